Background: an optimization exercise with open tools, aiming at small area and a short achievable clock period. Do not read the settings as production practice. Where RTL was checked, it was by simulation tests only, not by an equivalence proof against the original. The runs stand in the order in which they began. Some may have run side by side, so a run need not build on the results above it, and the first need not be the original design. Some runs may be left out. An edit can pass the tests and still lose a function that they never use. No functional check of the RTL was part of run 1. No driver is modelled on the clock port, so clocking that relies on it looks cheaper here than on a real chip.

==> config.mk <==
export PLATFORM = sky130hd
export DESIGN_NAME = mem_responder
export DESIGN_NICKNAME = mem_responder
export VERILOG_FILES = /design/flow/design.v
export SDC_FILE = /design/flow/constraint.sdc
export NUM_CORES = 4
export LEC_CHECK = 0
export CAP_MARGIN = 20
export CORE_MARGIN = 2
export CORE_UTILIZATION = 70
export CTS_CLUSTER_DIAMETER = 100
export CTS_CLUSTER_SIZE = 30
export SETUP_SLACK_MARGIN = 2.6
export SLEW_MARGIN = 20
==> constraint.sdc <==
create_clock -name core_clock -period 5.0 [get_ports {clk}]
set_input_delay 1.0000 -clock core_clock [delete_from_list [all_inputs] [get_ports {clk}]]
set_output_delay 1.0000 -clock core_clock [all_outputs]
set_load 0.01 [all_outputs]
==> design.v <==
package mem_pkg;
    localparam logic [31:0] FAULT_RDATA = 32'h0000_0000;
    function automatic integer mem_log2(input integer v);
        integer i;
        mem_log2 = 0;
        for (i = 0; i < 31; i = i + 1) begin
            if ((1 << i) < v) mem_log2 = i + 1;
        end
    endfunction
endpackage
module mem_array #(
    parameter int DEPTH = 64
) (
    input  logic             clk,
    input  logic [DEPTH-1:0] i_we,
    input  logic [DEPTH-1:0] i_rsel,
    input  logic [31:0]      i_wdata,
    output logic [31:0]      o_rdata
);
    logic [31:0] r_mem [DEPTH];
    always_ff @(posedge clk) begin
        for (int k = 0; k < DEPTH; k++)
            if (i_we[k]) r_mem[k] <= i_wdata;
    end
    always_comb begin
        o_rdata = '0;
        for (int k = 0; k < DEPTH; k++)
            o_rdata = o_rdata | (r_mem[k] & {32{i_rsel[k]}});
    end
endmodule
module mem_responder #(
    parameter int          DEPTH      = 64,
    parameter logic [31:0] ADDR_BASE  = 32'h0000_0000,
    parameter int          RD_LATENCY = 2,
    parameter int          WR_LATENCY = 1
) (
    input  logic           clk,
    input  logic           reset,
    input  logic           MemReq,
    input  logic           MemWrite,
    input  logic [31:0]    Adr,
    input  logic [31:0]    WriteData,
    output logic [31:0]    ReadData,
    output logic           Ready,
    output logic           Err
);
    localparam int          AW   = mem_pkg::mem_log2(DEPTH);
    localparam logic [31:0] SPAN = 32'(4 * DEPTH);
    logic             r_b1;
    logic             r_b0;
    logic             r_ready;
    logic             r_err;
    logic             r_write;
    logic             r_fault;
    logic             r_wcommit;
    logic [DEPTH-1:0] r_sel;
    logic [31:0]      r_wdata;
    logic [31:0]      r_rdata;
    logic             w_idle;
    logic             w_accept;
    logic [31:0]      w_offset;
    logic             w_fault;
    logic [AW-1:0]    w_idx;
    logic [DEPTH-1:0] w_we;
    logic [31:0]      w_ram_rdata;
    assign w_idle   = !r_b1 && !r_b0 && !r_ready;
    assign w_accept = w_idle && MemReq;
    assign w_offset = Adr - ADDR_BASE;
    assign w_fault  = (w_offset[1:0] != 2'b00) || (w_offset >= SPAN);
    assign w_idx    = w_offset[AW+1:2];
    assign w_we = r_sel & {DEPTH{r_wcommit}};
    mem_array #(
        .DEPTH (DEPTH)
    ) u_mem (
        .clk     (clk),
        .i_we    (w_we),
        .i_rsel  (r_sel),
        .i_wdata (r_wdata),
        .o_rdata (w_ram_rdata)
    );
    always_ff @(posedge clk) begin
        if (w_idle) begin
            r_wdata <= WriteData;
            for (int k = 0; k < DEPTH; k++)
                r_sel[k] <= (w_idx == AW'(k)) && !w_fault;
            r_fault <= w_fault;
            r_write <= MemWrite;
        end
    end
    always_ff @(posedge clk) begin
        if (!reset) begin
            r_b1    <= 1'b0;
            r_b0    <= 1'b0;
            r_ready <= 1'b0;
            r_err   <= 1'b0;
            r_wcommit <= 1'b0;
        end else begin
            r_b1    <= w_accept && !MemWrite;
            r_b0    <= r_b1 || (w_accept && MemWrite);
            r_ready <= r_b0;
            r_err   <= r_b0 && r_fault;
            r_wcommit <= r_b0 && r_write;
        end
    end
    always_ff @(posedge clk) begin
        if (!reset)
            r_rdata <= mem_pkg::FAULT_RDATA;
        else if (r_b0 && !r_write)
            r_rdata <= w_ram_rdata;
    end
    assign ReadData = r_rdata;
    assign Ready    = r_ready;
    assign Err      = r_err;
endmodule
==> run.sh <==
#!/bin/bash
# synth_recipe.tcl (not shown) runs the flow's synth.tcl, then flattens the netlist and writes it again
# the make line also repeats each setting of config.mk as NAME=value (left out here)
make -C /OpenROAD-flow-scripts/flow DESIGN_CONFIG=/design/flow/config.mk WORK_HOME=/design/flow/orfs CLKGATE_MAP_FILE= SYNTH_SCRIPT=/design/flow/synth_recipe.tcl finish
==> results list, run 1 <==
* Non-Filler Cell Area, Final: ~85,000 µm²
* Leading cell type in the layout, fill and taps excluded: sky130_fd_sc_hd__edfxtp_1
* Max Cap Violations: 0
- Setup repair after global routing could not meet its margin everywhere.
- Final std cells w/o fill: 5,797
* Post-placement setup slack: roughly 1.7 ns
- Including well taps, the total number of placed cells is ~5.6k.
* Number of different library cells in the post-synthesis netlist: 29
* Min-delay worst type: reg2reg
* Share of the synthesized area in compound gates (AO/OA/AOI/OAI): between 10% and 20%
- Counting along the longest clock path gives a buffer depth of 3.
* Std-Cell Core Area: approximately 110,000 µm²
- In this run the core area contains 122 standard-cell rows.
- Clk Tree Root Cell: sky130_fd_sc_hd__clkbuf_16
- The clock drives about 2.2k sinks.
- Largest clock skew in the final design: 0.01944 ns
* Top-Level Pins: just over 100
- Across every metal layer, demand over resource in global routing totals between 50 and 60%.
* Post-route DRC violation count: 0
- The first detailed-routing pass ran for 9 iterations.
- The number of global-route vias before repair was 44.87k.
* Iteration-0 DRC Markers: 12.12k
- Once detail routing completed, the nets flagged for antenna violations numbered 0.
- After clock tree synthesis, the clock-pin slew on the worst setup and hold paths is between 0.1 and 0.15 ns.
* Setup slack, reg-to-reg: roughly 2.4 ns
- The share of the Yosys chip area taken by registers is a little over four fifths.
* Maximum number of pins on one net before global-route repair: ~100
- Mapped Area: a little under 80,000 µm²
- Synthesis inferred around 2.2k register bits.
- Count of port buffers added during placement: between 100 and 150
* Largest fanout of any net on the critical path: 15
* GR Overflow Total: 0
- Post-route fraction of the period consumed by the critical path: 51.73%
* Fraction of the mapped netlist area in simple logic gates: under 10%
* Setup Crit Path Kind: reg2reg
* Combinational family with the most area after synthesis: compound AO/OA/AOI/OAI gates
- TritonCTS built the clock tree.
- Highest clock rate: around 390 MHz
* Capturing element type of the critical path: flip-flop
- The routed design has around 290 mm of wire.
- Critical path startpoint category: flip-flop
- For the worst setup path, the data arrival time is between 2 and 3 ns.
- The H-tree was split into 3 levels.
- In this run the mean area of a mapped cell was just under 20 µm².
* Setup violation total in the final timing report: 0
- Die H: roughly 340 µm
* Initial antenna violation count: 14
- Outcome: complete, no violations
- After detailed routing, the number of vias per cell comes to ~8.4.
- Minimum setup slack in the final design: about 2.4 ns
- The later pin in the worst-skew pair is clocked with a latency of between 0.7 and 0.8 ns.
- After detailed placement, the total cell area comes to 81,070 µm².
- After detailed routing, the average wire length per cell comes to a little under 50 µm.
- Relative slew slack: around 18%
* Mux cell area share after synthesis: 0%
- P&R area growth vs syn: 9.341%
* Crit path time final: about 2.6 ns
- The floorplan step defined a die boundary enclosing 113,300 µm².
* Accumulated negative setup slack: 0 ns
- Half-perimeter wire length after placement: between 150 and 200 mm
- The number of endpoints with negative hold slack in the final report is 0.
- Syn_nets: slightly above 4k
- Fraction of final layout cells with drive strength greater than 1: between 10 and 15%
* Clock buffers created by TritonCTS: ~80
- Across all layers, the routed design uses 48.79k vias.
- Max-slew violation total from the final report: 0
* Post-synthesis cell count: about 4k
- The synthesized netlist devotes 0% of its cell area to XOR and XNOR gates.
- Initial Util: a little over two thirds
* Worst Path Required: around 5.4 ns
- Final weighted congestion in routability-driven placement: 0.9397
- Wire length of the first global-routing pass: 376.0 mm
* NumNets Final: roughly 4.3k
* Die X-Extent: roughly 340 µm
- For this run, the number of Yosys warnings is 3.
- Worst-margin pin slew: around 1.2 ns
- Share of synthesized cell area in full adder, half adder and majority cells: 0%
* Top library cells by usage in the layout, fill and taps aside: sky130_fd_sc_hd__edfxtp_1, sky130_fd_sc_hd__a22oi_1, sky130_fd_sc_hd__buf_4, sky130_fd_sc_hd__nand4_1, sky130_fd_sc_hd__clkbuf_16
==> critical path: stages, from the launching register on <==
cell	delay, ns
sky130_fd_sc_hd__edfxtp_1	0.75
sky130_fd_sc_hd__buf_4	0.46
sky130_fd_sc_hd__and2_4	0.56
sky130_fd_sc_hd__buf_4	0.45
==> metrics by stage <==
stage	util, %	hold WS (ns)
finish	76.81	0.5513
floorplan	-	0.4433
detailed placement	73.55	0.5459
global route	76.77	0.5668
CTS	76.42	0.5500
global placement	73.43	0.5232
==> Yosys cell counts <==
cell	number	area, µm²
sky130_fd_sc_hd__edfxtp_1	2146	64440
sky130_fd_sc_hd__dfxtp_1	37	740.7
sky130_fd_sc_hd__nor2_1	67	251.5
sky130_fd_sc_hd__and4b_1	1	10.01
sky130_fd_sc_hd__nor4_1	38	237.7
sky130_fd_sc_hd__a22o_1	80	700.7
sky130_fd_sc_hd__nor3_1	33	165.2
sky130_fd_sc_hd__a221oi_2	7	105.1
sky130_fd_sc_hd__a22oi_1	800	6006
sky130_fd_sc_hd__buf_2	62	310.3
sky130_fd_sc_hd__and2_1	65	406.6
sky130_fd_sc_hd__a222oi_1	32	320.3
sky130_fd_sc_hd__clkbuf_1	163	611.8
sky130_fd_sc_hd__nand4_1	210	1314
sky130_fd_sc_hd__nand3b_4	3	60.06
sky130_fd_sc_hd__a21oi_1	64	320.3
sky130_fd_sc_hd__o21ai_0	32	160.2
sky130_fd_sc_hd__nand2b_1	1	6.260
sky130_fd_sc_hd__buf_6	10	112.6
sky130_fd_sc_hd__a221oi_1	73	639.4
sky130_fd_sc_hd__nand3_4	1	17.52
sky130_fd_sc_hd__nand3_1	23	115.1
sky130_fd_sc_hd__a31oi_1	2	12.51
sky130_fd_sc_hd__and3_1	34	212.7
sky130_fd_sc_hd__nor2b_1	6	37.54
sky130_fd_sc_hd__buf_1	16	60.06
sky130_fd_sc_hd__inv_1	1	3.750
sky130_fd_sc_hd__nand2_1	9	33.78
sky130_fd_sc_hd__nor2_4	1	11.26
==> state kept, by name (all words and copies together), names as in the netlist <==
name and cells:
r_b0 1, r_b1 1, r_err 1, r_fault 1
r_rdata 32, r_ready 1, r_sel 64, r_wcommit 1
r_wdata 32, r_write 1, u_mem.r_mem 2048
==> routing by layer <==
metal  up-vias  part of all wire [%]  track usage (%)
met5         -                 0.026                0
met4        10                   9.1            36.26
met3      1318                    20            21.50
met2      6247                    41            68.76
met1     23880                    30            66.28
li1      17340                     -                -
==> worst paths after layout <==
kind / to / cells after the start / startpoint
max: u_mem.r_mem[31][9] / 3 / r_sel[31]
min: r_ready / 1 / r_b0
max reg2reg: u_mem.r_mem[31][9] / 3 / r_sel[31]
min reg2reg: r_ready / 1 / r_b0
==> cell families after synthesis <==
group	Yosys count
AO/OA/AOI/OAI	1090
buffers and inverters	252
AND/OR/NAND/NOR	492
flip-flops	2183
==> area by class of cell <==
type / count / area [µm²]
inverters: 1 / 3.754
fillers: 6125 / 25550
well taps: 1488 / 1862
flip-flops and latches: 2183 / 65230
clock inverters: 2 / 17.52
diodes: 22 / 55.05
repair buffers: 370 / 3327
clock buffers: 145 / 2395
multi-input cells: 1586 / 11770
==> what timing repair did <==
action / 4_1_cts / 5_1_grt
resized for setup: 181 / 53
setup endpoints to repair: 980 / 203
pin swaps: 15 / 25
hold buffers: 0 / 0
setup buffers: 45 / 18
gates cloned: 5 / 1
endpoints found under the hold margin: 0 / 0
Power of run 1 is not shown: the default activity estimate is doubtful for this run.
==> run 2, diff against run 1 <==
--- a/design.v
+++ b/design.v
@@ -17,16 +17,25 @@
     input  logic [31:0]      i_wdata,
     output logic [31:0]      o_rdata
 );
+    localparam int HALF = DEPTH / 2;
     logic [31:0] r_mem [DEPTH];
+    logic [31:0] r_lo;
+    logic [31:0] w_lo;
+    logic [31:0] w_hi;
     always_ff @(posedge clk) begin
         for (int k = 0; k < DEPTH; k++)
             if (i_we[k]) r_mem[k] <= i_wdata;
     end
     always_comb begin
-        o_rdata = '0;
-        for (int k = 0; k < DEPTH; k++)
-            o_rdata = o_rdata | (r_mem[k] & {32{i_rsel[k]}});
+        w_lo = '0;
+        w_hi = '0;
+        for (int k = 0; k < HALF; k++) begin
+            w_lo = w_lo | (r_mem[k]        & {32{i_rsel[k]}});
+            w_hi = w_hi | (r_mem[k + HALF] & {32{i_rsel[k + HALF]}});
+        end
     end
+    always_ff @(posedge clk) r_lo <= w_lo;
+    assign o_rdata = r_lo | w_hi;
 endmodule
 module mem_responder #(
     parameter int          DEPTH      = 64,
@@ -52,7 +61,7 @@
     logic             r_err;
     logic             r_write;
     logic             r_fault;
-    logic             r_wcommit;
+    logic [DEPTH-1:0] r_we;
     logic [DEPTH-1:0] r_sel;
     logic [31:0]      r_wdata;
     logic [31:0]      r_rdata;
@@ -61,19 +70,17 @@
     logic [31:0]      w_offset;
     logic             w_fault;
     logic [AW-1:0]    w_idx;
-    logic [DEPTH-1:0] w_we;
     logic [31:0]      w_ram_rdata;
     assign w_idle   = !r_b1 && !r_b0 && !r_ready;
     assign w_accept = w_idle && MemReq;
     assign w_offset = Adr - ADDR_BASE;
     assign w_fault  = (w_offset[1:0] != 2'b00) || (w_offset >= SPAN);
     assign w_idx    = w_offset[AW+1:2];
-    assign w_we = r_sel & {DEPTH{r_wcommit}};
     mem_array #(
         .DEPTH (DEPTH)
     ) u_mem (
         .clk     (clk),
-        .i_we    (w_we),
+        .i_we    (r_we),
         .i_rsel  (r_sel),
         .i_wdata (r_wdata),
         .o_rdata (w_ram_rdata)
@@ -93,13 +100,13 @@
             r_b0    <= 1'b0;
             r_ready <= 1'b0;
             r_err   <= 1'b0;
-            r_wcommit <= 1'b0;
+            r_we    <= '0;
         end else begin
             r_b1    <= w_accept && !MemWrite;
             r_b0    <= r_b1 || (w_accept && MemWrite);
             r_ready <= r_b0;
             r_err   <= r_b0 && r_fault;
-            r_wcommit <= r_b0 && r_write;
+            r_we    <= r_sel & {DEPTH{r_b0 && r_write}};
         end
     end
     always_ff @(posedge clk) begin
--- a/config.mk
+++ b/config.mk
@@ -10,5 +10,5 @@
 export CORE_UTILIZATION = 70
 export CTS_CLUSTER_DIAMETER = 100
 export CTS_CLUSTER_SIZE = 30
-export SETUP_SLACK_MARGIN = 2.6
+export SETUP_SLACK_MARGIN = 2.9
 export SLEW_MARGIN = 20
==> run 2 against run 1 <==
Compared with the run above: global-route usage shrank 8.6 points; register-to-register slack gained 0.43 ns; area after synthesis grew 3.5%; critical path depth shrank 2; first-iteration DRC count shrank 25%; synthesized cell count grew 6.2%; hold slack lost 0.050 ns; largest cell class unchanged.
==> results list, run 2 <==
- The critical path is of the reg2out type.
- Die Area: 117,200 µm² (+3.4%)
- The die boundary height was 342.3 µm (+1.7%).
- The via count was 45.58k (-6.6%).
- Clock buffers created by TritonCTS: 85 (+3.7%)
- The largest buffer count on any clock path came to 3 (unchanged).
* Max Cap Violations: 0 (unchanged)
- The placed wire-length estimate is 128.1 mm (-20%).
- Post-synthesis xor/xnor area fraction: 0% (unchanged)
- The chip width was 342.3 µm (+1.7%).
* Average wire length per cell after detail routing: 40.96 µm (-17%)
- The post-placement setup slack came to 2.128 ns (+0.4677 ns).
- The net count after synthesis came to 4,333 (+6.1%).
* Cell with the most instances after synthesis: sky130_fd_sc_hd__edfxtp_1
- By area the synthesized netlist is led by sky130_fd_sc_hd__edfxtp_1, sky130_fd_sc_hd__a22oi_1, sky130_fd_sc_hd__dfxtp_1.
* Number of different library cells in the post-synthesis netlist: 28 (-3.4%)
- Top register by number of flip-flops: u_mem.r_mem
* Chain of cells forming the critical path: buf_6
- The all-layer global routing usage came to 42.02% (-8.6 points).
- The final number of max-transition violations came to 0 (unchanged).
* Clock sink count: 2,278 (+4.4%)
- Clk Tree Root Cell: sky130_fd_sc_hd__clkbuf_16
- Mapped Area: 80,120 µm² (+3.5%)
- The endpoint identified for the worst register-to-register timing path is u_mem.r_lo[7].
- Endpoint, Worst Hold: u_mem.r_mem[31][25]
- Max reg flops: 2,048 (unchanged)
* Worst Path Required: 4.00 ns (-1.40 ns)
- The maximum number of pins on one net before global-route repair came to 101 (unchanged).
- The routability-driven placement congestion ratio is 0.8711 (-7.3%).
- Share of synthesized cell area in full adder, half adder and majority cells: 0% (unchanged)
- Count of port buffers added during placement: 101 (unchanged)
- The maximum net fanout on the critical path came to 2 (-13).
- The number of endpoints failing setup at the final stage came to 0 (unchanged).
- The number of antenna violations at the first check in global routing was 7 (-7).
* Worst path max stage delay: 0.44 ns (-0.31 ns)
* CTS H-Tree Depth: 3 (unchanged)
* Worst Hold Margin: 0.5012 ns (-0.05012 ns)
- Setup repair after global routing could not meet its margin everywhere.
- Number of enable-type register cells in the synthesized netlist: 2,146 (unchanged)
- The slew at the pin closest to its max-slew limit is 1.084 ns (-0.1473 ns).
- The initial core utilization came to 70.36% (+0.11 points).
- Worst hold start: r_we[31]
* Accumulated negative setup slack: 0 ns (unchanged)
* Number of cell rows: 124 (+1.6%)
- The run finished with no timing, DRC or antenna violations.
- Min-Delay Path Depth: 0 (-1)
- Capturing element type of the critical path: output port
- Post-synthesis register bit count: 2,278 (+4.4%)
* Arrival time of the worst setup path: 1.28 ns (-1.70 ns)
- Placed insts: 5,773 (+3.8%)
* GR Overflow Total: 0 (unchanged)
* Prevailing post-synth register cell: sky130_fd_sc_hd__edfxtp_1
- The number of global-route vias before repair is 42.30k (-5.7%).
* Largest clock skew in the final design: 0.01747 ns (-0.001969 ns)
* Reg-to-Reg Start: r_sel[12]
* Leading cell type in the layout, fill and taps excluded: sky130_fd_sc_hd__edfxtp_1
- CTS tree: built
- The maximum clock frequency is 438.6 MHz (+13%).
- The clock slew seen by the registers of the worst setup and hold paths was 0.11 ns (about the same).
* Wire length of the first global-routing pass: 332.1 mm (-12%)
- The total number of nets in the final design was 4,474 (+4.2%).
- Final std cells w/o fill: 5,993 (+3.4%)
- The largest individual stage delay along the critical path comes from the cell sky130_fd_sc_hd__dfxtp_4.
- The residual antenna-violating net count after detailed routing is 0 (unchanged).
- Leaving out fill and tap cells, the most frequent cells in the layout are sky130_fd_sc_hd__edfxtp_1, sky130_fd_sc_hd__a22oi_1, sky130_fd_sc_hd__buf_4, sky130_fd_sc_hd__nand4_1, sky130_fd_sc_hd__nand2_1.
- Syn. warnings: 3 (unchanged)
* Top-Level Pins: 102 (unchanged)
- The clock latency at the later pin of the worst-skew pair is 0.72 ns (-0.02 ns).
* Share of the synthesized area in compound gates (AO/OA/AOI/OAI): 9.924% (-0.75 points)
- Fraction of the mapped netlist area in simple logic gates: 4.216% (+0.50 points)
- Yosys top cell by area: sky130_fd_sc_hd__edfxtp_1
- The post-route clock period utilization came to 45.60% (-6.1 points).
* Critical path startpoint category: flip-flop
* Min-delay worst type: reg2reg
- The minimum setup slack among reg-to-reg paths came to 2.84 ns (+0.43 ns).
- Post-synthesis cell count: 4,265 (+6.2%)
- After synthesis, the largest family of logic cells by area is compound AO/OA/AOI/OAI gates.
- Cell family with most CP delay: flip-flops
- Post-route DRC violation count: 0 (unchanged)
- DR pass1 iterations: 8 (-1)
- Post-synthesis sequential area ratio: 83.73% (-0.46 points)
- The mean number of vias per cell was 7.605 (-9.6%).
- The iteration-0 DRC count of the detailed router was 9,045 (-25%).
* Fraction of final layout cells with drive strength greater than 1: 10.70% (-1.5 points)
- Minimum setup slack in the final design: 2.720 ns (+0.3067 ns)
- Final hold violations: 0 (unchanged)
* Relative slew slack: 27.70% (+9.8 points)
* Std-Cell Core Area: 113,900 µm² (+3.3%)
* Hold Buf Count CTS: 0 (unchanged)
- The average size of a mapped cell is 18.79 µm² (-2.5%).
* Registers with the most flip-flops: u_mem.r_mem (2048), r_sel (64), r_we (64)
- Total length of routed wires: 245.5 mm (-14%)
* Most used standard cells in the synthesized netlist: sky130_fd_sc_hd__edfxtp_1, sky130_fd_sc_hd__a22oi_1, sky130_fd_sc_hd__nand4_1
* Buffers and inverters on the worst path: 1 (-1)
* Mux cell area share after synthesis: 0% (unchanged)
- Post-synthesis async set-or-reset flop share: 0% (unchanged)
- Worst r2r path cells: 4 (+1)
- P&R area growth vs syn: 7.518%
* Synth top area share: 80.43% (-2.8 points)
* Crit path time final: 2.280 ns (-0.3067 ns)
run 2: changes by cell type after synthesis, sizes merged, moves of 32 or more:
cell,before,now
a22o,80,1
or4,0,32
dfxtp,37,132
nor3,33,1
buf,88,126
a221oi,80,1
a22oi,800,990
nand2,9,105
nand3,24,70
a222oi,32,0
run 2: per-layer routing:
metal,track usage [%],wire length (µm),vias up
li1,-,-,17800
met5,0,54,-
met3,8.333,34680,735
met2,66.67,116200,4020
met4,20.07,14040,8
met1,57.19,80450,23010
run 2: kinds of logic (layout without fill, tap and decap cells):
family	count (synthesis)	after routing
flops	2278	2278
compound gates	1089	1089
simple gates	618	619
buf+inv	280	489
other cells	0	6
run 2: how the worst max path moves through the flow:
stage,from,to,slack [ns],depth (start not counted)
finish,r_rdata[10],ReadData[10],2.72,1
global route,r_rdata[10],ReadData[10],2.71,1
CTS,r_rdata[10],ReadData[10],2.71,1
detailed placement,Adr[1],r_sel[34],2.13,5
global placement,Adr[27],r_sel[59],2.17,5
floorplan,r_b0,r_fault,1.85,1
run 2: layout make-up:
type | count | area, µm²
sequential | 2278 | 67300
timing repair buffer | 333 | 3020
antenna | 6 | 15.01
clock buffer | 156 | 2489
fill | 6483 | 27730
multi-input combinational | 1708 | 11430
tap | 1512 | 1892
run 2: timing repair:
action / CTS / global route
setup buffers: 49 / 8
setup endpoints to repair: 101 / 173
gates resized for setup: 245 / 16
pin swaps: 0 / 1
cloned: 1 / 0
run 2: through the flow:
stage	area, µm²	util, %
finish	86150	75.65
global placement	82840	72.74
CTS	85990	75.51
global route	86130	75.64
detailed placement	82850	72.76
floorplan	80140	-
Power of run 2 is not shown: the default activity estimate is doubtful for this run.
==> run 3, diff against run 2 <==
--- a/config.mk
+++ b/config.mk
@@ -9,6 +9,6 @@
 export CORE_MARGIN = 2
 export CORE_UTILIZATION = 70
 export CTS_CLUSTER_DIAMETER = 100
-export CTS_CLUSTER_SIZE = 30
+export CTS_CLUSTER_SIZE = 25
 export SETUP_SLACK_MARGIN = 2.9
 export SLEW_MARGIN = 20
==> run 3 against run 2 <==
Compared with the run above: non-clock buffer count grew 5; area after synthesis is the same; cell area grew 0.59%; global-route usage grew 0.30 points; critical endpoint unchanged.
==> results list, run 3 <==
- The flow ran to the end and the layout has no timing, DRC or antenna violations.
- The row count was 124 (unchanged).
* Top register by number of flip-flops: u_mem.r_mem
- The proportion of register bits with asynchronous set or reset after synthesis came to 0% (unchanged).
- GR Overflow Total: 0 (unchanged)
- The number of buffer cells added on primary ports is 101 (unchanged).
- The number of cells on the critical path was 1 (unchanged).
- The accumulated negative setup slack is 0 ns (unchanged).
- The final number of max-transition violations was 0 (unchanged).
- The largest registers in the layout are u_mem.r_mem (2048), r_sel (64), r_we (64).
- Clk latency of the worst-skew pair: 0.75 ns (+0.03 ns)
- The worst hold slack across all endpoints came to 0.4868 ns (-0.01438 ns).
- The fraction of layout cells with a size suffix above 1 is 11.19% (+0.49 points).
- DR pass1 iterations: 9 (+1)
* Syn_nets: 4,333 (unchanged)
- Buffers and inverters on the worst path: 1 (unchanged)
- STA classifies the critical path endpoint as an output port.
- The residual antenna-violating net count after detailed routing was 0 (unchanged).
- Die H: 342.3 µm (unchanged)
- Post-synthesis cell count: 4,265 (unchanged)
* Largest clock skew in the final design: 0.03730 ns (+0.01982 ns)
* Worst-path clk slew: 0.10 ns (about the same)
- Die X-Extent: 342.3 µm (unchanged)
- The worst hold path stage count was 0 (unchanged).
- Leaving out fill and tap cells, the most frequent cell in the layout is sky130_fd_sc_hd__edfxtp_1.
- The iteration-0 DRC count of the detailed router is 9,194 (+1.6%).
- For this run, the leading register cell type out of synthesis is sky130_fd_sc_hd__edfxtp_1.
- Worst Path Required: 4.00 ns (about the same)
- The number of flip-flops in the largest register was 2,048 (unchanged).
- The number of antenna violations at the first check in global routing was 5 (-2).
- Top library cells by usage in the layout, fill and taps aside: sky130_fd_sc_hd__edfxtp_1, sky130_fd_sc_hd__a22oi_1, sky130_fd_sc_hd__buf_4, sky130_fd_sc_hd__nand4_1, sky130_fd_sc_hd__nand2_1
- The arrival time of the worst setup path is 1.29 ns (about the same).
* Hold Buf Count CTS: 0 (unchanged)
- Cell family with most CP delay: flip-flops
- Mapped Area: 80,120 µm² (unchanged)
- The routability-driven placement congestion ratio was 0.8711 (unchanged).
* Die Area: 117,200 µm² (unchanged)
- The via count was 45.97k (+0.87%).
- The all-layer global routing usage was 42.32% (+0.30 points).
- The post-route clock period utilization was 45.72% (+0.12 points).
- Total length of routed wires: 247.5 mm (+0.83%)
- The core box area came to 113,900 µm² (unchanged).
- Post-route DRC violation count: 0 (unchanged)
* Clk Tree Root Cell: sky130_fd_sc_hd__clkbuf_16
- Clock buffers created by TritonCTS: 101 (+19%)
- TritonCTS built the clock tree.
- The worst hold path belongs to the class reg2reg.
- Crit path time final: 2.286 ns (+0.005890 ns)
- The sequential element share of the synthesized area is 83.73% (unchanged).
- Traced cell by cell, the critical path runs through buf_6.
* Clock sink count: 2,278 (unchanged)
- The total number of nets in the final design came to 4,495 (+0.47%).
* Final hold violations: 0 (unchanged)
- The worst setup path is launched from a flip-flop.
* Initial Util: 70.36% (unchanged)
- Highest clock rate: 437.5 MHz (-0.26%)
- The mean number of vias per cell is 7.625 (+0.27%).
- Worst-margin pin slew: 1.093 ns (+0.008486 ns)
- Half-perimeter wire length after placement: 128.1 mm (unchanged)
- CTS H-Tree Depth: 3 (unchanged)
- The largest buffer count on any clock path was 3 (unchanged).
- sky130_fd_sc_hd__edfxtp_1 takes more of the synthesized area than any other cell.
- The maximum net fanout on the critical path came to 2 (unchanged).
* Setup violation total in the final timing report: 0 (unchanged)
* Top-Level Pins: 102 (unchanged)
- Number of global-route vias before repair: 42.68k (+0.90%)
- The slowest stage of the critical path is the sky130_fd_sc_hd__dfxtp_4 cell.
- Worst r2r path cells: 4 (unchanged)
- Number of enable-type register cells in the synthesized netlist: 2,146 (unchanged)
- Worst path max stage delay: 0.43 ns (about the same)
- Average wire length per cell after detail routing: 41.05 µm (+0.23%)
- Setup repair after global routing missed its margin: yes
- The count of max-cap constraint violations came to 0 (unchanged).
- Mean Syn Cell Area: 18.79 µm² (unchanged)
- The critical path in this run is classified as reg2out.
- The worst-case headroom to the max-slew limit was 27.14% (-0.57 points).
- Wire length of the first global-routing pass: 334.4 mm (+0.69%)
- Syn. warnings: 3 (unchanged)
* Leading post-synthesis cells by cell area: sky130_fd_sc_hd__edfxtp_1, sky130_fd_sc_hd__a22oi_1, sky130_fd_sc_hd__dfxtp_1
- Sorting the synthesized cells by how often they occur yields sky130_fd_sc_hd__edfxtp_1, sky130_fd_sc_hd__a22oi_1, sky130_fd_sc_hd__nand4_1.
- The area growth from synthesis to layout is 8.150%.
- Cell with the most instances after synthesis: sky130_fd_sc_hd__edfxtp_1
- The maximum number of pins on one net before global-route repair is 101 (unchanged).
- The top cell type's share of synthesized area was 80.43% (unchanged).
- Number of different library cells in the post-synthesis netlist: 28 (unchanged)
- The number of register bits inferred by synthesis came to 2,278 (unchanged).
## run 3: cell type report
class / count / area, µm²
fillers: 6420 / 27230
diodes: 6 / 15.01
clock buffers: 182 / 2895
repair buffers: 338 / 3035
multi-input cells: 1708 / 11440
well taps: 1512 / 1892
flip-flops and latches: 2278 / 67300
clock inverters: 5 / 72.57
## run 3: logic make-up after synthesis
group	share of synthesized area [%]
and+or+nand+nor	4.216
DFF	83.73
buffers and inverters	2.132
AOI/OAI and AO/OA	9.924
## run 3: path summary, 6_finish.rpt
kind                                       endpoint        start  slack (ns)
worst min-delay path            u_mem.r_mem[31][25]     r_we[31]        0.49
worst max-delay path                   ReadData[10]  r_rdata[10]        2.71
worst min register to register  u_mem.r_mem[31][25]     r_we[31]        0.49
worst max register to register       u_mem.r_lo[16]    r_sel[23]        2.84
## run 3: per-layer routing
| layer | share of wire, % | GRT usage (%) | vias up |
|---|---|---|---|
| li1 | - | - | 17860 |
| met1 | 32 | 57.19 | 23180 |
| met2 | 47 | 67.34 | 4119 |
| met3 | 14 | 8.306 | 807 |
| met4 | 6.1 | 20.78 | 4 |
| met5 | 0.010 | 0 | - |
## run 3: what timing repair did
item	4_1_cts	5_1_grt
pin swaps	0	1
gates cloned	1	0
gates resized for setup	241	23
setup endpoints to repair	96	156
setup buffers	59	3
## run 3: per-stage QoR
| stage | instances | instance area (µm²) | util, % | setup slack [ns] |
|---|---|---|---|---|
| global route | 6024 | 86640 | 76.08 | 2.690 |
| finish | 6029 | 86650 | 76.09 | 2.714 |
| detailed placement | 5773 | 82850 | 72.76 | 2.128 |
| floorplan | 4265 | 80140 | - | 1.851 |
| CTS | 6020 | 86520 | 75.97 | 2.694 |
| global placement | 5772 | 82840 | 72.74 | 2.169 |
Power of run 3 is not shown: the default activity estimate is doubtful for this run.
==> run 4, diff against run 3 <==
--- a/design.v
+++ b/design.v
@@ -20,6 +20,7 @@
     localparam int HALF = DEPTH / 2;
     logic [31:0] r_mem [DEPTH];
     logic [31:0] r_lo;
+    logic [31:0] r_hi;
     logic [31:0] w_lo;
     logic [31:0] w_hi;
     always_ff @(posedge clk) begin
@@ -34,8 +35,11 @@
             w_hi = w_hi | (r_mem[k + HALF] & {32{i_rsel[k + HALF]}});
         end
     end
-    always_ff @(posedge clk) r_lo <= w_lo;
-    assign o_rdata = r_lo | w_hi;
+    always_ff @(posedge clk) begin
+        r_lo <= w_lo;
+        r_hi <= w_hi;
+    end
+    assign o_rdata = r_lo | r_hi;
 endmodule
 module mem_responder #(
     parameter int          DEPTH      = 64,
@@ -61,7 +65,8 @@
     logic             r_err;
     logic             r_write;
     logic             r_fault;
-    logic [DEPTH-1:0] r_we;
+    logic             r_wcommit;
+    logic [DEPTH-1:0] w_we;
     logic [DEPTH-1:0] r_sel;
     logic [31:0]      r_wdata;
     logic [31:0]      r_rdata;
@@ -76,11 +81,12 @@
     assign w_offset = Adr - ADDR_BASE;
     assign w_fault  = (w_offset[1:0] != 2'b00) || (w_offset >= SPAN);
     assign w_idx    = w_offset[AW+1:2];
+    assign w_we = r_sel & {DEPTH{r_wcommit}};
     mem_array #(
         .DEPTH (DEPTH)
     ) u_mem (
         .clk     (clk),
-        .i_we    (r_we),
+        .i_we    (w_we),
         .i_rsel  (r_sel),
         .i_wdata (r_wdata),
         .o_rdata (w_ram_rdata)
@@ -100,13 +106,13 @@
             r_b0    <= 1'b0;
             r_ready <= 1'b0;
             r_err   <= 1'b0;
-            r_we    <= '0;
+            r_wcommit <= 1'b0;
         end else begin
             r_b1    <= w_accept && !MemWrite;
             r_b0    <= r_b1 || (w_accept && MemWrite);
             r_ready <= r_b0;
             r_err   <= r_b0 && r_fault;
-            r_we    <= r_sel & {DEPTH{r_b0 && r_write}};
+            r_wcommit <= r_b0 && r_write;
         end
     end
     always_ff @(posedge clk) begin
==> run 4 against run 3 <==
Compared with the run above: count of clock-buffer cells in the layout is 4 lower; first-iteration DRC count is 21% higher; area after synthesis is 1.3% lower; cell count is 1.6% lower; via count is 3.8% higher; wire length is 4.3% higher; register-to-register slack worse by 0.06 ns; sequential share of layout area is 1.0 points lower; setup slack better by 0.039 ns; hold slack better by 0.029 ns; synthesized cell count is 2.8% lower; die area is 1.3% lower.
==> results list, run 4 <==
- Largest clock skew in the final design: 0.02439 ns (-0.01290 ns)
* Leading cell type in the layout, fill and taps excluded: sky130_fd_sc_hd__edfxtp_1
- Initial Util: 70.40% (about the same)
- The number of enable flip-flop cells after synthesis came to 2,146 (unchanged).
- Met3 routed wirelength: 50.51 mm (+46%)
- The accumulated negative setup slack is 0 ns (unchanged).
* Final weighted congestion in routability-driven placement: 0.8797 (+0.99%)
- Worst Path Required: 4.00 ns (about the same)
* Number of global-route vias before repair: 44.90k (+5.2%)
- The aggregate global routing overflow is 0 (unchanged).
- Post-route DRC violation count: 0 (unchanged)
- Total global routing track utilization: 44.48% (+2.2 points)
* Worst-path clk slew: 0.10 ns (about the same)
- The via count came to 47.71k (+3.8%).
* Yosys top cell by area: sky130_fd_sc_hd__edfxtp_1
* Syn. warnings: 3 (unchanged)
- Cell family with most CP delay: flip-flops
- The area of the die is 115,700 µm² (-1.3%).
- Initial antenna violation count: 7 (+2)
- The die boundary height came to 340.1 µm (-0.64%).
- Post-synthesis register bit count: 2,247 (-1.4%)
* Worst-margin pin slew: 1.161 ns (+0.06809 ns)
- The core box area is 112,300 µm² (-1.3%).
- Post-synthesis cell count: 4,147 (-2.8%)
- The arrival time of the worst setup path came to 1.25 ns (-0.04 ns).
- The total number of nets in the final design is 4,421 (-1.6%).
- Share of the synthesized area in compound gates (AO/OA/AOI/OAI): 9.728% (-0.20 points)
- Registers with the most flip-flops: u_mem.r_mem (2048), r_sel (64)
- The count of max-cap constraint violations was 0 (unchanged).
* CTS H-Tree Depth: 3 (unchanged)
- Fill cell instance count of the final layout: 6,118 (-4.7%)
* Buffers and inverters on the worst path: 1 (unchanged)
* Crit path time final: 2.246 ns (-0.03950 ns)
* Outcome: complete, no violations
- Iteration-0 DRC Markers: 11.09k (+21%)
- Worst path max stage delay: 0.41 ns (-0.02 ns)
* Synth top area share: 81.48% (+1.1 points)
- The post-route clock period utilization came to 44.93% (-0.79 points).
* Relative slew slack: 22.60% (-4.5 points)
- For this run, the leading register cell type out of synthesis is sky130_fd_sc_hd__edfxtp_1.
- Post-synthesis sequential area ratio: 84.04% (+0.31 points)
- Antenna-violating nets left: 0 (unchanged)
- The maximum clock frequency came to 445.2 MHz (+1.8%).
- Average wire length per cell after detail routing: 43.48 µm (+5.9%)
- The net count after synthesis came to 4,215 (-2.7%).
- Total length of routed wires: 258.0 mm (+4.3%)
* Number of cell rows: 123 (-0.81%)
* Clock buffers created by TritonCTS: 99 (-2.0%)
- Share of synthesized cell area in full adder, half adder and majority cells: 0% (unchanged)
- DR pass1 iterations: 7 (-2)
* Met2 layer wire length in the routed design: 109.0 mm (-7.1%)
- The detailed router used layers up to and including met5.
- Wire length of the first global-routing pass: 350.1 mm (+4.7%)
- Setup Crit Path Kind: reg2out
- Chain of cells forming the critical path: buf_6
- The worst setup path is captured at an output port.
- By area, the combinational part of the netlist is dominated by compound AO/OA/AOI/OAI gates.
- Setup repair after global routing missed its margin: yes
- Clk latency of the worst-skew pair: 0.73 ns (-0.02 ns)
* CTS tree: built
- The hold buffer count at cts is 0 (unchanged).
* Footprint of the multi-input gates: 11,960 µm² (+4.5%)
* Number of different library cells in the post-synthesis netlist: 25 (-11%)
- The post-synthesis simple-gate area fraction came to 4.624% (+0.41 points).
* Largest fanout of any net on the critical path: 2 (unchanged)
- The maximum number of pins on one net before global-route repair is 75 (-26%).
- The proportion of register bits with asynchronous set or reset after synthesis was 0% (unchanged).
- The final number of max-transition violations was 0 (unchanged).
- Clock tree synthesis selected as its root buffer the cell sky130_fd_sc_hd__clkbuf_16.
- The fraction of layout cells with a size suffix above 1 came to 13.40% (+2.2 points).
- Final hold violations: 0 (unchanged)
- The number of top-level design ports is 102 (unchanged).
* Most used standard cells in the synthesized netlist: sky130_fd_sc_hd__edfxtp_1, sky130_fd_sc_hd__a22oi_1, sky130_fd_sc_hd__nand4_1
- The mean number of vias per cell came to 8.040 (+5.4%).
- Cell with the most instances after synthesis: sky130_fd_sc_hd__edfxtp_1
* Max reg flops: 2,048 (unchanged)
* Half-perimeter wire length after placement: 135.1 mm (+5.4%)
* P&R area growth vs syn: 9.712%
* Library cell contributing the largest single delay on the critical path: sky130_fd_sc_hd__dfxtp_4
* Mean Syn Cell Area: 19.07 µm² (+1.5%)
* Top register by number of flip-flops: u_mem.r_mem
- Die X-Extent: 340.1 µm (-0.64%)
* Leading post-synthesis cells by cell area: sky130_fd_sc_hd__edfxtp_1, sky130_fd_sc_hd__a22oi_1, sky130_fd_sc_hd__dfxtp_1
* Min-delay worst type: reg2reg
* Setup violation total in the final timing report: 0 (unchanged)
- Clock sink count: 2,247 (-1.4%)
- Count of port buffers added during placement: 101 (unchanged)
- The multiplexer share of the synthesized area is 0% (unchanged).
- FF/Latch Area: 66,510 µm² (-1.2%)
- Worst-case clock buffer depth: 3 (unchanged)
- Top library cells by usage in the layout, fill and taps aside: sky130_fd_sc_hd__edfxtp_1, sky130_fd_sc_hd__a22oi_1, sky130_fd_sc_hd__nand4_1, sky130_fd_sc_hd__buf_4, sky130_fd_sc_hd__clkbuf_16
- The worst setup path is launched from a flip-flop.
- The synthesized area came to 79,090 µm² (-1.3%).
- Post-synthesis xor/xnor area fraction: 0% (unchanged)
- The detailed-routing wirelength on met1 came to 85.20 mm (+6.0%).
==> run 4: cell count changes after synthesis, moves of 63 or more <==
cell | previous run | this run
sky130_fd_sc_hd__a21oi_1 | 64 | 0
sky130_fd_sc_hd__buf_2 | 39 | 145
sky130_fd_sc_hd__buf_6 | 75 | 1
sky130_fd_sc_hd__nand2_1 | 105 | 9
sky130_fd_sc_hd__nand3_1 | 69 | 6
sky130_fd_sc_hd__nand4_1 | 193 | 258
sky130_fd_sc_hd__nor2_1 | 99 | 36
sky130_fd_sc_hd__nor3_1 | 1 | 96
==> run 4: cell families after synthesis <==
logic type             Yosys count
flip-flops                    2247
AO/OA/AOI/OAI                 1025
AND/OR/NAND/NOR                591
buffers and inverters          284
==> run 4: what timing repair did <==
action                     in CTS  in global routing
pin swaps                      18                 22
setup endpoints to repair    1705                536
gates resized for setup       325                 58
setup buffers                  91                 26
cloned                         10                  5
==> run 4: routing by layer <==
layer	track usage, %	up-vias
met2	62.16	5395
met3	15.54	783
li1	-	17750
met1	65.32	23780
met4	18.37	6
met5	0	-
==> run 4: cell type report <==
class	count	share of cell area, %
Clock buffer	178	3.295
Tap cell	1500	2.163
Multi-Input combinational cell	1629	13.78
Clock inverter	2	0.01586
Timing Repair Buffer	376	4.087
Antenna cell	2	0.005768
Sequential cell	2247	76.65
==> run 4: through the flow <==
stage | cells | util [%] | area [µm²] | hold WS [ns] | setup WS [ns]
finish | 5934 | 77.23 | 86770 | 0.5157 | 2.754
global route | 5932 | 77.23 | 86760 | 0.5437 | 2.756
CTS | 5898 | 76.76 | 86240 | 0.5154 | 2.747
detailed placement | 5617 | 73.08 | 82100 | 0.4991 | 1.897
global placement | 5610 | 72.94 | 81940 | 0.4878 | 1.753
floorplan | 4147 | - | 79150 | 0.4509 | 1.822
==> run 4: final timing paths <==
| path | end | start | cells after the start | slack [ns] |
|---|---|---|---|---|
| hold / removal | r_rdata[21] | r_rdata[21] | 2 | 0.52 |
| setup reg to reg | u_mem.r_hi[28] | r_sel[32] | 4 | 2.78 |
| hold reg to reg | r_rdata[21] | r_rdata[21] | 2 | 0.52 |
| setup / recovery | ReadData[6] | r_rdata[6] | 1 | 2.75 |
Power of run 4 is not shown: the default activity estimate is doubtful for this run.
==> run 5, diff against run 4 <==
--- a/config.mk
+++ b/config.mk
@@ -7,7 +7,7 @@
 export LEC_CHECK = 0
 export CAP_MARGIN = 20
 export CORE_MARGIN = 2
-export CORE_UTILIZATION = 70
+export CORE_UTILIZATION = 76
 export CTS_CLUSTER_DIAMETER = 100
 export CTS_CLUSTER_SIZE = 25
 export SETUP_SLACK_MARGIN = 2.9
==> run 5 against run 4 <==
Compared with the run above: area after synthesis did not move; fmax shrank 3.1%; die area decreased by 7.8%; cell count decreased by 2.3%; hold slack worse by 0.0081 ns; via count up 2.4%; sequential share of layout area grew 0.31 points; critical path depth up 2; highest routed layer unchanged; first-iteration DRC count rose by 5.8%; setup slack worse by 0.073 ns; clock skew is 0.013 ns higher; non-clock buffer count down 26.
==> results list, run 5 <==
- Top register by number of flip-flops: u_mem.r_mem
- The clock slew seen by the registers of the worst setup and hold paths is 0.10 ns (about the same).
- Number of global-route vias before repair: 45.87k (+2.2%)
- Prevailing post-synth register cell: sky130_fd_sc_hd__edfxtp_1
- In the final layout, the registers with the most flip-flops are u_mem.r_mem (2048), r_sel (64).
* Die H: 326.6 µm (-4.0%)
- The chip width is 326.6 µm (-4.0%).
- Half-perimeter wire length after placement: 132.0 mm (-2.3%)
- The number of flip-flops in the largest register was 2,048 (unchanged).
* Total global routing track utilization: 47.75% (+3.3 points)
- Leading post-synthesis cells by cell area: sky130_fd_sc_hd__edfxtp_1, sky130_fd_sc_hd__a22oi_1, sky130_fd_sc_hd__dfxtp_1
- Highest clock rate: 431.2 MHz (-3.1%)
- The worst-case headroom to the max-slew limit was 23.04% (+0.44 points).
* Post-route DRC violation count: 0 (unchanged)
- The length of the first detailed-routing pass in iterations was 9 (+2).
* Worst r2r path cells: 3 (-1)
- Capturing element type of the critical path: flip-flop
- The share of the core filled with cells in the final layout is 83.63% (+6.4 points).
* Drt via density: 8.422 (+4.7%)
- sky130_fd_sc_hd__edfxtp_1 is the most common cell in the netlist.
- Clk Tree Root Cell: sky130_fd_sc_hd__clkbuf_16
* Setup slack, reg-to-reg: 2.68 ns (-0.10 ns)
- Arrival time of the worst setup path: 2.89 ns (+1.64 ns)
- The final routed wire length divided by cell count came to 44.07 µm (+1.4%).
- The first-pass GRT wire length was 346.6 mm (-1.0%).
* Largest clock skew in the final design: 0.03744 ns (+0.01305 ns)
* Fill cell instance count of the final layout: 4,580 (-25%)
* Post-synthesis register bit count: 2,247 (unchanged)
- Initial antenna violation count: 8 (+1)
- The top cell type's share of synthesized area was 81.48% (unchanged).
* Clock sink count: 2,247 (unchanged)
* Most used standard cells in the synthesized netlist: sky130_fd_sc_hd__edfxtp_1, sky130_fd_sc_hd__a22oi_1, sky130_fd_sc_hd__nand4_1
- The proportion of register bits with asynchronous set or reset after synthesis is 0% (unchanged).
- Top-Level Pins: 102 (unchanged)
- The via count is 48.84k (+2.4%).
- The H-tree depth is 3 (unchanged).
- Yosys top cell by area: sky130_fd_sc_hd__edfxtp_1
- Maximum number of pins on one net before global-route repair: 66 (-12%)
- Number of different library cells in the post-synthesis netlist: 25 (unchanged)
* Initial Util: 76.53% (+6.1 points)
* Min-Delay Path Depth: 2 (unchanged)
- Clock buffers created by TritonCTS: 99 (unchanged)
- The clock latency at the later pin of the worst-skew pair is 0.73 ns (about the same).
- Final hold violations: 0 (unchanged)
* Total length of routed wires: 255.6 mm (-0.95%)
- Crit path time final: 2.319 ns (+0.07272 ns)
- The worst setup path is launched from a flip-flop.
- The routability-driven placement congestion ratio was 0.9080 (+3.2%).
* Std-Cell Core Area: 103,300 µm² (-8.0%)
* Hold Buf Count CTS: 0 (unchanged)
- Post-route fraction of the period consumed by the critical path: 46.38% (+1.5 points)
- The number of buffer cells added on primary ports came to 101 (unchanged).
- Max Cap Violations: 0 (unchanged)
- GR Overflow Total: 0 (unchanged)
* Outcome: complete, no violations
- The maximum net fanout on the critical path was 32 (+30).
* Worst-case clock buffer depth: 3 (unchanged)
- The number of warning messages in the yosys log came to 3 (unchanged).
* Leading cell type in the layout, fill and taps excluded: sky130_fd_sc_hd__edfxtp_1
- Accumulated negative setup slack: 0 ns (unchanged)
- Setup repair after global routing could not meet its margin everywhere.
* Post-synthesis cell count: 4,147 (unchanged)
- Max-slew violation total from the final report: 0 (unchanged)
* NumNets Final: 4,399 (-0.50%)
- The area growth from synthesis to layout is 9.287%.
* Worst-margin pin slew: 1.154 ns (-0.006601 ns)
- Setup Crit Path Kind: reg2reg
* Mapped Area: 79,090 µm² (unchanged)
- Fraction of final layout cells with drive strength greater than 1: 12.62% (-0.78 points)
* Antenna-violating nets left: 0 (unchanged)
* Worst Path Required: 5.57 ns (+1.57 ns)
- Syn_nets: 4,215 (unchanged)
- Die Area: 106,700 µm² (-7.8%)
* Iteration-0 DRC Markers: 11.74k (+5.8%)
- TritonCTS built the clock tree.
- Number of cell rows: 118 (-4.1%)
- The number of endpoints failing setup at the final stage is 0 (unchanged).
- The library cells used most frequently in the layout, excluding fill and tap cells, are sky130_fd_sc_hd__edfxtp_1, sky130_fd_sc_hd__a22oi_1, sky130_fd_sc_hd__nand4_1, sky130_fd_sc_hd__buf_4, sky130_fd_sc_hd__clkbuf_16.
- The sequential element share of the synthesized area is 84.04% (unchanged).
- Min-delay worst type: reg2reg
* Number of enable-type register cells in the synthesized netlist: 2,146 (unchanged)
* Mean Syn Cell Area: 19.07 µm² (unchanged)
## run 5: changes by cell type in the layout (fill, tap and decap cells not counted), sizes merged
cell	before	now
diode	2	7
and2	79	83
buf	305	281
## run 5: cells by family after synthesis
group           Yosys count  share of synthesized area, %
compound gates         1025                         9.728
flops                  2247                         84.04
simple gates            591                         4.624
buf+inv                 284                         1.611
## run 5: final cells by class
type / instances / area [µm²] / share of cell area (%)
clock inverter: 2 / 13.76 / 0.01592
antenna: 7 / 17.52 / 0.02027
multi-input combinational: 1633 / 11890 / 13.76
sequential: 2247 / 66520 / 76.96
timing repair buffer: 350 / 3392 / 3.924
clock buffer: 180 / 2867 / 3.316
tap: 1380 / 1727 / 1.998
## run 5: worst max-delay path: stages, from the launching register on
cell and delay (ns):
sky130_fd_sc_hd__edfxtp_1 0.45, sky130_fd_sc_hd__nand2b_2 0.66, sky130_fd_sc_hd__nor3_1 0.93, sky130_fd_sc_hd__nor3b_1 0.10
## run 5: per-stage QoR
stage	instances	area, µm²	setup WS (ns)	hold WS, ns
4_1_cts	5761	85870	2.759	0.5111
6_report	5799	86430	2.681	0.5075
2_1_floorplan	4147	79150	1.822	0.4509
3_5_place_dp	5501	81950	1.908	0.4922
3_3_place_gp	5496	81850	2.014	0.4872
5_1_grt	5792	86420	2.689	0.5474
## run 5: per-layer routing
layer / part of all wire, % / vias up / track usage [%]
met1: 30 / 23500 / 66.97
met5: 0.047 / - / 0.7986
met4: 6.2 / 6 / 22.60
met3: 21 / 1124 / 19.54
met2: 42 / 6513 / 66.71
li1: - / 17700 / -
## run 5: final timing paths
| path | from | end |
|---|---|---|
| hold reg to reg | r_rdata[9] | r_rdata[9] |
| setup / recovery | r_write | r_rdata[0] |
| setup reg to reg | r_write | r_rdata[0] |
| hold / removal | r_rdata[9] | r_rdata[9] |
## run 5: repair_timing
| action | CTS | global route |
|---|---|---|
| setup buffers | 63 | 24 |
| endpoints found under the setup margin | 2241 | 434 |
| cloned | 15 | 4 |
| resized for setup | 301 | 63 |
| pin swaps | 25 | 17 |
Power of run 5 is not shown: the default activity estimate is doubtful for this run.
==> run 6, diff against run 5 <==
--- a/design.v
+++ b/design.v
@@ -65,8 +65,7 @@
     logic             r_err;
     logic             r_write;
     logic             r_fault;
-    logic             r_wcommit;
-    logic [DEPTH-1:0] w_we;
+    logic [DEPTH-1:0] r_we;
     logic [DEPTH-1:0] r_sel;
     logic [31:0]      r_wdata;
     logic [31:0]      r_rdata;
@@ -81,21 +80,22 @@
     assign w_offset = Adr - ADDR_BASE;
     assign w_fault  = (w_offset[1:0] != 2'b00) || (w_offset >= SPAN);
     assign w_idx    = w_offset[AW+1:2];
-    assign w_we = r_sel & {DEPTH{r_wcommit}};
     mem_array #(
         .DEPTH (DEPTH)
     ) u_mem (
         .clk     (clk),
-        .i_we    (w_we),
+        .i_we    (r_we),
         .i_rsel  (r_sel),
         .i_wdata (r_wdata),
         .o_rdata (w_ram_rdata)
     );
     always_ff @(posedge clk) begin
+        for (int k = 0; k < DEPTH; k++)
+            r_sel[k] <= (w_idx == AW'(k)) && !w_fault;
+    end
+    always_ff @(posedge clk) begin
         if (w_idle) begin
             r_wdata <= WriteData;
-            for (int k = 0; k < DEPTH; k++)
-                r_sel[k] <= (w_idx == AW'(k)) && !w_fault;
             r_fault <= w_fault;
             r_write <= MemWrite;
         end
@@ -106,13 +106,13 @@
             r_b0    <= 1'b0;
             r_ready <= 1'b0;
             r_err   <= 1'b0;
-            r_wcommit <= 1'b0;
+            r_we    <= '0;
         end else begin
             r_b1    <= w_accept && !MemWrite;
             r_b0    <= r_b1 || (w_accept && MemWrite);
             r_ready <= r_b0;
             r_err   <= r_b0 && r_fault;
-            r_wcommit <= r_b0 && r_write;
+            r_we    <= r_sel & {DEPTH{r_b0 && r_write}};
         end
     end
     always_ff @(posedge clk) begin
--- a/config.mk
+++ b/config.mk
@@ -7,7 +7,7 @@
 export LEC_CHECK = 0
 export CAP_MARGIN = 20
 export CORE_MARGIN = 2
-export CORE_UTILIZATION = 76
+export CORE_UTILIZATION = 70
 export CTS_CLUSTER_DIAMETER = 100
 export CTS_CLUSTER_SIZE = 25
 export SETUP_SLACK_MARGIN = 2.9
==> run 6 against run 5 <==
Compared with the run above: still clean; die area grew 9.3%; wire length shrank 2.7%; utilization shrank 7.4 points; synthesized cell count grew 1.5%; non-clock buffer count shrank 93; critical path depth is the same; setup slack gained 0.045 ns; fmax grew 2.0%; cell area shrank 0.66%; area after synthesis grew 0.77%; critical path type unchanged; largest cell class unchanged.
==> results list, run 6 <==
- Endpoint, Worst Hold: r_rdata[20]
* Setup repair after global routing missed its margin: yes
- Worst-case clock buffer depth: 3 (unchanged)
* Arrival time of the worst setup path: 2.86 ns (-0.03 ns)
* Critical path startpoint category: flip-flop
* Worst hold start: r_rdata[20]
- The routability-driven placement congestion ratio was 0.8180 (-9.9%).
- Worst Path Required: 5.58 ns (about the same)
- Cell with the most instances after synthesis: sky130_fd_sc_hd__edfxtp_1
- The final number of max-transition violations is 0 (unchanged).
- The sequential element share of the synthesized area came to 84.17% (+0.13 points).
* Mapped Area: 79,700 µm² (+0.77%)
* DR pass1 iterations: 6 (-3)
* Setup slack, reg-to-reg: 2.73 ns (+0.04 ns)
- Initial antenna violation count: 9 (+1)
- Leading cell type in the layout, fill and taps excluded: sky130_fd_sc_hd__edfxtp_1
- GR Overflow Total: 0 (unchanged)
- STA classifies the critical path endpoint as a flip-flop.
* Iteration-0 DRC Markers: 9,805 (-16%)
- In this run the critical register-to-register path is launched from r_b0.
- The cell count after placement is 5,669 (+3.1%).
- Std-Cell Core Area: 112,700 µm² (+9.0%)
* Footprint of the multi-input gates: 11,410 µm² (-4.0%)
- Setup Crit Path Kind: reg2reg
- Top register by number of flip-flops: u_mem.r_mem
* Leading post-synthesis cells by cell area: sky130_fd_sc_hd__edfxtp_1, sky130_fd_sc_hd__a22oi_1, sky130_fd_sc_hd__dfxtp_1
- The slew at the pin closest to its max-slew limit is 1.084 ns (-0.07060 ns).
- Max Cap Violations: 0 (unchanged)
* Post-route DRC violation count: 0 (unchanged)
- In the synthesized netlist the dominant register cell turns out to be sky130_fd_sc_hd__edfxtp_1.
* Setup violation total in the final timing report: 0 (unchanged)
* Final std cells w/o fill: 5,865 (+1.1%)
* Clock buffers created by TritonCTS: 102 (+3.0%)
- The residual antenna-violating net count after detailed routing came to 0 (unchanged).
- The largest total area in the synthesized netlist belongs to sky130_fd_sc_hd__edfxtp_1.
- The fraction of layout cells with a size suffix above 1 was 10.77% (-1.9 points).
- Largest fanout of any net on the critical path: 32 (unchanged)
- Syn_nets: 4,278 (+1.5%)
- Fill cell instance count of the final layout: 6,457 (+41%)
- Clock sink count: 2,310 (+2.8%)
- The area of the die is 116,600 µm² (+9.3%).
- Die H: 341.4 µm (+4.5%)
- The number of distinct library cell variants in the gate-level netlist after synthesis is 26 (+4.0%).
- The initial core utilization is 70.75% (-5.8 points).
- In this run the worst hold path is classified as reg2reg.
- Top library cells by usage in the layout, fill and taps aside: sky130_fd_sc_hd__edfxtp_1, sky130_fd_sc_hd__a22oi_1, sky130_fd_sc_hd__nand4_1, sky130_fd_sc_hd__buf_4, sky130_fd_sc_hd__dfxtp_2
- The post-route minimum period was 2.274 ns (-0.04453 ns).
- The largest registers in the layout are u_mem.r_mem (2048), r_sel (64), r_we (64).
- The synthesized netlist cell count came to 4,210 (+1.5%).
- The maximum clock frequency is 439.7 MHz (+2.0%).
* Post-route fraction of the period consumed by the critical path: 45.49% (-0.89 points)
- Count of vias placed by the detailed router: 46.44k (-4.9%)
- Total global routing track utilization: 42.63% (-5.1 points)
- Post-synthesis register bit count: 2,310 (+2.8%)
- The H-tree depth came to 3 (unchanged).
- The area growth from synthesis to layout is 7.732%.
- Clk latency of the worst-skew pair: 0.72 ns (about the same)
- Post-synthesis async set-or-reset flop share: 0% (unchanged)
- The clock slew seen by the registers of the worst setup and hold paths came to 0.10 ns (about the same).
* CTS tree: built
- The detailed-route wire length came to 248.6 mm (-2.7%).
* Crit Reg-Reg Endpoint: r_rdata[0]
- The average size of a mapped cell was 18.93 µm² (-0.73%).
- Half-perimeter wire length after placement: 119.8 mm (-9.3%)
- Maximum number of pins on one net before global-route repair: 66 (unchanged)
* Hold Buf Count CTS: 0 (unchanged)
- The mean number of vias per cell was 7.917 (-6.0%).
- Accumulated negative setup slack: 0 ns (unchanged)
* Wire length of the first global-routing pass: 336.2 mm (-3.0%)
- The flow ran to the end and the layout has no timing, DRC or antenna violations.
* Number of cell rows: 123 (+4.2%)
* Clk Tree Root Cell: sky130_fd_sc_hd__clkbuf_16
- Antenna cells: 0 (-7)
- The number of enable flip-flop cells after synthesis was 2,082 (-3.0%).
- Average wire length per cell after detail routing: 42.39 µm (-3.8%)
* Top-Level Pins: 102 (unchanged)
* Die X-Extent: 341.4 µm (+4.5%)
* NumNets Final: 4,355 (-1.0%)
- The worst-case clock skew is 0.01839 ns (-0.01905 ns).
- Syn. warnings: 3 (unchanged)
- The area occupied by registers is 67,380 µm² (+1.3%).
- The worst hold path stage count came to 2 (unchanged).
- Final hold violations: 0 (unchanged)
* Worst r2r path cells: 3 (unchanged)
- Number of global-route vias before repair: 42.95k (-6.4%)
- Most used standard cells in the synthesized netlist: sky130_fd_sc_hd__edfxtp_1, sky130_fd_sc_hd__a22oi_1, sky130_fd_sc_hd__nand4_1
* Max reg flops: 2,048 (unchanged)
* Count of port buffers added during placement: 101 (unchanged)
- Relative slew slack: 27.59% (+4.6 points)
- The top cell type's share of synthesized area was 78.44% (-3.0 points).
==> run 6: how the worst max path moves through the flow <==
stage | from | endpoint | slack, ns
after floorplan | Adr[20] | r_sel[1] | 2.96
after global placement | reset | r_we[37] | 1.99
after detailed placement | reset | r_we[63] | 1.95
after CTS | r_rdata[6] | ReadData[6] | 2.73
after global routing | r_b0 | r_rdata[0] | 2.73
final | r_b0 | r_rdata[0] | 2.73
==> run 6: final cells by class <==
type | instances | share of cell area (%)
Multi-Input combinational cell | 1616 | 13.29
Clock inverter | 1 | 0.01894
Timing Repair Buffer | 257 | 2.632
Sequential cell | 2310 | 78.48
Tap cell | 1500 | 2.186
Clock buffer | 181 | 3.392
==> run 6: through the flow <==
step                hold WS (ns)  utilization [%]  setup slack, ns  instance area, µm²
finish                    0.5077            76.22            2.726               85860
global route              0.5198            76.22            2.731               85860
CTS                       0.5061            76.12            2.731               85750
floorplan                 0.4509                -            2.956               79710
global placement          0.4825            73.34            1.993               82620
detailed placement        0.4866            73.34            1.953               82620
==> run 6: routing by layer <==
metal  track usage (%)  up-vias  part of all wire (%)
met3             12.65      649                    18
met4             14.16       14                   4.0
met2             61.33     4900                    43
met1             63.97    23280                    34
li1                  -    17590                     -
met5            0.1634        -                 0.054
==> run 6: cells by family after synthesis <==
group	after synthesis	synth area share [%]
simple gates	591	4.589
flops	2310	84.17
compound gates	1025	9.653
buf+inv	284	1.587
==> run 6: what timing repair did <==
| action | in CTS | in global routing |
|---|---|---|
| setup buffers | 6 | 8 |
| resized for setup | 225 | 11 |
| pin swaps | 0 | 3 |
| setup endpoints to repair | 113 | 180 |
==> run 6: worst max-delay path, cell delays in order (launching register included) <==
cell,delay [ns]
sky130_fd_sc_hd__dfxtp_1,0.55
sky130_fd_sc_hd__nand2b_2,0.62
sky130_fd_sc_hd__nor3_1,0.84
sky130_fd_sc_hd__nor3b_1,0.11
Power of run 6 is not shown: the default activity estimate is doubtful for this run.
==> run 7, diff against run 6 <==
--- a/design.v
+++ b/design.v
@@ -13,6 +13,7 @@
 ) (
     input  logic             clk,
     input  logic [DEPTH-1:0] i_we,
+    input  logic [DEPTH-1:0] i_hold,
     input  logic [DEPTH-1:0] i_rsel,
     input  logic [31:0]      i_wdata,
     output logic [31:0]      o_rdata
@@ -25,7 +26,7 @@
     logic [31:0] w_hi;
     always_ff @(posedge clk) begin
         for (int k = 0; k < DEPTH; k++)
-            if (i_we[k]) r_mem[k] <= i_wdata;
+            r_mem[k] <= (i_wdata & {32{i_we[k]}}) | (r_mem[k] & {32{i_hold[k]}});
     end
     always_comb begin
         w_lo = '0;
@@ -65,7 +66,10 @@
     logic             r_err;
     logic             r_write;
     logic             r_fault;
-    logic [DEPTH-1:0] r_we;
+    logic             r_wcommit;
+    logic             r_whold;
+    logic [DEPTH-1:0] w_we;
+    logic [DEPTH-1:0] w_hold;
     logic [DEPTH-1:0] r_sel;
     logic [31:0]      r_wdata;
     logic [31:0]      r_rdata;
@@ -80,22 +84,23 @@
     assign w_offset = Adr - ADDR_BASE;
     assign w_fault  = (w_offset[1:0] != 2'b00) || (w_offset >= SPAN);
     assign w_idx    = w_offset[AW+1:2];
+    assign w_we   = r_sel & {DEPTH{r_wcommit}};
+    assign w_hold = ~r_sel | {DEPTH{r_whold}};
     mem_array #(
         .DEPTH (DEPTH)
     ) u_mem (
         .clk     (clk),
-        .i_we    (r_we),
+        .i_we    (w_we),
+        .i_hold  (w_hold),
         .i_rsel  (r_sel),
         .i_wdata (r_wdata),
         .o_rdata (w_ram_rdata)
     );
     always_ff @(posedge clk) begin
-        for (int k = 0; k < DEPTH; k++)
-            r_sel[k] <= (w_idx == AW'(k)) && !w_fault;
-    end
-    always_ff @(posedge clk) begin
         if (w_idle) begin
             r_wdata <= WriteData;
+            for (int k = 0; k < DEPTH; k++)
+                r_sel[k] <= (w_idx == AW'(k)) && !w_fault;
             r_fault <= w_fault;
             r_write <= MemWrite;
         end
@@ -106,13 +111,15 @@
             r_b0    <= 1'b0;
             r_ready <= 1'b0;
             r_err   <= 1'b0;
-            r_we    <= '0;
+            r_wcommit <= 1'b0;
+            r_whold   <= 1'b1;
         end else begin
             r_b1    <= w_accept && !MemWrite;
             r_b0    <= r_b1 || (w_accept && MemWrite);
             r_ready <= r_b0;
             r_err   <= r_b0 && r_fault;
-            r_we    <= r_sel & {DEPTH{r_b0 && r_write}};
+            r_wcommit <= r_b0 && r_write;
+            r_whold   <= !(r_b0 && r_write);
         end
     end
     always_ff @(posedge clk) begin
==> run 7 against run 6 <==
Compared with the run above: fmax about the same; non-clock buffer count is 219 higher; synthesized cell count is 65% higher; global-route usage is 13 points higher; sequential share of layout area fell by 25 points; critical path depth rose by 1; critical path type unchanged; via count grew 52%; register-to-register slack about the same.
==> results list, run 7 <==
- The run finished with no timing, DRC or antenna violations.
* Number of different library cells in the post-synthesis netlist: 29 (+12%)
- The hold buffer count at cts came to 0 (unchanged).
* Post-synthesis sequential area ratio: 57.65% (-27 points)
- Clk Tree Root Cell: sky130_fd_sc_hd__clkbuf_16
- The count of max-cap constraint violations is 0 (unchanged).
- Post-synthesis cell count: 6,940 (+65%)
- The via count was 70.60k (+52%).
- The number of antenna violations at the first check in global routing came to 13 (+4).
* CTS tree: built
- Count of port buffers added during placement: 101 (unchanged)
- Die Area: 116,700 µm² (about the same)
- Top register by number of flip-flops: u_mem.r_mem
- The worst setup path is of the reg2reg kind.
* Die X-Extent: 341.6 µm (about the same)
- Fill cell instance count of the final layout: 7,574 (+17%)
- Syn. warnings: 3 (unchanged)
- The largest buffer count on any clock path was 3 (unchanged).
- Clock sink count: 2,248 (-2.7%)
- The initial core utilization was 70.71% (about the same).
- Largest clock skew in the final design: 0.01656 ns (-0.001835 ns)
- The total number of nets in the final design came to 6,627 (+52%).
- The residual antenna-violating net count after detailed routing came to 0 (unchanged).
- Largest fanout of any net on the critical path: 20 (-38%)
- Die H: 341.6 µm (about the same)
- The slowest stage of the critical path is the sky130_fd_sc_hd__and2_2 cell.
- Post-route DRC violation count: 0 (unchanged)
* Arrival time of the worst setup path: 2.97 ns (+0.11 ns)
- Worst path max stage delay: 0.59 ns (-0.25 ns)
- Relative slew slack: 18.43% (-9.2 points)
- The clock latency at the later pin of the worst-skew pair came to 0.76 ns (+0.04 ns).
- Most used standard cells in the synthesized netlist: sky130_fd_sc_hd__dfxtp_1, sky130_fd_sc_hd__a22o_1, sky130_fd_sc_hd__a22oi_1
* P&R area growth vs syn: 7.248%
- The iteration-0 DRC count of the detailed router came to 15.34k (+56%).
- Syn_nets: 7,008 (+64%)
* CTS H-Tree Depth: 3 (unchanged)
- Leaving out fill and tap cells, the most frequent cell in the layout is sky130_fd_sc_hd__dfxtp_1.
- The setup slack after layout came to 2.724 ns (-0.001470 ns).
- Average wire length per cell after detail routing: 42.41 µm (about the same)
* Cell with the most instances after synthesis: sky130_fd_sc_hd__dfxtp_1
* Post-placement setup slack: 1.657 ns (-0.2962 ns)
- STA classifies the critical path endpoint as a flip-flop.
* Number of cell rows: 123 (unchanged)
* Std-Cell Core Area: 112,800 µm² (+0.14%)
- Top-Level Pins: 102 (unchanged)
- Buffers and inverters on the worst path: 2 (+2)
* Drt via density: 8.719 (+10%)
- The slew at the pin closest to its max-slew limit was 1.224 ns (+0.1398 ns).
* Leading post-synthesis cells by cell area: sky130_fd_sc_hd__dfxtp_1, sky130_fd_sc_hd__a22o_1, sky130_fd_sc_hd__a22oi_1
* Mapped Area: 79,770 µm² (about the same)
* Top library cells by usage in the layout, fill and taps aside: sky130_fd_sc_hd__dfxtp_1, sky130_fd_sc_hd__a22o_1, sky130_fd_sc_hd__a22oi_1, sky130_fd_sc_hd__buf_4, sky130_fd_sc_hd__nand4_1
* Worst Path Required: 5.70 ns (+0.12 ns)
- Half-perimeter wire length after placement: 183.1 mm (+53%)
- Final weighted congestion in routability-driven placement: 0.9343 (+14%)
- The maximum clock frequency was 439.4 MHz (about the same).
* Total global routing track utilization: 56.12% (+13 points)
- Setup violation total in the final timing report: 0 (unchanged)
- Setup repair after global routing could not meet its margin everywhere.
- The number of clock buffers inserted by TritonCTS was 99 (-2.9%).
* DR pass1 iterations: 11 (+5)
- Post-route fraction of the period consumed by the critical path: 45.52% (about the same)
- The biggest area contributor in the post-synthesis netlist is sky130_fd_sc_hd__dfxtp_1.
- The top cell type's share of synthesized area came to 53.96% (-24 points).
- Total length of routed wires: 343.4 mm (+38%)
* Post-synthesis register bit count: 2,248 (-2.7%)
* Prevailing post-synth register cell: sky130_fd_sc_hd__dfxtp_1
- Chain of cells forming the critical path: buf_4, and2_2, buf_6, a22o_1
- Maximum number of pins on one net before global-route repair: 101 (+53%)
* Wire length of the first global-routing pass: 475.1 mm (+41%)
* Worst-path clk slew: 0.10 ns (about the same)
* Mean Syn Cell Area: 11.49 µm² (-39%)
* Min-delay worst type: reg2reg
- Registers with the most flip-flops: u_mem.r_mem (2048), r_sel (64)
- The aggregate global routing overflow was 0 (unchanged).
- The post-route minimum period came to 2.276 ns (+0.001470 ns).
- Accumulated negative setup slack: 0 ns (unchanged)
- The number of endpoints with negative hold slack in the final report came to 0 (unchanged).
* Cell family with most CP delay: buffers and inverters
* Critical path startpoint category: flip-flop
- Post-synthesis async set-or-reset flop share: 0% (unchanged)
* Fraction of final layout cells with drive strength greater than 1: 11.00% (+0.24 points)
* Number of enable-type register cells in the synthesized netlist: 98 (-95%)
* Number of global-route vias before repair: 65.33k (+52%)
* Max reg flops: 2,048 (unchanged)
* Max-slew violation total from the final report: 0 (unchanged)
run 7: cells by family (layout without fill, tap and decap cells):
group	after synthesis	after routing	share of synthesized area [%]
AOI/OAI and AO/OA	3073	3073	32.13
buffers and inverters	964	599	5.137
other	0	17	0
DFF	2248	2248	57.65
and+or+nand+nor	655	660	5.084
run 7: through the flow:
step           instances  hold WS [ns]  util [%]  cell area (µm²)
2_1_floorplan       6940        0.4452         -            79830
3_3_place_gp        7823        0.4615     71.59            80750
3_5_place_dp        7828        0.4644     71.69            80870
4_1_cts             8039        0.4901     75.25            84890
5_1_grt             8083        0.4961     75.81            85510
6_report            8097        0.4892     75.84            85550
run 7: layout make-up:
class / count / area, µm² / area share [%]
Tap cell: 1500 / 1877 / 2.194
Sequential cell: 2248 / 46050 / 53.83
Multi-Input combinational cell: 3733 / 30440 / 35.58
Antenna cell: 17 / 42.54 / 0.04973
Timing Repair Buffer: 476 / 4441 / 5.191
Clock buffer: 122 / 2701 / 3.158
Inverter: 1 / 3.754 / 0.004388
run 7: timing repair:
action	CTS	global route
cloned	1	4
setup buffers	88	26
endpoints found under the hold margin	0	0
pin swaps	3	7
resized for setup	328	57
endpoints found under the setup margin	1885	683
run 7: worst paths after layout:
kind                                         from                  end  slack [ns]  depth (start not counted)
worst max register to register          r_sel[33]  u_mem.r_mem[33][21]        2.72                          4
worst min register to register  u_mem.r_mem[3][4]    u_mem.r_mem[3][4]        0.49                          1
worst min-delay path            u_mem.r_mem[3][4]    u_mem.r_mem[3][4]        0.49                          1
worst max-delay path                    r_sel[33]  u_mem.r_mem[33][21]        2.72                          4
run 7: layer usage:
layer / part of all wire (%) / track usage (%) / wire length (µm)
met2: 39 / 77.79 / 133800
met4: 10 / 42.51 / 35570
met3: 18 / 25.55 / 62620
met1: 32 / 67.80 / 110800
met5: 0.16 / 1.634 / 558
Power of run 7 is not shown: the default activity estimate is doubtful for this run.
==> run 8, diff against run 7 <==
==> flow/run.sh (new file) <==
#!/bin/bash
set -euo pipefail
export BUFFER_PORTS_ARGS="-buffer_cell sky130_fd_sc_hd__buf_2"
export CTS_ARGS="-sink_clustering_enable -repair_clock_nets -sink_clustering_size 25 -sink_clustering_max_diameter 100 -dont_use_dummy_load"
bash standard.sh > standard.log 2>&1
==> standard.sh (new file) <==
#!/bin/bash
# synth_recipe.tcl (not shown) runs the flow's synth.tcl, then flattens the netlist and writes it again
# the make line also repeats each setting of config.mk as NAME=value (left out here)
make -C /OpenROAD-flow-scripts/flow DESIGN_CONFIG=/design/flow/config.mk WORK_HOME=/design/flow/orfs CLKGATE_MAP_FILE= SYNTH_SCRIPT=/design/flow/synth_recipe.tcl "${@:-finish}"
removed: run.sh
==> run 8 against run 7 <==
Compared with the run above: still clean; non-clock buffer count rose by 6; area after synthesis did not move; global-route usage fell by 0.24 points; utilization fell by 0.50 points; highest routed layer unchanged.
==> results list, run 8 <==
- Wire length of the first global-routing pass: 472.3 mm (-0.59%)
* Count of port buffers added during placement: 101 (unchanged)
- The most used flip-flop cell after synthesis is sky130_fd_sc_hd__dfxtp_1.
* Post-synthesis sequential area ratio: 57.65% (unchanged)
- Clk Tree Root Cell: sky130_fd_sc_hd__clkbuf_16
- Count of vias placed by the detailed router: 70.01k (-0.83%)
- Yosys top cell by area: sky130_fd_sc_hd__dfxtp_1
- Final std cells w/o fill: 8,077 (-0.25%)
- Cell with the most instances after synthesis: sky130_fd_sc_hd__dfxtp_1
- The maximum clock frequency was 416.3 MHz (-5.3%).
* Critical path startpoint category: flip-flop
* Crit path time final: 2.402 ns (+0.1264 ns)
* Mean Syn Cell Area: 11.49 µm² (unchanged)
- Max-slew violation total from the final report: 0 (unchanged)
- Post-route DRC violation count: 0 (unchanged)
* Clock sink count: 2,248 (unchanged)
- Setup Crit Path Kind: reg2reg
- The number of global-route vias before repair was 65.23k (-0.15%).
- Setup repair after global routing missed its margin: yes
* Fraction of final layout cells with drive strength greater than 1: 12.19% (+1.2 points)
* Post-placement setup slack: 1.978 ns (+0.3212 ns)
- Die H: 341.6 µm (unchanged)
- The worst hold slack across all endpoints is 0.4032 ns (-0.08606 ns).
- Chain of cells forming the critical path: buf_4, nand2b_2, a22o_1
* Syn_nets: 7,008 (unchanged)
- Clock buffers created by TritonCTS: 99 (unchanged)
* Final hold violations: 0 (unchanged)
* Synth top area share: 53.96% (unchanged)
* Leading cell type in the layout, fill and taps excluded: sky130_fd_sc_hd__dfxtp_1
* Outcome: complete, no violations
- Final weighted congestion in routability-driven placement: 0.9447 (+1.1%)
- CTS tree: built
- The setup slack after layout came to 2.598 ns (-0.1264 ns).
* Number of cell rows: 123 (unchanged)
- Number of different library cells in the post-synthesis netlist: 29 (unchanged)
* Accumulated negative setup slack: 0 ns (unchanged)
- The number of warning messages in the yosys log came to 3 (unchanged).
* Largest fanout of any net on the critical path: 35 (+75%)
- Setup violation total in the final timing report: 0 (unchanged)
- Initial Util: 70.71% (unchanged)
- Post-synthesis cell count: 6,940 (unchanged)
- Post-synthesis register bit count: 2,248 (unchanged)
- Clk latency of the worst-skew pair: 0.77 ns (about the same)
- The largest buffer count on any clock path was 3 (unchanged).
* Largest clock skew in the final design: 0.04317 ns (+0.02661 ns)
- The all-layer global routing usage is 55.88% (-0.24 points).
* Std-Cell Core Area: 112,800 µm² (unchanged)
- Total length of routed wires: 340.0 mm (-1.0%)
* P&R area growth vs syn: 6.546%
* GR Overflow Total: 0 (unchanged)
- The residual antenna-violating net count after detailed routing came to 0 (unchanged).
- Number of enable-type register cells in the synthesized netlist: 98 (unchanged)
- The worst-case headroom to the max-slew limit is 22.45% (+4.0 points).
- The post-route clock period utilization is 48.05% (+2.5 points).
- The largest registers in the layout are u_mem.r_mem (2048), r_sel (64).
- Half-perimeter wire length after placement: 187.3 mm (+2.3%)
- Max Cap Violations: 0 (unchanged)
- The filler cell count in the final layout was 7,651 (+1.0%).
- CTS H-Tree Depth: 3 (unchanged)
- In the synthesized netlist, the cells that appear most often are sky130_fd_sc_hd__dfxtp_1, sky130_fd_sc_hd__a22o_1, sky130_fd_sc_hd__a22oi_1.
- Capturing element type of the critical path: flip-flop
- Leading post-synthesis cells by cell area: sky130_fd_sc_hd__dfxtp_1, sky130_fd_sc_hd__a22o_1, sky130_fd_sc_hd__a22oi_1
- The cell count after placement is 7,824 (-0.051%).
- Worst-path clk slew: 0.10 ns (about the same)
- The largest individual stage delay along the critical path comes from the cell sky130_fd_sc_hd__nand2b_2.
- Maximum number of pins on one net before global-route repair: 101 (unchanged)
- The mean number of vias per cell is 8.668 (-0.58%).
- The synthesized area came to 79,770 µm² (unchanged).
- The worst hold path stage count was 1 (unchanged).
* Worst Path Required: 5.63 ns (-0.07 ns)
- Arrival time of the worst setup path: 3.04 ns (+0.07 ns)
- Top register by number of flip-flops: u_mem.r_mem
- Max reg flops: 2,048 (unchanged)
- Worst path max stage delay: 0.76 ns (+0.17 ns)
* DR pass1 iterations: 8 (-3)
* Top-Level Pins: 102 (unchanged)
* Top library cells by usage in the layout, fill and taps aside: sky130_fd_sc_hd__dfxtp_1, sky130_fd_sc_hd__a22o_1, sky130_fd_sc_hd__a22oi_1, sky130_fd_sc_hd__buf_4, sky130_fd_sc_hd__nand4_1
- The total number of nets in the final design was 6,632 (+0.075%).
* Die Area: 116,700 µm² (unchanged)
- Worst r2r path cells: 3 (-1)
- The min-delay analysis places its worst path in the category in2reg.
* Worst-margin pin slew: 1.163 ns (-0.06030 ns)
- The final routed wire length divided by cell count was 42.09 µm (-0.75%).
- Iteration-0 DRC Markers: 15.59k (+1.7%)
- The number of antenna violations at the first check in global routing was 19 (+6).
- Post-synthesis async set-or-reset flop share: 0% (unchanged)
- The chip width came to 341.6 µm (unchanged).
## run 8: cell count changes in the layout (fill, tap and decap cells not counted), sizes merged
cell / delta
buf: +74
diode: -2
clkdlybuf4s50: -66
and2: +1
nand2b: -2
clkbuf: -25
## run 8: cells by family after synthesis
kind of cell / count (synthesis) / share of synthesized area (%)
compound gates: 3073 / 32.13
buf+inv: 964 / 5.137
flops: 2248 / 57.65
simple gates: 655 / 5.084
## run 8: worst max-delay path, delay by kind of cell (launching register included)
family | cells | cell delay (ns)
buf+inv | 1 | 0.64
simple gates | 1 | 0.76
compound gates | 1 | 0.46
flops | 1 | 0.34
## run 8: final cells by class
type / instances / area, µm² / share of cell area [%]
antenna: 15 / 37.54 / 0.04417
timing repair buffer: 482 / 4098 / 4.821
clock buffer: 99 / 2477 / 2.915
multi-input combinational: 3732 / 30460 / 35.84
sequential: 2248 / 46030 / 54.16
tap: 1500 / 1877 / 2.208
inverter: 1 / 3.754 / 0.004417
## run 8: path summary, 6_finish.rpt
path                       start                  end  slack, ns
max reg2reg            r_sel[43]  u_mem.r_mem[43][15]       2.60
min reg2reg  u_mem.r_mem[59][24]  u_mem.r_mem[59][24]       0.49
min                 WriteData[8]           r_wdata[8]       0.40
max                    r_sel[43]  u_mem.r_mem[43][15]       2.60
## run 8: timing repair
item,in CTS,in global routing
setup buffers,103,27
pin swaps,1,12
hold buffers,0,0
endpoints found under the setup margin,1778,842
resized for setup,169,80
cloned,1,3
## run 8: per-stage QoR
stage	cell area (µm²)	utilization, %
final	84990	75.34
after global routing	84960	75.31
after CTS	84300	74.73
after detailed placement	80360	71.24
after global placement	80220	71.11
after floorplan	79830	-
## run 8: metal layers
layer | global-route usage (%) | up-vias | routed length, µm
met1 | 67.57 | 33390 | 109600
met5 | 0.8170 | - | 171
met3 | 26.42 | 2422 | 62920
met4 | 42.64 | 14 | 34410
met2 | 76.62 | 7849 | 132800
li1 | - | 26340 | -
Power of run 8 is not shown: the default activity estimate is doubtful for this run.
==> run 9, diff against run 8 <==
--- a/design.v
+++ b/design.v
@@ -21,7 +21,6 @@
     localparam int HALF = DEPTH / 2;
     logic [31:0] r_mem [DEPTH];
     logic [31:0] r_lo;
-    logic [31:0] r_hi;
     logic [31:0] w_lo;
     logic [31:0] w_hi;
     always_ff @(posedge clk) begin
@@ -36,11 +35,8 @@
             w_hi = w_hi | (r_mem[k + HALF] & {32{i_rsel[k + HALF]}});
         end
     end
-    always_ff @(posedge clk) begin
-        r_lo <= w_lo;
-        r_hi <= w_hi;
-    end
-    assign o_rdata = r_lo | r_hi;
+    always_ff @(posedge clk) r_lo <= w_lo;
+    assign o_rdata = r_lo | w_hi;
 endmodule
 module mem_responder #(
     parameter int          DEPTH      = 64,
==> run 9 against run 8 <==
Compared with the run above: still clean; fmax increased by 5.4%; non-clock buffer count decreased by 26; count of clock-buffer cells in the layout is 1 lower; utilization is 0.19 points lower; cell area down 0.80%; setup slack improved by 0.12 ns.
==> results list, run 9 <==
- Outcome: complete, no violations
- CTS H-Tree Depth: 3 (unchanged)
* CTS tree: built
- The area of all placed cells without fillers was 84,310 µm² (-0.80%).
- The all-layer global routing usage was 52.05% (-3.8 points).
- Registers with the most flip-flops: u_mem.r_mem (2048), r_sel (64)
- Relative slew slack: 9.951% (-12 points)
- Worst Path Required: 4.00 ns (-1.63 ns)
* Count of vias placed by the detailed router: 68.16k (-2.7%)
- The sequential element share of the synthesized area came to 57.35% (-0.29 points).
- The clock latency at the later pin of the worst-skew pair was 0.76 ns (about the same).
- Syn. warnings: 3 (unchanged)
- The top cell type's share of synthesized area came to 53.63% (-0.33 points).
- Arrival time of the worst setup path: 1.28 ns (-1.76 ns)
* Average wire length per cell after detail routing: 39.08 µm (-7.2%)
- Yosys top cell by area: sky130_fd_sc_hd__dfxtp_1
- The number of clock buffers inserted by TritonCTS came to 98 (-1.0%).
* Antenna-violating nets left: 0 (unchanged)
* Top-Level Pins: 102 (unchanged)
* Mapped Area: 79,060 µm² (-0.89%)
- Clk Tree Root Cell: sky130_fd_sc_hd__clkbuf_16
- Top library cells by usage in the layout, fill and taps aside: sky130_fd_sc_hd__dfxtp_1, sky130_fd_sc_hd__a22o_1, sky130_fd_sc_hd__a22oi_1, sky130_fd_sc_hd__buf_4, sky130_fd_sc_hd__nand4_1
* Cell with the most instances after synthesis: sky130_fd_sc_hd__dfxtp_1
- Die Area: 115,600 µm² (-0.88%)
- Syn_nets: 7,064 (+0.80%)
* Count of port buffers added during placement: 101 (unchanged)
* Worst-margin pin slew: 1.351 ns (+0.1874 ns)
- Die H: 340.1 µm (-0.44%)
* Cell family with most CP delay: flip-flops
- The worst setup path is captured at an output port.
- The worst setup path is launched from a flip-flop.
* Leading post-synthesis cells by cell area: sky130_fd_sc_hd__dfxtp_1, sky130_fd_sc_hd__a22o_1, sky130_fd_sc_hd__a22oi_1
- The number of global-route vias before repair came to 62.16k (-4.7%).
- Worst-path clk slew: 0.10 ns (about the same)
- Crit path time final: 2.279 ns (-0.1237 ns)
* Drt via density: 8.398 (-3.1%)
* NumNets Final: 6,675 (+0.65%)
* Prevailing post-synth register cell: sky130_fd_sc_hd__dfxtp_1
- Worst Hold Margin: 0.4271 ns (+0.02393 ns)
- The proportion of register bits with asynchronous set or reset after synthesis was 0% (unchanged).
* Total length of routed wires: 317.2 mm (-6.7%)
* Wire length of the first global-routing pass: 443.4 mm (-6.1%)
- Min-delay worst type: in2reg
- The number of antenna violations at the first check in global routing is 19 (unchanged).
* Accumulated negative setup slack: 0 ns (unchanged)
- Half-perimeter wire length after placement: 175.8 mm (-6.1%)
- Final weighted congestion in routability-driven placement: 0.9509 (+0.66%)
* Iteration-0 DRC Markers: 14.55k (-6.7%)
- GR Overflow Total: 0 (unchanged)
- Post-route DRC violation count: 0 (unchanged)
* Leading cell type in the layout, fill and taps excluded: sky130_fd_sc_hd__dfxtp_1
- The chip width is 340.1 µm (-0.44%).
- Number of cell rows: 123 (unchanged)
* Core utilization of the finished layout: 75.15% (-0.19 points)
- First element of the critical path: r_rdata[9]
- Post-route fraction of the period consumed by the critical path: 45.57% (-2.5 points)
* Setup repair after global routing missed its margin: yes
- Final hold violations: 0 (unchanged)
- The maximum net fanout on the critical path is 2 (-94%).
- Buffers and inverters on the worst path: 1 (unchanged)
- Setup violation total in the final timing report: 0 (unchanged)
- Post-synthesis cell count: 6,996 (+0.81%)
- Initial Util: 70.47% (-0.24 points)
- Ranked by flip-flop count, first place goes to u_mem.r_mem.
- The maximum number of pins on one net before global-route repair is 80 (-21%).
* Most used standard cells in the synthesized netlist: sky130_fd_sc_hd__dfxtp_1, sky130_fd_sc_hd__a22o_1, sky130_fd_sc_hd__a22oi_1
* Max Cap Violations: 0 (unchanged)
- Highest clock rate: 438.9 MHz (+5.4%)
- P&R area growth vs syn: 6.644% (about the same)
- The startpoint identified for the worst hold timing path is WriteData[10].
- The number of flip-flops in the largest register is 2,048 (unchanged).
- DR pass1 iterations: 12 (+4)
- The fraction of layout cells with a size suffix above 1 was 11.76% (-0.43 points).
- The number of register bits inferred by synthesis is 2,216 (-1.4%).
- Worst path max stage delay: 0.42 ns (-0.34 ns)
* Placed standard-cell area: 79,460 µm² (-1.1%)
- Setup Crit Path Kind: reg2out
* Std-Cell Core Area: 112,200 µm² (-0.55%)
- Clock sink count: 2,216 (-1.4%)
* Worst-case clock buffer depth: 3 (unchanged)
* Library cell contributing the largest single delay on the critical path: sky130_fd_sc_hd__dfxtp_4
- Largest clock skew in the final design: 0.04803 ns (+0.004865 ns)
- The average size of a mapped cell came to 11.30 µm² (-1.7%).
- The hold buffer count at cts is 0 (unchanged).
* Max-slew violation total from the final report: 0 (unchanged)
- Chain of cells forming the critical path: buf_6
- Reg-to-Reg Start: r_sel[6]
- Number of different library cells in the post-synthesis netlist: 32 (+10%)
- Number of enable-type register cells in the synthesized netlist: 98 (unchanged)
run 9: changes by cell type after synthesis, moves of 34 or more:
cell                       change
sky130_fd_sc_hd__nor4_1       +35
sky130_fd_sc_hd__nor3_1       -95
sky130_fd_sc_hd__a22oi_1      -34
sky130_fd_sc_hd__nor2_1       +64
sky130_fd_sc_hd__nand3_1      +65
sky130_fd_sc_hd__nand2_1      +97
sky130_fd_sc_hd__buf_2        -92
sky130_fd_sc_hd__clkbuf_1     +70
sky130_fd_sc_hd__nand4_1      -66
sky130_fd_sc_hd__a21oi_1      +64
run 9: path summary, 6_finish.rpt:
check / end / slack [ns] / cells after the start
min: r_wdata[10] / 0.43 / 1
max reg2reg: u_mem.r_lo[0] / 2.77 / 5
max: ReadData[9] / 2.72 / 1
min reg2reg: u_mem.r_mem[30][9] / 0.48 / 1
run 9: what timing repair did:
action | 4_1_cts | 5_1_grt
cloned | 9 | 8
endpoints found under the hold margin | 0 | 0
pin swaps | 11 | 19
gates resized for setup | 220 | 97
endpoints found under the setup margin | 2116 | 557
setup buffers | 91 | 19
run 9: layout make-up:
type	instances	area, µm²
Tap cell	1500	1877
Sequential cell	2216	45430
Multi-Input combinational cell	3834	30550
Clock buffer	98	2452
Inverter	1	3.754
Timing Repair Buffer	456	3978
Antenna cell	11	27.53
Fill cell	7628	27880
run 9: cell families after synthesis:
group	after synthesis	synth area share, %
DFF	2216	57.35
and+or+nand+nor	684	4.770
AOI/OAI and AO/OA	3137	32.73
buffers and inverters	959	5.142
run 9: metrics by stage:
| stage | std cells | worst slack (ns) |
|---|---|---|
| floorplan | 6996 | 1.825 |
| global placement | 7874 | 1.903 |
| detailed placement | 7880 | 1.888 |
| CTS | 8078 | 2.703 |
| global route | 8105 | 2.697 |
| finish | 8116 | 2.721 |
run 9: routing by layer:
layer	vias up	global-route usage [%]	part of all wire, %
met3	1707	23.90	18
met1	33010	69.41	36
li1	26350	-	-
met2	7082	68.76	38
met5	-	0.5310	0.071
met4	12	30.37	7.7
Power of run 9 is not shown: the default activity estimate is doubtful for this run.
==> run 10, diff against run 9 <==
--- a/design.v
+++ b/design.v
@@ -21,6 +21,7 @@
     localparam int HALF = DEPTH / 2;
     logic [31:0] r_mem [DEPTH];
     logic [31:0] r_lo;
+    logic [31:0] r_hi;
     logic [31:0] w_lo;
     logic [31:0] w_hi;
     always_ff @(posedge clk) begin
@@ -35,8 +36,11 @@
             w_hi = w_hi | (r_mem[k + HALF] & {32{i_rsel[k + HALF]}});
         end
     end
-    always_ff @(posedge clk) r_lo <= w_lo;
-    assign o_rdata = r_lo | w_hi;
+    always_ff @(posedge clk) begin
+        r_lo <= w_lo;
+        r_hi <= w_hi;
+    end
+    assign o_rdata = r_lo | r_hi;
 endmodule
 module mem_responder #(
     parameter int          DEPTH      = 64,
@@ -62,10 +66,9 @@
     logic             r_err;
     logic             r_write;
     logic             r_fault;
-    logic             r_wcommit;
-    logic             r_whold;
-    logic [DEPTH-1:0] w_we;
-    logic [DEPTH-1:0] w_hold;
+    logic [DEPTH-1:0] r_we;
+    logic [DEPTH-1:0] r_hold;
+    logic             r_rdfire;
     logic [DEPTH-1:0] r_sel;
     logic [31:0]      r_wdata;
     logic [31:0]      r_rdata;
@@ -80,23 +83,23 @@
     assign w_offset = Adr - ADDR_BASE;
     assign w_fault  = (w_offset[1:0] != 2'b00) || (w_offset >= SPAN);
     assign w_idx    = w_offset[AW+1:2];
-    assign w_we   = r_sel & {DEPTH{r_wcommit}};
-    assign w_hold = ~r_sel | {DEPTH{r_whold}};
     mem_array #(
         .DEPTH (DEPTH)
     ) u_mem (
         .clk     (clk),
-        .i_we    (w_we),
-        .i_hold  (w_hold),
+        .i_we    (r_we),
+        .i_hold  (r_hold),
         .i_rsel  (r_sel),
         .i_wdata (r_wdata),
         .o_rdata (w_ram_rdata)
     );
     always_ff @(posedge clk) begin
+        for (int k = 0; k < DEPTH; k++)
+            r_sel[k] <= (w_idx == AW'(k)) && !w_fault;
+    end
+    always_ff @(posedge clk) begin
         if (w_idle) begin
             r_wdata <= WriteData;
-            for (int k = 0; k < DEPTH; k++)
-                r_sel[k] <= (w_idx == AW'(k)) && !w_fault;
             r_fault <= w_fault;
             r_write <= MemWrite;
         end
@@ -107,21 +110,23 @@
             r_b0    <= 1'b0;
             r_ready <= 1'b0;
             r_err   <= 1'b0;
-            r_wcommit <= 1'b0;
-            r_whold   <= 1'b1;
+            r_we    <= '0;
+            r_hold  <= '1;
+            r_rdfire <= 1'b0;
         end else begin
             r_b1    <= w_accept && !MemWrite;
             r_b0    <= r_b1 || (w_accept && MemWrite);
             r_ready <= r_b0;
             r_err   <= r_b0 && r_fault;
-            r_wcommit <= r_b0 && r_write;
-            r_whold   <= !(r_b0 && r_write);
+            r_we    <= r_sel & {DEPTH{r_b0 && r_write}};
+            r_hold  <= ~(r_sel & {DEPTH{r_b0 && r_write}});
+            r_rdfire <= r_b1;
         end
     end
     always_ff @(posedge clk) begin
         if (!reset)
             r_rdata <= mem_pkg::FAULT_RDATA;
-        else if (r_b0 && !r_write)
+        else if (r_rdfire)
             r_rdata <= w_ram_rdata;
     end
     assign ReadData = r_rdata;
==> run 10 against run 9 <==
Compared with the run above: still clean on timing, DRC and antenna; count of clock-buffer cells in the layout grew 6; hold slack lost 0.011 ns; via count grew 2.6%; sequential cell count grew 159; critical endpoint is now ReadData[16]; highest routed layer unchanged.
==> results list, run 10 <==
- Worst-margin pin slew: 1.387 ns (+0.03669 ns)
- The number of flip-flops in the largest register is 2,048 (unchanged).
- The worst-case clock skew came to 0.03009 ns (-0.01794 ns).
- Max-slew violation total from the final report: 0 (unchanged)
* Syn. warnings: 3 (unchanged)
* Prevailing post-synth register cell: sky130_fd_sc_hd__dfxtp_1
- In this run the critical register-to-register path is launched from r_sel[32].
- Number of global-route vias before repair: 64.92k (+4.4%)
* Clock sink count: 2,375 (+7.2%)
* Crit Reg-Reg Endpoint: u_mem.r_hi[20]
- The all-layer global routing usage came to 55.35% (+3.3 points).
- Endpoint, Worst Hold: r_wdata[29]
- The cell depth of the worst flop-to-flop path came to 4 (-1).
- The arrival time of the worst setup path came to 1.33 ns (+0.05 ns).
- Most used standard cells in the synthesized netlist: sky130_fd_sc_hd__dfxtp_1, sky130_fd_sc_hd__a22o_1, sky130_fd_sc_hd__a22oi_1
* Cell family with most CP delay: flip-flops
- Setup slack, reg-to-reg: 2.84 ns (+0.07 ns)
* Worst path max stage delay: 0.44 ns (+0.02 ns)
- Outcome: complete, no violations
- The routability-driven placement congestion ratio is 0.8896 (-6.4%).
* Post-synthesis register bit count: 2,375 (+7.2%)
- Setup violation total in the final timing report: 0 (unchanged)
* Setup Crit Path Kind: reg2out
- The number of distinct library cell variants in the gate-level netlist after synthesis is 27 (-16%).
- Largest fanout of any net on the critical path: 2 (unchanged)
* Initial Util: 70.61% (+0.14 points)
- Worst-path clk slew: 0.10 ns (about the same)
- Crit path time final: 2.326 ns (+0.04706 ns)
* Worst hold start: WriteData[29]
- Post-route DRC violation count: 0 (unchanged)
- The data required time at the worst endpoint came to 4.00 ns (about the same).
- First element of the critical path: r_rdata[16]
* Clock buffers created by TritonCTS: 104 (+6.1%)
- The iteration-0 DRC count of the detailed router was 15.93k (+9.5%).
- Non-Filler Cell Area, Final: 84,630 µm² (+0.37%)
* Leading cell type in the layout, fill and taps excluded: sky130_fd_sc_hd__dfxtp_1
- The largest buffer count on any clock path is 3 (unchanged).
* Post-synthesis cell count: 6,995 (-0.014%)
* Syn_nets: 7,063 (-0.014%)
- Highest clock rate: 430.0 MHz (-2.0%)
* Average wire length per cell after detail routing: 42.23 µm (+8.1%)
* Die H: 343.9 µm (+1.1%)
- STA classifies the critical path startpoint as a flip-flop.
- Initial antenna violation count: 14 (-5)
- The number of enable flip-flop cells after synthesis came to 34 (-65%).
- Min-Delay Path Depth: 1 (unchanged)
- Buffers and inverters on the worst path: 1 (unchanged)
* Post-route fraction of the period consumed by the critical path: 46.51% (+0.94 points)
- In the post-synthesis netlist, the biggest area contributors are sky130_fd_sc_hd__dfxtp_1, sky130_fd_sc_hd__a22o_1, sky130_fd_sc_hd__a22oi_1.
* Min-delay worst type: in2reg
- Accumulated negative setup slack: 0 ns (unchanged)
* CTS H-Tree Depth: 3 (unchanged)
- The core box area came to 114,500 µm² (+2.1%).
- Relative slew slack: 7.505% (-2.4 points)
- Post-synthesis async set-or-reset flop share: 0% (unchanged)
- The maximum number of pins on one net before global-route repair came to 66 (-18%).
- The cell sitting at the root of the clock tree is a sky130_fd_sc_hd__clkbuf_16.
- The number of buffer cells added on primary ports came to 101 (unchanged).
- Capturing element type of the critical path: output port
* Placed standard-cell area: 81,520 µm² (+2.6%)
- NumNets Final: 6,609 (-0.99%)
- Chain of cells forming the critical path: buf_6
* Mean Syn Cell Area: 11.56 µm² (+2.3%)
- The sequential element share of the synthesized area came to 59.23% (+1.9 points).
* Die Area: 118,200 µm² (+2.2%)
- Cell with the most instances after synthesis: sky130_fd_sc_hd__dfxtp_1
- The fraction of layout cells with a size suffix above 1 came to 10.31% (-1.5 points).
- Compared with the post-synthesis result, the final layout area differs by 4.674%.
- Library cell contributing the largest single delay on the critical path: sky130_fd_sc_hd__dfxtp_4
* Antenna-violating nets left: 0 (unchanged)
- Drt via density: 8.671 (+3.3%)
- Top-Level Pins: 102 (unchanged)
* Final hold violations: 0 (unchanged)
- In the layout the commonest cells are sky130_fd_sc_hd__dfxtp_1, sky130_fd_sc_hd__a22o_1, sky130_fd_sc_hd__a22oi_1, sky130_fd_sc_hd__nand4_1, sky130_fd_sc_hd__buf_4.
- Yosys top cell by area: sky130_fd_sc_hd__dfxtp_1
- TritonCTS built the clock tree.
- Clk latency of the worst-skew pair: 0.76 ns (about the same)
* Hold Buf Count CTS: 0 (unchanged)
* DR pass1 iterations: 10 (-2)
- The first-pass GRT wire length is 471.3 mm (+6.3%).
- The synthesized area is 80,850 µm² (+2.3%).
- The placed wire-length estimate was 162.4 mm (-7.6%).
- The row count is 124 (+0.81%).
- Count of vias placed by the detailed router: 69.92k (+2.6%)
* Setup repair after global routing missed its margin: yes
* Top register by number of flip-flops: u_mem.r_mem
- Synth top area share: 57.97% (+4.3 points)
* Die X-Extent: 343.9 µm (+1.1%)
- Total length of routed wires: 340.6 mm (+7.4%)
- GR Overflow Total: 0 (unchanged)
- The count of max-cap constraint violations came to 0 (unchanged).
## run 10: cell count changes after synthesis, moves of 35 or more
cell / change
sky130_fd_sc_hd__nand4_1: +66
sky130_fd_sc_hd__nor4_1: -35
sky130_fd_sc_hd__buf_1: +69
sky130_fd_sc_hd__nand3_1: -64
sky130_fd_sc_hd__nor2_1: -63
sky130_fd_sc_hd__inv_1: +63
sky130_fd_sc_hd__and2_0: -35
sky130_fd_sc_hd__nor3_1: +63
sky130_fd_sc_hd__buf_2: -142
sky130_fd_sc_hd__dfxtp_1: +223
sky130_fd_sc_hd__edfxtp_1: -64
sky130_fd_sc_hd__nand2b_1: -64
## run 10: cell type report
cell class / instances / area [µm²]
antenna: 13 / 32.53
clock buffer: 104 / 2603
fill: 7879 / 29870
inverter: 64 / 240.2
multi-input combinational: 3663 / 29090
sequential: 2375 / 48220
tap: 1512 / 1892
timing repair buffer: 333 / 2554
## run 10: timing repair
item                       4_1_cts  5_1_grt
setup buffers                    1        5
gates resized for setup         80       14
setup endpoints to repair       81       65
pin swaps                        0        1
## run 10: cell families (layout without fill, tap and decap cells)
family	after synthesis	in the layout	synth area share, %
and+or+nand+nor	526	526	3.813
other	0	13	0
AOI/OAI and AO/OA	3137	3137	32.10
buffers and inverters	957	501	4.855
DFF	2375	2375	59.23
## run 10: through the flow
step	hold WS, ns	std cells	util [%]	setup WS (ns)
after global routing	0.4119	8053	73.89	2.672
after CTS	0.4038	8041	73.72	2.693
after detailed placement	0.4490	7936	71.20	2.024
final	0.4158	8064	73.91	2.674
after global placement	0.4426	7931	71.13	2.060
after floorplan	0.4399	6995	-	2.956
## run 10: how the worst max path moves through the flow
stage | endpoint | slack, ns | cells after the start
final | ReadData[16] | 2.67 | 1
after global routing | ReadData[16] | 2.67 | 1
after CTS | ReadData[16] | 2.69 | 1
after detailed placement | r_hold[52] | 2.02 | 4
after global placement | r_hold[63] | 2.06 | 4
after floorplan | r_sel[1] | 2.96 | 4
## run 10: per-layer routing
metal	track usage (%)	vias to the layer above	part of all wire (%)
met5	0.4006	-	0.063
met4	40.63	16	9.9
met3	24.52	2403	19
met2	75.58	8275	38
met1	68.97	32960	33
li1	-	26270	-
Power of run 10 is not shown: the default activity estimate is doubtful for this run.
==> run 11, diff against run 10 <==
==> design.v: back to that of run 2 <==
==> flow/run.sh (replaced) <==
#!/bin/bash
set -euo pipefail
export BUFFER_PORTS_ARGS="-buffer_cell sky130_fd_sc_hd__buf_2"
export CTS_ARGS="-sink_clustering_enable -repair_clock_nets -sink_clustering_size 30 -sink_clustering_max_diameter 100 -dont_use_dummy_load"
bash standard.sh > standard.log 2>&1
--- a/config.mk
+++ b/config.mk
@@ -9,6 +9,6 @@
 export CORE_MARGIN = 2
 export CORE_UTILIZATION = 70
 export CTS_CLUSTER_DIAMETER = 100
-export CTS_CLUSTER_SIZE = 25
+export CTS_CLUSTER_SIZE = 30
 export SETUP_SLACK_MARGIN = 2.9
 export SLEW_MARGIN = 20
==> run 11 against run 10 <==
Compared with the run above: via count decreased by 34%; hold slack improved by 0.030 ns; sequential share of layout area increased by 22 points; cell count down 26%; cell area increased by 1.0%; critical path type unchanged; area after synthesis down 0.90%; non-clock buffer count rose by 23; die area fell by 0.89%.
==> results list, run 11 <==
- Initial antenna violation count: 9 (-5)
- The synthesized netlist cell count came to 4,265 (-39%).
* Max reg flops: 2,048 (unchanged)
- Std-Cell Core Area: 113,900 µm² (-0.54%)
- Die X-Extent: 342.3 µm (-0.44%)
- Wire length of the first global-routing pass: 334.9 mm (-29%)
- The number of enable flip-flop cells after synthesis was 2,146 (+6200%).
* Clk Tree Root Cell: sky130_fd_sc_hd__clkbuf_16
- Largest fanout of any net on the critical path: 2 (unchanged)
* Most used standard cells in the synthesized netlist: sky130_fd_sc_hd__edfxtp_1, sky130_fd_sc_hd__a22oi_1, sky130_fd_sc_hd__nand4_1
- The proportion of register bits with asynchronous set or reset after synthesis is 0% (unchanged).
- The number of buffer cells added on primary ports came to 101 (unchanged).
- The row count is 124 (unchanged).
- Initial Util: 70.36% (-0.25 points)
- Total global routing track utilization: 42.32% (-13 points)
* Count of vias placed by the detailed router: 45.88k (-34%)
* Fraction of met3 tracks used by global routing: 8.705% (-16 points)
* NumNets Final: 4,497 (-32%)
- Cell with the most instances after synthesis: sky130_fd_sc_hd__edfxtp_1
- The sequential element share of the synthesized area is 83.73% (+24 points).
* Number of global-route vias before repair: 42.62k (-34%)
- CTS H-Tree Depth: 3 (unchanged)
* Top library cells by usage in the layout, fill and taps aside: sky130_fd_sc_hd__edfxtp_1, sky130_fd_sc_hd__a22oi_1, sky130_fd_sc_hd__buf_4, sky130_fd_sc_hd__nand4_1, sky130_fd_sc_hd__nand2_1
* Min-delay worst type: in2reg
- The worst-case clock skew came to 0.03125 ns (+0.001157 ns).
- Setup violation total in the final timing report: 0 (unchanged)
- The worst setup path is launched from a flip-flop.
* Clk latency of the worst-skew pair: 0.72 ns (-0.04 ns)
- The number of buffer and inverter instances along the worst setup path is 1 (unchanged).
- Post-route fraction of the period consumed by the critical path: 45.26% (-1.3 points)
* Half-perimeter wire length after placement: 131.4 mm (-19%)
* Top-Level Pins: 102 (unchanged)
- The clock slew seen by the registers of the worst setup and hold paths was 0.11 ns (about the same).
* Maximum number of pins on one net before global-route repair: 65 (-1.5%)
- The global routing usage on met2 was 67.45% (-8.1 points).
- Average wire length per cell after detail routing: 41.77 µm (-1.1%)
- The cell count after placement is 5,787 (-27%).
- Core utilization of the finished layout: 75.07% (+1.2 points)
- The number of distinct library cell variants in the gate-level netlist after synthesis was 28 (+3.7%).
- The data required time at the worst endpoint came to 4.00 ns (about the same).
- Iteration-0 DRC Markers: 8,949 (-44%)
- Synth top area share: 80.43% (+22 points)
- Drt via density: 7.719 (-11%)
- The number of warning messages in the yosys log was 3 (unchanged).
- Registers with the most flip-flops: u_mem.r_mem (2048), r_sel (64), r_we (64)
- The routability-driven placement congestion ratio was 0.8945 (+0.55%).
* Relative slew slack: 23.85% (+16 points)
- After global routing, the most crowded layer is met2.
* Highest clock rate: 441.9 MHz (+2.8%)
* Fraction of final layout cells with drive strength greater than 1: 12.63% (+2.3 points)
- Mean Syn Cell Area: 18.79 µm² (+63%)
- For this run, the leading register cell type out of synthesis is sky130_fd_sc_hd__edfxtp_1.
- Die Area: 117,200 µm² (-0.89%)
- Logic depth of the worst path, buffers included: 1 (unchanged)
* Max Cap Violations: 0 (unchanged)
* Capturing element type of the critical path: output port
- The final number of max-transition violations was 0 (unchanged).
* Mapped Area: 80,120 µm² (-0.90%)
* Leading post-synthesis cells by cell area: sky130_fd_sc_hd__edfxtp_1, sky130_fd_sc_hd__a22oi_1, sky130_fd_sc_hd__dfxtp_1
- Syn_nets: 4,333 (-39%)
* Clock buffers created by TritonCTS: 85 (-18%)
* Top register by number of flip-flops: u_mem.r_mem
- The slew at the pin closest to its max-slew limit was 1.142 ns (-0.2451 ns).
- Post-synthesis register bit count: 2,278 (-4.1%)
- Setup repair after global routing could not meet its margin everywhere.
- Setup Crit Path Kind: reg2out
* Post-route DRC violation count: 0 (unchanged)
* Worst r2r path cells: 6 (+2)
- Yosys top cell by area: sky130_fd_sc_hd__edfxtp_1
* Final hold violations: 0 (unchanged)
- Worst path max stage delay: 0.44 ns (about the same)
- Outcome: complete, no violations
- The detailed-route wire length was 248.3 mm (-27%).
- The worst hold slack across all endpoints was 0.4460 ns (+0.03015 ns).
- The largest buffer count on any clock path came to 3 (unchanged).
- Cell family with most CP delay: flip-flops
* Min-Delay Path Depth: 1 (unchanged)
* DR pass1 iterations: 6 (-4)
- TritonCTS built the clock tree.
- P&R area growth vs syn: 6.693%
* Final std cells w/o fill: 5,944 (-26%)
- The met1 routing resource usage after global routing is 57.12% (-12 points).
- The TritonCTS sink count came to 2,278 (-4.1%).
* Die H: 342.3 µm (-0.44%)
- Library cell contributing the largest single delay on the critical path: sky130_fd_sc_hd__dfxtp_4
- The arrival time of the worst setup path is 1.26 ns (-0.07 ns).
- Fill cell instance count of the final layout: 6,533 (-17%)
* Chain of cells forming the critical path: buf_6
- The post-route minimum period came to 2.263 ns (-0.06292 ns).
- The aggregate global routing overflow is 0 (unchanged).
- Leaving out fill and tap cells, the most frequent cell in the layout is sky130_fd_sc_hd__edfxtp_1.
- The accumulated negative setup slack was 0 ns (unchanged).
- Antenna-violating nets left: 0 (unchanged)
[run 11: cell count changes after synthesis, sizes merged, moves of 34 or more]
| cell | change |
|---|---|
| buf | -144 |
| dfxtp | -2209 |
| a22o | -2047 |
| nor3 | -64 |
| nand3 | +63 |
| edfxtp | +2112 |
| nor2 | +62 |
| clkbuf | -469 |
| and2 | +62 |
| nand4 | -68 |
| inv | -64 |
| a22oi | -34 |
[run 11: per-stage QoR]
stage | setup slack, ns | instance area [µm²]
after global routing | 2.727 | 85480
after detailed placement | 2.228 | 82390
after CTS | 2.728 | 85380
final | 2.737 | 85480
after global placement | 2.251 | 82370
after floorplan | 1.851 | 80140
[run 11: layer usage]
layer  part of all wire (%)  routed length, µm
met1                     33              81100
met2                     47             117500
met3                     14              35270
met4                    5.8              14360
met5                  0.019                 46
[run 11: cell type report]
type	count	area [µm²]	area share [%]
Multi-Input combinational cell	1708	11420	13.36
Clock buffer	85	2127	2.488
Tap cell	1512	1892	2.213
Antenna cell	5	12.51	0.01464
Timing Repair Buffer	356	2766	3.236
Sequential cell	2278	67270	78.69
[run 11: logic make-up (layout without fill, tap and decap cells)]
group                  count (synthesis)  in the layout  share of synthesized area (%)
AO/OA/AOI/OAI                       1089           1089                          9.924
flip-flops                          2278           2278                          83.73
buffers and inverters                280            441                          2.132
AND/OR/NAND/NOR                      618            619                          4.216
other                                  0              5                              0
[run 11: path summary, 6_finish.rpt]
| path | from | end | slack, ns |
|---|---|---|---|
| max | r_rdata[10] | ReadData[10] | 2.74 |
| min reg2reg | r_b1 | r_b0 | 0.55 |
| min | WriteData[18] | r_wdata[18] | 0.45 |
| max reg2reg | r_sel[62] | r_rdata[2] | 2.93 |
[run 11: repair_timing]
action,4_1_cts,5_1_grt
resized for setup,103,11
hold buffers,0,0
setup buffers,61,5
cloned,1,0
endpoints found under the setup margin,146,155
Power of run 11 is not shown: the default activity estimate is doubtful for this run.

## afterwards: timing with drivers on the ports
The flow's constraints put no driver on any port. The routed layouts listed below were extracted and timed again, unchanged, in two steps.
Step 1 assumes that a clkbuf_16 drives the clock port and a buf_2 every other input.
Step 2 moves the port delays by t, midway between the first and last clock arrival at a register: inputs arrive t later, outputs are due t later. That takes back most of the time a late clock gives input paths.
Three values: no drivers, after step 1, after step 2; two values: the first two.
run | t (ns) | setup slack, ns | worst hold slack (ns) | latest minus earliest clock arrival (ns)
run 1 | 0.809 | 2.413 / 2.413 / 1.905 | 0.551 / 0.551 / 0.551 | 0.021 / 0.021
run 2 | 0.794 | 2.720 / 2.635 / 2.276 | 0.501 / 0.501 / 0.501 | 0.021 / 0.021
run 3 | 0.809 | 2.714 / 2.640 / 2.196 | 0.487 / 0.487 / 0.487 | 0.045 / 0.044
run 4 | 0.804 | 2.754 / 2.671 / 2.216 | 0.516 / 0.516 / 0.516 | 0.027 / 0.027
run 5 | 0.797 | 2.681 / 2.681 / 2.103 | 0.508 / 0.508 / 0.508 | 0.040 / 0.039
run 6 | 0.802 | 2.726 / 2.674 / 2.165 | 0.508 / 0.508 / 0.508 | 0.029 / 0.029
run 7 | 0.833 | 2.724 / 2.665 / 2.161 | 0.489 / 0.489 / 0.489 | 0.023 / 0.023
run 8 | 0.828 | 2.598 / 2.598 / 2.424 | 0.403 / 0.341 / 0.488 | 0.047 / 0.046
run 9 | 0.825 | 2.721 / 2.634 / 2.292 | 0.427 / 0.361 / 0.481 | 0.055 / 0.056
run 10 | 0.824 | 2.674 / 2.593 / 2.037 | 0.416 / 0.360 / 0.464 | 0.031 / 0.031
run 11 | 0.778 | 2.737 / 2.663 / 2.348 | 0.446 / 0.393 / 0.547 | 0.036 / 0.036
After both steps setup and hold are still met in every run listed. The setup slack of run 10, which loses most, moves by -0.081 ns with the drivers and by -0.637 ns with both steps.
